Context: an optimization exercise on an open-source flow, tuned for small area, a short achievable clock period and few clock cycles per item. The choices shown serve that exercise and are no tape-out recipe.
Only simulation tests tie the RTL to the original design; equivalence was not proved.
Runs are listed by start time; runs that overlapped did not see each other's results, and the first one shown may already differ from the original design.
Not every run is shown, and edits may drop behaviour that the tests do not exercise.
Power and IR drop assume default switching activity.

File: flow/run.sh
#!/bin/bash
# synth_recipe.tcl (not shown) runs the flow's synth.tcl, then flattens the netlist and writes it again
# the make line also repeats each setting of config.mk as NAME=value (left out here)
make -C /OpenROAD-flow-scripts/flow DESIGN_CONFIG=/design/flow/config.mk WORK_HOME=/design/flow/orfs CLKGATE_MAP_FILE= SYNTH_SCRIPT=/design/flow/synth_recipe.tcl finish
File: flow/config.mk
export PLATFORM = sky130hd
export DESIGN_NAME = perceptron_weight_trainer
export DESIGN_NICKNAME = perceptron_weight_trainer
export VERILOG_FILES = /design/flow/design.v
export SDC_FILE = /design/flow/constraint.sdc
export NUM_CORES = 4
export LEC_CHECK = 0
export ABC_CLOCK_PERIOD_IN_PS = 2400
export CAP_MARGIN = 20
export CORE_MARGIN = 2
export CORE_UTILIZATION = 45
export PLACE_DENSITY = 0.6
export SETUP_SLACK_MARGIN = 2.6
export SLEW_MARGIN = 20
File: flow/constraint.sdc
create_clock -name core_clock -period 5.0 [get_ports {clk}]
set_input_delay 1.0000 -clock core_clock [delete_from_list [all_inputs] [get_ports {clk}]]
set_output_delay 1.0000 -clock core_clock [all_outputs]
set_load 0.01 [all_outputs]
File: flow/design.v
package perceptron_pkg;
  localparam int NUM_WEIGHTS = 12;
  localparam int WEIGHT_W    = 4;
  localparam int ROW_W       = NUM_WEIGHTS * WEIGHT_W;
  typedef enum logic [2:0] {
    ST_CLEAR  = 3'd0,
    ST_IDLE   = 3'd1,
    ST_READ   = 3'd2,
    ST_UPDATE = 3'd3,
    ST_WRITE  = 3'd4,
    ST_DONE   = 3'd5
  } state_t;
  function automatic logic [WEIGHT_W-1:0] get_field(input logic [ROW_W-1:0] row,
                                                    input int i);
    get_field = row[i*WEIGHT_W +: WEIGHT_W];
  endfunction
endpackage
import perceptron_pkg::*;
module sat_weight_update
(
  input  logic [WEIGHT_W-1:0] w,
  input  logic                inc,
  output logic [WEIGHT_W-1:0] w_next
);
  localparam logic [WEIGHT_W-1:0] W_MAX = {WEIGHT_W{1'b1}};
  localparam logic [WEIGHT_W-1:0] W_MIN = {WEIGHT_W{1'b0}};
  localparam logic [WEIGHT_W-1:0] W_ONE = {{(WEIGHT_W-1){1'b0}}, 1'b1};
  always_comb begin
    w_next = w;
    if (inc) begin
      if (w == W_MAX) begin
        w_next = w;
      end else begin
        w_next = w + W_ONE;
      end
    end else begin
      if (w == W_MIN) begin
        w_next = w;
      end else begin
        w_next = w - W_ONE;
      end
    end
  end
endmodule
import perceptron_pkg::*;
module perceptron_weight_trainer
#(
  parameter int TABLE_DEPTH = 64,
  parameter int IDX_W       = 6,
  parameter int INIT_W      = 8
)
(
  input  logic                   clk,
  input  logic                   reset_n,
  input  logic                   train_valid,
  output logic                   train_ready,
  input  logic [IDX_W-1:0]       train_idx,
  input  logic [NUM_WEIGHTS-1:0] train_hist,
  input  logic                   train_taken,
  input  logic                   train_pred,
  input  logic                   train_confident,
  input  logic [IDX_W-1:0]       rd_idx,
  output logic [ROW_W-1:0]       rd_weights,
  output logic                   upd_done,
  output logic                   upd_written,
  output logic                   init_busy
);
  localparam logic [WEIGHT_W-1:0] INIT_FIELD = WEIGHT_W'(INIT_W);
  localparam logic [ROW_W-1:0]    INIT_ROW   = {NUM_WEIGHTS{INIT_FIELD}};
  logic [TABLE_DEPTH-1:0][ROW_W-1:0] mem;
  logic                   init_wr;
  logic                   req_v;
  logic                   req_wr;      
  logic [IDX_W-1:0]       req_idx;
  logic [NUM_WEIGHTS-1:0] req_hist;
  logic                   req_taken;
  logic [ROW_W-1:0]       req_row;     
  logic                   accept;
  logic                   skip;
  logic                   wr_now;
  logic [ROW_W-1:0]       new_row;
  logic [ROW_W-1:0]       wdata;
  logic [TABLE_DEPTH-1:0] tr_sel;
  logic [TABLE_DEPTH-1:0] rd_sel;
  logic [ROW_W-1:0]       tr_data;
  logic [ROW_W-1:0]       rd_data;
  assign accept = train_valid && train_ready;
  assign skip   = (train_pred == train_taken) && train_confident;
  assign wr_now = req_v && req_wr;
  for (genvar g = 0; g < NUM_WEIGHTS; g++) begin : g_upd
    sat_weight_update u_sat (
      .w      (req_row[g*WEIGHT_W +: WEIGHT_W]),
      .inc    (req_hist[g] == req_taken),
      .w_next (new_row[g*WEIGHT_W +: WEIGHT_W])
    );
  end
  assign wdata = init_wr ? INIT_ROW : new_row;
  for (genvar r = 0; r < TABLE_DEPTH; r++) begin : g_row
    always_ff @(posedge clk) begin
      if (init_wr || (wr_now && (req_idx == IDX_W'(r)))) begin
        mem[r] <= wdata;
      end
    end
  end
  always_comb begin
    tr_sel  = '0;
    rd_sel  = '0;
    tr_sel[train_idx] = 1'b1;
    rd_sel[rd_idx]    = 1'b1;
    tr_data = '0;
    rd_data = '0;
    for (int r = 0; r < TABLE_DEPTH; r++) begin
      tr_data = tr_data | ({ROW_W{tr_sel[r]}} & mem[r]);
      rd_data = rd_data | ({ROW_W{rd_sel[r]}} & mem[r]);
    end
  end
  always_ff @(posedge clk) begin
    if (!reset_n) begin
      init_wr     <= 1'b1;
      init_busy   <= 1'b1;
      train_ready <= 1'b0;
      req_v       <= 1'b0;
    end else begin
      init_wr <= 1'b0;
      if (!init_wr && init_busy) begin
        init_busy   <= 1'b0;
        train_ready <= 1'b1;
      end
      req_v <= accept;
    end
  end
  always_ff @(posedge clk) begin
    req_wr    <= !skip;
    req_idx   <= train_idx;
    req_hist  <= train_hist;
    req_taken <= train_taken;
    if (wr_now && (req_idx == train_idx)) begin
      req_row <= new_row;
    end else begin
      req_row <= tr_data;
    end
  end
  assign upd_done    = req_v;
  assign upd_written = req_wr;
  always_ff @(posedge clk) begin
    if (wr_now && (req_idx == rd_idx)) begin
      rd_weights <= new_row;
    end else begin
      rd_weights <= rd_data;
    end
  end
endmodule
==> results of run 1 <==
[synth_stat cells (all sizes together) (45+ instances only)]
cell     instances  area share, %
a2111oi         67           0.47
a211oi          73           0.42
a21oi          226           0.81
a221o           99           0.70
a221oi         443            2.8
a222oi          90           0.64
a22o           445            2.8
a22oi         1388            7.4
a2bb2oi         47           0.30
a31oi           88           0.39
a32o            52           0.37
a32oi           90           0.56
and3            96           0.42
buf            403            1.4
clkbuf         417            1.1
dfxtp          120            1.7
edfxtp        3072             65
inv             48           0.13
mux2i          101           0.71
nand2          812            2.2
nand3          385            1.4
nand4          273            1.2
nor2           244           0.65
nor3           109           0.42
nor4           133           0.64
o211ai          45           0.25
o21ai          188           0.69
o22ai           81           0.36
[repair_timing]
item                                     CTS
gates cloned                             140
pin swaps                                403
endpoints found under the setup margin  6271
setup buffers                            846
resized for setup                       1610
[power by group through the flow]
stage,Combinational [mW],Sequential [mW],Clock [mW]
floorplan,5.29,39.5,0
global placement,12.6,42.2,0
detailed placement,12.8,42.2,0
CTS,16.7,41.8,26.8
[through the flow]
stage	setup slack (ns)	power, mW	cell area, sq um	utilization [%]
floorplan	1.13	44.8	145000	-
detailed placement	-0.226	54.9	167000	53.4
global placement	-0.781	54.8	167000	53.3
CTS	1.69	85.3	196000	62.7
[how the worst max path moves through the flow]
stage | slack (ns) | end | startpoint | cells past startpoint
CTS | 1.69 | req_row[34] | train_idx[0] | 18
floorplan | 1.13 | rd_weights[25] | rd_idx[0] | 13
global placement | -0.78 | rd_weights[32] | rd_idx[0] | 14
detailed placement | -0.23 | rd_weights[21] | rd_idx[1] | 13
[kinds of logic after synthesis]
group,after synthesis
AO/OA/AOI/OAI,3683
XOR/XNOR,58
adder cells (fa/ha/maj),32
buffers and inverters,871
flip-flops,3192
multiplexers,134
AND/OR/NAND/NOR,2305
[routing by layer]
metal	GRT usage, %	overflow
met3	78.9	0
met1	86.0	2
met5	64.1	0
met4	79.0	5
met2	90.6	1
==> impl_metrics.toml, run 1 <==
[outcome]
lastStage = "global routing (5_1_grt)"
firstError = "[ERROR GRT-0232] Routing congestion too high. Check the congestion heatmap in the GUI."
outcome = "aborted with a tool error"

[clock_tree]
htree_levels = 5
cts-root-buf = "clkbuf_16"
postCtsHoldBufs = 0
cts_buffers = 346
clock-sinks = 3192
clockBufferDepth = 4

[grt]
grt_usage_pct = 84.2
gr-total-overflow = 8
grt_max_degree = 65

[place]
place_congestion = 1.25
dp_hpwl_mm = 812
portBuffers = 81
dp_cells = 15300

[yosys]
synth_compound_area_share_pct = 20.5
mappedNetlistArea_sq_um = 141000
synth_mux_area_share_pct = 1.00
async_flop_share_pct = 0
synth-simple-area-share_pct = 8.25
synth_cell_types = 120
synth_cells = 10300
yosysSeqAreaShare_pct = 66.9
synth_top_flop_cell = "edfxtp_1"
avgSynthCellArea_sq_um = 13.8
synth_comb_area_leader = "compound AO/OA/AOI/OAI gates"
synthAdderAreaFrac_pct = 0.283
synth_edf_count = 3072
yosysWarnings = 2
yosys.area_share.xor_xnor_pct = 0.365
synth-seq-cells = 3192

[floorplanning]
die_x_um = 565
io_pins = 82
row_count = 205
initial_core_util_pct = 45.3
die_h_um = 565
Testbench counts, summed over its fixed seeds: cycles 16,008, items 16,000.
==> inputs of run 2 (changes only) <==
--- a/flow/design.v
+++ b/flow/design.v
@@ -23,23 +23,14 @@
   output logic [WEIGHT_W-1:0] w_next
 );
-  localparam logic [WEIGHT_W-1:0] W_MAX = {WEIGHT_W{1'b1}};
-  localparam logic [WEIGHT_W-1:0] W_MIN = {WEIGHT_W{1'b0}};
-  localparam logic [WEIGHT_W-1:0] W_ONE = {{(WEIGHT_W-1){1'b0}}, 1'b1};
+  logic [WEIGHT_W-1:0] d;
+  logic [WEIGHT_W:0]   t;
+  assign d = inc ? w : ~w;
   always_comb begin
-    w_next = w;
-    if (inc) begin
-      if (w == W_MAX) begin
-        w_next = w;
-      end else begin
-        w_next = w + W_ONE;
-      end
-    end else begin
-      if (w == W_MIN) begin
-        w_next = w;
-      end else begin
-        w_next = w - W_ONE;
-      end
-    end
-  end
+    t[0] = 1'b1;
+    for (int i = 0; i < WEIGHT_W; i++) begin
+      t[i+1] = t[i] & d[i];
+    end
+  end
+  assign w_next = w ^ (t[WEIGHT_W-1:0] & {WEIGHT_W{!t[WEIGHT_W]}});
 endmodule
 import perceptron_pkg::*;
@@ -76,13 +67,14 @@
   logic                   req_taken;
   logic [ROW_W-1:0]       req_row;     
+  logic [TABLE_DEPTH-1:0] wr_sel;      
   logic                   accept;
   logic                   skip;
   logic                   wr_now;
+  logic                   tr_fwd;
+  logic                   rd_fwd;
   logic [ROW_W-1:0]       new_row;
   logic [ROW_W-1:0]       wdata;
-  logic [TABLE_DEPTH-1:0] tr_sel;
-  logic [TABLE_DEPTH-1:0] rd_sel;
-  logic [ROW_W-1:0]       tr_data;
-  logic [ROW_W-1:0]       rd_data;
+  logic [TABLE_DEPTH-1:0] tr_dec;
+  logic [TABLE_DEPTH-1:0] rd_dec;
   assign accept = train_valid && train_ready;
   assign skip   = (train_pred == train_taken) && train_confident;
@@ -98,21 +90,29 @@
   for (genvar r = 0; r < TABLE_DEPTH; r++) begin : g_row
     always_ff @(posedge clk) begin
-      if (init_wr || (wr_now && (req_idx == IDX_W'(r)))) begin
+      if (init_wr || wr_sel[r]) begin
         mem[r] <= wdata;
       end
     end
   end
-  always_comb begin
-    tr_sel  = '0;
-    rd_sel  = '0;
-    tr_sel[train_idx] = 1'b1;
-    rd_sel[rd_idx]    = 1'b1;
-    tr_data = '0;
-    rd_data = '0;
-    for (int r = 0; r < TABLE_DEPTH; r++) begin
-      tr_data = tr_data | ({ROW_W{tr_sel[r]}} & mem[r]);
-      rd_data = rd_data | ({ROW_W{rd_sel[r]}} & mem[r]);
-    end
-  end
+  idx_decode u_tr_dec (.idx (train_idx), .sel (tr_dec));
+  idx_decode u_rd_dec (.idx (rd_idx),    .sel (rd_dec));
+  assign tr_fwd = wr_now && (req_idx == train_idx);
+  assign rd_fwd = wr_now && (req_idx == rd_idx);
+  row_read u_tr_read (
+    .mem   (mem),
+    .sel   (tr_dec & ~wr_sel),
+    .fwd   (tr_fwd),
+    .fdata (new_row),
+    .data  (req_row_d)
+  );
+  row_read u_rd_read (
+    .mem   (mem),
+    .sel   (rd_dec & ~wr_sel),
+    .fwd   (rd_fwd),
+    .fdata (new_row),
+    .data  (rd_weights_d)
+  );
+  logic [ROW_W-1:0] req_row_d;
+  logic [ROW_W-1:0] rd_weights_d;
   always_ff @(posedge clk) begin
     if (!reset_n) begin
@@ -121,4 +121,5 @@
       train_ready <= 1'b0;
       req_v       <= 1'b0;
+      wr_sel      <= '0;
     end else begin
       init_wr <= 1'b0;
@@ -127,5 +128,6 @@
         train_ready <= 1'b1;
       end
-      req_v <= accept;
+      req_v  <= accept;
+      wr_sel <= tr_dec & {TABLE_DEPTH{accept && !skip}};
     end
   end
@@ -135,18 +137,95 @@
     req_hist  <= train_hist;
     req_taken <= train_taken;
-    if (wr_now && (req_idx == train_idx)) begin
-      req_row <= new_row;
-    end else begin
-      req_row <= tr_data;
-    end
+    req_row   <= req_row_d;
   end
   assign upd_done    = req_v;
   assign upd_written = req_wr;
   always_ff @(posedge clk) begin
-    if (wr_now && (req_idx == rd_idx)) begin
-      rd_weights <= new_row;
-    end else begin
-      rd_weights <= rd_data;
-    end
-  end
-endmodule
+    rd_weights <= rd_weights_d;
+  end
+endmodule
+module idx_decode
+(
+  input  logic [5:0]  idx,
+  output logic [63:0] sel
+);
+  logic [7:0] lo, hi;
+  always_comb begin
+    for (int i = 0; i < 8; i++) begin
+      lo[i] = (idx[2:0] == 3'(i));
+      hi[i] = (idx[5:3] == 3'(i));
+    end
+    for (int r = 0; r < 64; r++) begin
+      sel[r] = hi[r / 8] & lo[r % 8];
+    end
+  end
+endmodule
+module row_read
+(
+  input  logic [63:0][perceptron_pkg::ROW_W-1:0] mem,
+  input  logic [63:0]                            sel,
+  input  logic                                   fwd,
+  input  logic [perceptron_pkg::ROW_W-1:0]       fdata,
+  output logic [perceptron_pkg::ROW_W-1:0]       data
+);
+  localparam int W = perceptron_pkg::ROW_W;
+  logic [21:0][W-1:0] n;
+  logic [5:0][W-1:0]  p;
+  logic [2:0][W-1:0]  q;
+  logic [W-1:0]       fn;
+  for (genvar k = 0; k < 21; k++) begin : g_sl
+    row_aoi3 u_sl (
+      .s   (sel[3*k +: 3]),
+      .a   (mem[3*k]), .b (mem[3*k+1]), .c (mem[3*k+2]),
+      .y_n (n[k])
+    );
+  end
+  nand2_w u_last (.a (mem[63]), .b ({W{sel[63]}}), .y (n[21]));
+  for (genvar k = 0; k < 5; k++) begin : g_p
+    nand4_w u_p (.a (n[4*k]), .b (n[4*k+1]), .c (n[4*k+2]), .d (n[4*k+3]), .y (p[k]));
+  end
+  nand2_w u_p5 (.a (n[20]), .b (n[21]), .y (p[5]));
+  for (genvar k = 0; k < 3; k++) begin : g_q
+    nor2_w u_q (.a (p[2*k]), .b (p[2*k+1]), .y (q[k]));
+  end
+  nand2_w u_fn (.a (fdata), .b ({W{fwd}}), .y (fn));
+  nand4_w u_out (.a (q[0]), .b (q[1]), .c (q[2]), .d (fn), .y (data));
+endmodule
+module row_aoi3
+(
+  input  logic [2:0]                         s,
+  input  logic [perceptron_pkg::ROW_W-1:0]   a,
+  input  logic [perceptron_pkg::ROW_W-1:0]   b,
+  input  logic [perceptron_pkg::ROW_W-1:0]   c,
+  output logic [perceptron_pkg::ROW_W-1:0]   y_n
+);
+  assign y_n = ~(({perceptron_pkg::ROW_W{s[0]}} & a) |
+                 ({perceptron_pkg::ROW_W{s[1]}} & b) |
+                 ({perceptron_pkg::ROW_W{s[2]}} & c));
+endmodule
+module nand2_w
+(
+  input  logic [perceptron_pkg::ROW_W-1:0] a,
+  input  logic [perceptron_pkg::ROW_W-1:0] b,
+  output logic [perceptron_pkg::ROW_W-1:0] y
+);
+  assign y = ~(a & b);
+endmodule
+module nand4_w
+(
+  input  logic [perceptron_pkg::ROW_W-1:0] a,
+  input  logic [perceptron_pkg::ROW_W-1:0] b,
+  input  logic [perceptron_pkg::ROW_W-1:0] c,
+  input  logic [perceptron_pkg::ROW_W-1:0] d,
+  output logic [perceptron_pkg::ROW_W-1:0] y
+);
+  assign y = ~(a & b & c & d);
+endmodule
+module nor2_w
+(
+  input  logic [perceptron_pkg::ROW_W-1:0] a,
+  input  logic [perceptron_pkg::ROW_W-1:0] b,
+  output logic [perceptron_pkg::ROW_W-1:0] y
+);
+  assign y = ~(a | b);
+endmodule
--- a/flow/config.mk
+++ b/flow/config.mk
@@ -6,9 +6,13 @@
 export NUM_CORES = 4
 export LEC_CHECK = 0
-export ABC_CLOCK_PERIOD_IN_PS = 2400
 export CAP_MARGIN = 20
+export CELL_PAD_IN_SITES_DETAIL_PLACEMENT = 1
+export CELL_PAD_IN_SITES_GLOBAL_PLACEMENT = 1
 export CORE_MARGIN = 2
 export CORE_UTILIZATION = 45
-export PLACE_DENSITY = 0.6
-export SETUP_SLACK_MARGIN = 2.6
+export GPL_TIMING_DRIVEN = 0
+export PLACE_DENSITY = 0.55
+export SETUP_SLACK_MARGIN = 2.3
 export SLEW_MARGIN = 20
+export SYNTH_HIERARCHICAL = 1
+export SYNTH_MINIMUM_KEEP_SIZE = 0
==> impl_metrics.toml, run 2 <==
[outcome]
outcome = "no timing/DRC/antenna violations"

[yosys]
synthTopCellsByArea = "edfxtp_1 (70%), a222oi_1 (15%), dfxtp_1 (2.8%)"
synth-seq-cells = 3256
async_flop_share_pct = 0
synth_top_area_cell = "edfxtp_1"
synth_compound_area_share_pct = 16.0
synthAdderAreaFrac_pct = 0
synth_common_cells = "edfxtp_1 (3072), a222oi_1 (2016), nand4_1 (580)"
yosysWarnings = 9
synth_edf_count = 3072
yosys.area_share.xor_xnor_pct = 0.246
avgSynthCellArea_sq_um = 16.6
yosysSeqAreaShare_pct = 72.9
synth_cell_types = 41
synth_cells = 7918
synth_top_flop_cell = "edfxtp_1"
synth-simple-area-share_pct = 7.09
mappedNetlistArea_sq_um = 132000
synth_comb_area_leader = "compound AO/OA/AOI/OAI gates"
synth_most_common_cell = "edfxtp_1"
synth_mux_area_share_pct = 0
synth_top_area_share_pct = 70.1

[worst_setup_path]
critical_path_class = "reg -> reg"
ff2ff_path_depth = 7
cp_slowest_cell = "dfxtp_1"
cp-end-kind = "flop"
path_max_fanout = 5
r2r-end = "rd_weights[29]"
endpoint = "rd_weights[29]"
cp.arrival_ns = 3.87
critical_path_required_ns = 5.75
crit_chain = "nor2b_4 -> buf_12 -> buf_16 -> a222oi_1 -> nand4_1 -> nor2_4 -> nand4_1"
r2r_slack_ns = 1.88
r2r_start = "wr_sel[9]"
critPathMostFrequentCell = "nand4_1"
startpoint_type = "flop"
cpPeakStageDelay_ns = 0.69
crit_path_start = "wr_sel[9]"

[place]
dp_hpwl_mm = 387
place_congestion = 0.968
placed_cell_area_sq_um = 141000
portBuffers = 81
dp_slack_ns = -1.15

[timing]
slew_headroom_pct = 26.4
setup_viol = 0
tightest_slew_ns = 1.10
worst_slack_ns = 1.88
max_freq_mhz = 321
fin_skew_ns = 0.0411
finalHoldViolations = 0
final_max_slew_viol_count = 0
rsz0062_at_grt = "true"
min_period_ns = 3.12
fin_crit_sh_pct = 62.4

[detailed_routing]
drtPass1Iterations = 14
via_per_inst = 7.62
wl_met3_mm = 80.3
highest_layer = "met5"
met1Wirelength_mm = 225
wl_met2_mm = 269
wl_per_cell_um = 47.3
vias = 99500
ant_nets = 0
drc = 0
dr.first_iter.drc_count = 23500
wl_mm = 618

[clock_tree]
htree_levels = 5
clk_latency_ns = 0.96
clock-sinks = 3256
cts-root-buf = "clkbuf_16"
cts_buffers = 356
clockBufferDepth = 4
clk_transition_reported_paths_ns = 0.06
postCtsHoldBufs = 0
cts_tree = "built"

[power]
pwr_density_cell_nw_per_um2 = 450
ir_drop_uv = 335
p_total_mw = 71.9
leakagePower_nw = 55.5

[floorplanning]
die_h_um = 545
initial_core_util_pct = 45.2
core_area_sq_um = 291000
die_x_um = 545
row_count = 198
dieArea_sq_um = 297000
io_pins = 82

[hold_path]
worstHoldPathCells = 1
hp-class = "in -> reg"

[cells_and_area]
design_area_sq_um = 160000
mostFrequentLayoutCells = "edfxtp_1 (3072), a222oi_1 (2016), nand4_1 (580), clkbuf_16 (378), buf_6 (305)"
fillers = 26400
layout_commonest_cell = "edfxtp_1"
fin_nets = 8888
regMostFlops = "mem"
area_growth_pct = 21.2
largest_register_ff_count = 3072
reg_top3 = "mem x3072, wr_sel x64"
drive_gt1_share_pct = 23.7
fin_util_pct = 54.8

[grt]
antenna_found_initial = 52
grt_max_degree = 65
grt_pass1_wl_mm = 789
first_global_vias = 94900
gr-total-overflow = 0
grt_usage_pct = 38.9

[flow_run]
maxCapViolCount = 0
==> run 2: cell types whose count changed after synthesis, moves of 133 or more <==
cell | previous run | this run
nand4_1 | 273 | 580
clkbuf_1 | 417 | 241
a221oi_1 | 438 | 0
a22oi_1 | 1387 | 0
a22o_1 | 445 | 0
a222oi_1 | 90 | 2016
nor2b_1 | 22 | 164
nand3_1 | 383 | 12
a21oi_1 | 224 | 13
buf_6 | 9 | 264
nand2_1 | 810 | 305
nor2_1 | 242 | 441
buf_2 | 275 | 142
o21ai_0 | 171 | 24
==> run 2: area by class of cell <==
type                       instances  area (sq um)  area share, %
multi-input combinational       3996         33500           21.0
tap                             3900          4880           3.06
sequential                      3256         96000           60.1
clock inverter                   177          1460          0.914
antenna                           15          37.5         0.0235
buffer                           719          6780           4.25
clock buffer                     469          9610           6.02
inverter                          14          52.6         0.0329
timing repair buffer             515          7300           4.58
==> run 2: Yosys stat by module (local to each module, per instance), excerpt <==
module,area [sq um],flip-flops and latches
idx_decode,469,0
nand4_w,300,0
nor2_w,180,0
perceptron_weight_trainer,98300,3256
row_aoi3,586,0
sat_weight_update,170,0
==> run 2: worst min-delay path by stage <==
stage                       endpoint  slack [ns]          from
final                     req_idx[5]        0.20  train_idx[5]
after global routing      req_idx[5]        0.18  train_idx[5]
after CTS                 req_idx[2]        0.18  train_idx[2]
after detailed placement   init_busy        0.47     init_busy
after global placement     init_busy        0.45     init_busy
after floorplan            init_busy        0.48     init_busy
==> run 2: layer usage <==
metal	global-route usage, %	vias up
met4	24.0	26
li1	-	38200
met3	9.11	1449
met1	51.4	52000
met5	0	-
met2	58.1	7842
==> run 2: cells by family after synthesis <==
| kind of cell | count (synthesis) |
|---|---|
| compound gates | 2138 |
| flops | 3256 |
| simple gates | 1754 |
| buf+inv | 733 |
| xor+xnor | 37 |
==> run 2: power by group <==
group | internal, mW | switching, mW | leakage, nW | total [mW]
Combinational | 2.47 | 5.79 | 17.9 | 8.25
Clock | 14.6 | 11.1 | 5.42 | 25.7
Sequential | 35.7 | 2.20 | 32.2 | 37.9
Total | 52.7 | 19.1 | 55.5 | 71.9
==> run 2: what timing repair did <==
| item | in CTS | in global routing |
|---|---|---|
| setup buffers | 115 | 148 |
| setup endpoints to repair | 5044 | 3173 |
| gates resized for setup | 842 | 695 |
| pin swaps | 169 | 320 |
| gates cloned | 19 | 67 |
==> run 2: critical path: cells and delay by family, from the launching register on <==
kind,cells,cell delay [ns]
flops,1,0.69
compound gates,1,0.48
simple gates,4,1.39
buf+inv,2,0.34
==> run 2: metrics by stage <==
step | TNS (ns) | cells | hold slack, ns
6_report | 0 | 13100 | 0.200
5_1_grt | 0 | 13000 | 0.178
4_1_cts | 0 | 12800 | 0.178
3_5_place_dp | -45.50 | 12100 | 0.467
3_3_place_gp | -293.56 | 11900 | 0.449
2_1_floorplan | 0 | 7918 | 0.478
Testbench counts for the RTL of run 2, summed over its fixed seeds: cycles 16,008, items 16,000.
==> inputs of run 3 (changes only) <==
--- a/flow/config.mk
+++ b/flow/config.mk
@@ -11,4 +11,6 @@
 export CORE_MARGIN = 2
 export CORE_UTILIZATION = 45
+export CTS_CLUSTER_DIAMETER = 60
+export CTS_CLUSTER_SIZE = 24
 export GPL_TIMING_DRIVEN = 0
 export PLACE_DENSITY = 0.55
==> impl_metrics.toml, run 3 <==
[floorplanning]
initial_core_util_pct = 45.2
io_pins = 82
core_area_sq_um = 291000
die_h_um = 545
dieArea_sq_um = 297000
die_x_um = 545
row_count = 198

[worst_setup_path]
cp.arrival_ns = 3.76
cp-end-kind = "flop"
r2r_slack_ns = 1.97
crit_chain = "buf_12 -> nand2b_4 -> buf_8 -> clkbuf_16 -> nor2_1 -> nor2b_1 -> buf_6 -> buf_6 -> a222oi_1 -> nand4_1 -> nor2_4 -> nand4_1"
critical_path_class = "in -> reg"
startpoint_type = "input port"
cp_slowest_cell = "nand4_1"
cpPeakStageDelay_ns = 0.45
critical_path_required_ns = 5.63
path_max_fanout = 10

[yosys]
synth_cell_types = 41
synth_edf_count = 3072
synthTopCellsByArea = "edfxtp_1 (70%), a222oi_1 (15%), dfxtp_1 (2.8%)"
synth-seq-cells = 3256
yosysSeqAreaShare_pct = 72.9
synth_top_area_share_pct = 70.1
synth_most_common_cell = "edfxtp_1"
mappedNetlistArea_sq_um = 132000
async_flop_share_pct = 0
synth_top_area_cell = "edfxtp_1"
synth_common_cells = "edfxtp_1 (3072), a222oi_1 (2016), nand4_1 (580)"
synth_top_flop_cell = "edfxtp_1"
synth_cells = 7918
yosysWarnings = 9
avgSynthCellArea_sq_um = 16.6

[detailed_routing]
vias = 99200
drc = 0
wl_per_cell_um = 47.7
ant_nets = 0
wl_mm = 619
drtPass1Iterations = 13
via_per_inst = 7.65
dr.first_iter.drc_count = 24200

[power]
p_sw_share_pct = 27.9
pwr_density_cell_nw_per_um2 = 434
pwr-share-seq_pct = 54.9
leakagePower_nw = 55.0
combPwrFrac_pct = 12.1
p_sw_mw = 19.3
intPower_mw = 49.7
ir_drop_uv = 365
p_clk_share_pct = 33.1

[clock_tree]
htree_levels = 5
clockBufferDepth = 4
clk_transition_reported_paths_ns = 0.07
clock-sinks = 3256
postCtsHoldBufs = 0
cts_tree = "built"
clk_latency_ns = 0.96
cts-root-buf = "clkbuf_16"
cts_buffers = 267

[timing]
finalHoldViolations = 0
worst_slack_ns = 1.87
tightest_slew_ns = 1.13
final_max_slew_viol_count = 0
min_period_ns = 3.13
slew_headroom_pct = 24.7
fin_crit_sh_pct = 62.5
rsz0062_at_grt = "true"
fin_skew_ns = 0.0500
setup_viol = 0
max_freq_mhz = 320

[place]
place_congestion = 0.968
portBuffers = 81
dp_hpwl_mm = 387
dp_cells = 12100
dp_slack_ns = -1.15

[cells_and_area]
mostFrequentLayoutCells = "edfxtp_1 (3072), a222oi_1 (2016), nand4_1 (580), buf_4 (353), buf_6 (304)"
drive_gt1_share_pct = 24.6
layout_commonest_cell = "edfxtp_1"
regMostFlops = "mem"
largest_register_ff_count = 3072
fin_nets = 8866
reg_top3 = "mem x3072, wr_sel x64"
final_cells = 13000
area_growth_pct = 20.7

[grt]
first_global_vias = 93800
grt_usage_pct = 38.6
grt_max_degree = 65
grt_pass1_wl_mm = 783
antenna_found_initial = 52
gr-total-overflow = 0

[outcome]
outcome = "no timing/DRC/antenna violations"

[hold_path]
hp-class = "in -> reg"

[flow_run]
maxCapViolCount = 0
-- run 3: cell counts after synthesis --
No cell type changed its count.
-- run 3: path summary, 6_finish.rpt --
| kind | start | endpoint | cells past startpoint |
|---|---|---|---|
| worst max-delay path | train_idx[5] | req_row[27] | 12 |
| worst min-delay path | train_idx[1] | req_idx[1] | 1 |
| worst max register to register | wr_sel[14] | req_row[27] | 7 |
| worst min register to register | init_busy | init_busy | 2 |
-- run 3: layout make-up --
type | instances | area, sq um
diodes | 18 | 45.0
plain buffers | 719 | 7040
clock buffers | 297 | 7010
inverters | 14 | 52.6
fillers | 26400 | 132000
clock inverters | 190 | 2150
repair buffers | 585 | 8230
flip-flops and latches | 3256 | 96000
multi-input cells | 3993 | 33400
well taps | 3900 | 4880
-- run 3: worst max-delay path, delay by kind of cell --
kind,cells,cell delay (ns)
AND/OR/NAND/NOR,6,1.57
AO/OA/AOI/OAI,1,0.35
buffers and inverters,5,0.80
-- run 3: logic make-up after synthesis --
kind of cell	count (synthesis)	share of synthesized area (%)
xor gates and xnor gates	37	0.246
DFF	3256	72.9
buffers and inverters	733	3.81
AOI/OAI and AO/OA	2138	16.0
and+or+nand+nor	1754	7.09
-- run 3: per-stage QoR --
step	hold slack, ns	cell area [sq um]	setup TNS, ns	power [mW]	utilization [%]
after CTS	0.198	154000	0	68.1	52.8
after detailed placement	0.467	141000	-45.50	45.6	48.6
after global routing	0.206	159000	0	70.5	54.5
after global placement	0.449	138000	-293.56	44.2	47.2
final	0.208	159000	0	68.9	54.6
after floorplan	0.478	132000	0	40.6	-
-- run 3: modules after synthesis (local to each module, per instance), a selection --
module / cell area (sq um) / times used / cells inside / flops+latches
row_aoi3: 586 / 42 / 63 / 0
perceptron_weight_trainer: 98300 / 1 / 3618 / 3256
nand4_w: 300 / 12 / 48 / 0
sat_weight_update: 170 / 12 / 26 / 0
nand2_w: 180 / 6 / 48 / 0
nor2_w: 180 / 6 / 48 / 0
idx_decode: 469 / 2 / 95 / 0
-- run 3: timing repair --
item,in CTS,in global routing
pin swaps,138,328
endpoints found under the setup margin,5137,3900
setup buffers,103,219
resized for setup,765,888
cloned,14,80
-- run 3: power groups by stage --
stage | clock, mW | combinational [mW] | sequential (mW)
after floorplan | 0 | 2.93 | 37.7
final | 22.8 | 8.33 | 37.8
after global placement | 0 | 6.05 | 38.2
after detailed placement | 0 | 7.29 | 38.3
after CTS | 22.9 | 7.52 | 37.7
after global routing | 23.8 | 8.48 | 38.2
-- run 3: routing by layer --
| metal | track usage (%) | part of all wire [%] | up-vias |
|---|---|---|---|
| li1 | - | - | 38200 |
| met1 | 51.3 | 36 | 51700 |
| met2 | 58.0 | 44 | 7947 |
| met3 | 8.61 | 13 | 1356 |
| met4 | 23.0 | 7.3 | 18 |
| met5 | 0 | 0.038 | - |
==> inputs of run 4 (changes only) <==
--- a/flow/design.v
+++ b/flow/design.v
@@ -76,5 +76,4 @@
   logic [ROW_W-1:0]       wdata;
   logic [TABLE_DEPTH-1:0] tr_dec;
-  logic [TABLE_DEPTH-1:0] rd_dec;
   assign accept = train_valid && train_ready;
   assign skip   = (train_pred == train_taken) && train_confident;
@@ -95,11 +94,14 @@
     end
   end
-  idx_decode u_tr_dec (.idx (train_idx), .sel (tr_dec));
-  idx_decode u_rd_dec (.idx (rd_idx),    .sel (rd_dec));
+  logic [TABLE_DEPTH-1:0] tr_sel;
+  logic [TABLE_DEPTH-1:0] rd_sel;
+  idx_decode u_tr_dec (.idx (train_idx), .mask ('0),     .sel (tr_dec));
+  idx_decode u_tr_sel (.idx (train_idx), .mask (wr_sel), .sel (tr_sel));
+  idx_decode u_rd_sel (.idx (rd_idx),    .mask (wr_sel), .sel (rd_sel));
   assign tr_fwd = wr_now && (req_idx == train_idx);
   assign rd_fwd = wr_now && (req_idx == rd_idx);
   row_read u_tr_read (
     .mem   (mem),
-    .sel   (tr_dec & ~wr_sel),
+    .sel   (tr_sel),
     .fwd   (tr_fwd),
     .fdata (new_row),
@@ -108,5 +110,5 @@
   row_read u_rd_read (
     .mem   (mem),
-    .sel   (rd_dec & ~wr_sel),
+    .sel   (rd_sel),
     .fwd   (rd_fwd),
     .fdata (new_row),
@@ -148,16 +150,45 @@
 (
   input  logic [5:0]  idx,
+  input  logic [63:0] mask,
   output logic [63:0] sel
 );
-  logic [7:0] lo, hi;
-  always_comb begin
-    for (int i = 0; i < 8; i++) begin
-      lo[i] = (idx[2:0] == 3'(i));
-      hi[i] = (idx[5:3] == 3'(i));
-    end
-    for (int r = 0; r < 64; r++) begin
-      sel[r] = hi[r / 8] & lo[r % 8];
-    end
-  end
+  logic [5:0] idx_n;
+  logic [7:0] lo_n, hi_n;
+  assign idx_n = ~idx;
+  for (genvar i = 0; i < 8; i++) begin : g_pre
+    nand3_g u_lo (
+      .a (i[0] ? idx[0] : idx_n[0]),
+      .b (i[1] ? idx[1] : idx_n[1]),
+      .c (i[2] ? idx[2] : idx_n[2]),
+      .y (lo_n[i])
+    );
+    nand3_g u_hi (
+      .a (i[0] ? idx[3] : idx_n[3]),
+      .b (i[1] ? idx[4] : idx_n[4]),
+      .c (i[2] ? idx[5] : idx_n[5]),
+      .y (hi_n[i])
+    );
+  end
+  for (genvar r = 0; r < 64; r++) begin : g_row
+    nor3_g u_sel (.a (lo_n[r % 8]), .b (hi_n[r / 8]), .c (mask[r]), .y (sel[r]));
+  end
+endmodule
+module nand3_g
+(
+  input  logic a,
+  input  logic b,
+  input  logic c,
+  output logic y
+);
+  assign y = ~(a & b & c);
+endmodule
+module nor3_g
+(
+  input  logic a,
+  input  logic b,
+  input  logic c,
+  output logic y
+);
+  assign y = ~(a | b | c);
 endmodule
 module row_read
--- a/flow/config.mk
+++ b/flow/config.mk
@@ -15,5 +15,5 @@
 export GPL_TIMING_DRIVEN = 0
 export PLACE_DENSITY = 0.55
-export SETUP_SLACK_MARGIN = 2.3
+export SETUP_SLACK_MARGIN = 2.5
 export SLEW_MARGIN = 20
 export SYNTH_HIERARCHICAL = 1
==> impl_metrics.toml, run 4 <==
[cells_and_area]
drive_gt1_share_pct = 27.0
regMostFlops = "mem"
fin_nets = 8925
layout_commonest_cell = "edfxtp_1"
area_growth_pct = 20.9
reg_top3 = "mem x3072, wr_sel x64"
mostFrequentLayoutCells = "edfxtp_1 (3072), a222oi_1 (2016), nand4_1 (578), buf_4 (345), buf_6 (333)"
largest_register_ff_count = 3072

[worst_setup_path]
r2r_start = "wr_sel[45]"
path_buf_inv = 6
cp_top_family = "simple AND/OR/NAND/NOR gates"
r2r-end = "rd_weights[29]"
startpoint_type = "input port"
cp.arrival_ns = 3.66
path_max_fanout = 8
crit_chain = "buf_12 -> clkinvlp_4 -> buf_6 -> nand3_4 -> buf_12 -> nor3_4 -> buf_8 -> buf_4 -> a222oi_1 -> nand4_1 -> nor2_4 -> nand4_1"
cpPeakStageDelay_ns = 0.43
crit_path_start = "rd_idx[0]"
cp-end-kind = "flop"
cp_slowest_cell = "a222oi_1"
ff2ff_path_depth = 8
r2r_slack_ns = 2.06
critical_path_class = "in -> reg"
critical_path_required_ns = 5.64

[yosys]
yosysWarnings = 8
yosysSeqAreaShare_pct = 72.6
synth_edf_count = 3072
synth_top_area_share_pct = 69.8
synth_common_cells = "edfxtp_1 (3072), a222oi_1 (2016), nand4_1 (578)"
mappedNetlistArea_sq_um = 132000
avgSynthCellArea_sq_um = 16.8
synthTopCellsByArea = "edfxtp_1 (70%), a222oi_1 (15%), dfxtp_1 (2.8%)"
synth_top_flop_cell = "edfxtp_1"
async_flop_share_pct = 0
synth_most_common_cell = "edfxtp_1"
synth_cells = 7859
synth_top_area_cell = "edfxtp_1"
synth-seq-cells = 3256
synth_cell_types = 38

[timing]
slew_headroom_pct = 24.8
fin_crit_sh_pct = 60.4
final_max_slew_viol_count = 0
max_freq_mhz = 331
rsz0062_at_grt = "true"
setup_tns_ns = 0
worst_slack_ns = 1.98
tightest_slew_ns = 1.13
finalHoldViolations = 0
min_period_ns = 3.02
fin_skew_ns = 0.0442
setup_viol = 0

[detailed_routing]
via_per_inst = 7.45
wl_mm = 563
drc = 0
vias = 97000
drtPass1Iterations = 13
dr.first_iter.drc_count = 20900
ant_nets = 0
wl_per_cell_um = 43.2

[place]
place_congestion = 0.904
portBuffers = 81
dp_hpwl_mm = 360
dp_slack_ns = -0.672

[power]
leakagePower_nw = 54.6
ir_drop_uv = 351
pwr_density_cell_nw_per_um2 = 432

[grt]
first_global_vias = 94600
grt_usage_pct = 35.7
grt_pass1_wl_mm = 747
gr-total-overflow = 0
grt_max_degree = 65
antenna_found_initial = 16

[hold_path]
hp-start = "train_idx[2]"
hold_end = "req_idx[2]"
worstHoldPathCells = 1
hp-class = "in -> reg"

[clock_tree]
clk_transition_reported_paths_ns = 0.07
clockBufferDepth = 4
htree_levels = 5
cts-root-buf = "clkbuf_16"
cts_tree = "built"
cts_buffers = 266
clock-sinks = 3256
clk_latency_ns = 0.93
postCtsHoldBufs = 0

[floorplanning]
die_x_um = 546
dieArea_sq_um = 298000
die_h_um = 546
initial_core_util_pct = 45.3
core_area_sq_um = 292000
io_pins = 82
row_count = 198

[flow_run]
maxCapViolCount = 0

[outcome]
outcome = "no timing/DRC/antenna violations"
==> run 4: changes by cell type after synthesis, sizes merged, moves of 18 or more <==
cell | previous run | this run
inv | 14 | 32
nand3 | 12 | 60
clkbuf | 247 | 227
nor2 | 441 | 313
nor3 | 24 | 216
nor2b | 164 | 36
==> run 4: final cells by class <==
class                   instances  area (sq um)
plain buffers                 697          6130
clock inverters               193          2170
flip-flops and latches       3256         96000
inverters                      32           165
clock buffers                 293          7100
fillers                     26400        132000
well taps                    3900          4880
diodes                         21          52.6
repair buffers                640          8450
multi-input cells            4002         34800
==> run 4: timing repair <==
item                                    in CTS  in global routing
pin swaps                                  339                461
endpoints found under the setup margin    5881               1902
setup buffers                              258                133
resized for setup                         1131                561
cloned                                      71                 39
==> run 4: report_power, final <==
group | switching (mW) | internal (mW)
Clock | 11.1 | 11.7
Combinational | 5.75 | 2.68
Sequential | 2.13 | 35.6
Total | 19.0 | 49.9
==> run 4: worst max path at each step <==
stage | endpoint | slack, ns | depth (start not counted)
5_1_grt | rd_weights[30] | 2.11 | 11
2_1_floorplan | req_row[46] | 2.29 | 4
3_5_place_dp | rd_weights[21] | -0.67 | 9
3_3_place_gp | rd_weights[22] | -1.30 | 6
6_report | rd_weights[17] | 1.98 | 12
4_1_cts | rd_weights[1] | 2.23 | 10
==> run 4: cell families after synthesis <==
group,synth area share [%]
simple gates,7.45
xor+xnor,0.245
other cells,0.00284
buf+inv,3.78
compound gates,15.9
flops,72.6
==> run 4: metrics by stage <==
stage	hold WS, ns	std cells	power, mW	utilization [%]	instance area, sq um
after floorplan	0.478	7922	40.6	-	133000
after global placement	0.452	11900	43.8	47.4	138000
after detailed placement	0.451	12000	44.9	48.5	141000
after CTS	0.161	12800	68.3	53.7	157000
after global routing	0.193	13000	70.7	54.7	160000
final	0.232	13000	69.0	54.8	160000
==> run 4: metal layers <==
metal | vias to the layer above | routed length (um) | track usage, %
li1 | 38400 | - | -
met3 | 1112 | 58600 | 6.67
met2 | 6678 | 255000 | 55.1
met5 | - | 0 | 0
met1 | 50900 | 212000 | 47.7
met4 | 0 | 37400 | 19.9
==> run 4: modules after synthesis, one instance, submodules excluded, excerpt <==
module,cells inside,copies in the design,flip-flops and latches,area (sq um)
nand4_w,48,12,0,300
sat_weight_update,26,12,0,170
idx_decode,6,3,0,22.5
nor2_w,48,6,0,180
perceptron_weight_trainer,3491,1,3256,97500
nor3_g,1,192,0,10.0
nand3_g,1,48,0,5.00
nand2_w,48,6,0,180
row_aoi3,63,42,0,586
Testbench counts for the RTL of run 4, summed over its fixed seeds: cycles 16,008, items 16,000.
==> inputs of run 5 (changes only) <==
--- a/flow/design.v
+++ b/flow/design.v
@@ -67,4 +67,8 @@
   logic                   req_taken;
   logic [ROW_W-1:0]       req_row;     
+  logic [ROW_W-1:0]       req_h0_n;    
+  logic [ROW_W-1:0]       req_h1_n;
+  logic [ROW_W-1:0]       rd_h0_n;     
+  logic [ROW_W-1:0]       rd_h1_n;
   logic [TABLE_DEPTH-1:0] wr_sel;      
   logic                   accept;
@@ -106,5 +110,6 @@
     .fwd   (tr_fwd),
     .fdata (new_row),
-    .data  (req_row_d)
+    .half0_n (tr_h0_d),
+    .half1_n (tr_h1_d)
   );
   row_read u_rd_read (
@@ -113,8 +118,8 @@
     .fwd   (rd_fwd),
     .fdata (new_row),
-    .data  (rd_weights_d)
+    .half0_n (rd_h0_d),
+    .half1_n (rd_h1_d)
   );
-  logic [ROW_W-1:0] req_row_d;
-  logic [ROW_W-1:0] rd_weights_d;
+  logic [ROW_W-1:0] tr_h0_d, tr_h1_d, rd_h0_d, rd_h1_d;
   always_ff @(posedge clk) begin
     if (!reset_n) begin
@@ -139,11 +144,15 @@
     req_hist  <= train_hist;
     req_taken <= train_taken;
-    req_row   <= req_row_d;
-  end
+    req_h0_n  <= tr_h0_d;
+    req_h1_n  <= tr_h1_d;
+  end
+  assign req_row = ~(req_h0_n & req_h1_n);
   assign upd_done    = req_v;
   assign upd_written = req_wr;
   always_ff @(posedge clk) begin
-    rd_weights <= rd_weights_d;
-  end
+    rd_h0_n <= rd_h0_d;
+    rd_h1_n <= rd_h1_d;
+  end
+  assign rd_weights = ~(rd_h0_n & rd_h1_n);
 endmodule
 module idx_decode
@@ -198,10 +207,10 @@
   input  logic                                   fwd,
   input  logic [perceptron_pkg::ROW_W-1:0]       fdata,
-  output logic [perceptron_pkg::ROW_W-1:0]       data
+  output logic [perceptron_pkg::ROW_W-1:0]       half0_n,
+  output logic [perceptron_pkg::ROW_W-1:0]       half1_n
 );
   localparam int W = perceptron_pkg::ROW_W;
   logic [21:0][W-1:0] n;
   logic [5:0][W-1:0]  p;
-  logic [2:0][W-1:0]  q;
   logic [W-1:0]       fn;
   for (genvar k = 0; k < 21; k++) begin : g_sl
@@ -213,13 +222,11 @@
   end
   nand2_w u_last (.a (mem[63]), .b ({W{sel[63]}}), .y (n[21]));
+  nand2_w u_fn (.a (fdata), .b ({W{fwd}}), .y (fn));
   for (genvar k = 0; k < 5; k++) begin : g_p
     nand4_w u_p (.a (n[4*k]), .b (n[4*k+1]), .c (n[4*k+2]), .d (n[4*k+3]), .y (p[k]));
   end
-  nand2_w u_p5 (.a (n[20]), .b (n[21]), .y (p[5]));
-  for (genvar k = 0; k < 3; k++) begin : g_q
-    nor2_w u_q (.a (p[2*k]), .b (p[2*k+1]), .y (q[k]));
-  end
-  nand2_w u_fn (.a (fdata), .b ({W{fwd}}), .y (fn));
-  nand4_w u_out (.a (q[0]), .b (q[1]), .c (q[2]), .d (fn), .y (data));
+  nand3_w u_p5 (.a (n[20]), .b (n[21]), .c (fn), .y (p[5]));
+  nor3_w u_h0 (.a (p[0]), .b (p[1]), .c (p[2]), .y (half0_n));
+  nor3_w u_h1 (.a (p[3]), .b (p[4]), .c (p[5]), .y (half1_n));
 endmodule
 module row_aoi3
@@ -261,2 +268,20 @@
   assign y = ~(a | b);
 endmodule
+module nand3_w
+(
+  input  logic [perceptron_pkg::ROW_W-1:0] a,
+  input  logic [perceptron_pkg::ROW_W-1:0] b,
+  input  logic [perceptron_pkg::ROW_W-1:0] c,
+  output logic [perceptron_pkg::ROW_W-1:0] y
+);
+  assign y = ~(a & b & c);
+endmodule
+module nor3_w
+(
+  input  logic [perceptron_pkg::ROW_W-1:0] a,
+  input  logic [perceptron_pkg::ROW_W-1:0] b,
+  input  logic [perceptron_pkg::ROW_W-1:0] c,
+  output logic [perceptron_pkg::ROW_W-1:0] y
+);
+  assign y = ~(a | b | c);
+endmodule
--- a/flow/config.mk
+++ b/flow/config.mk
@@ -13,5 +13,5 @@
 export CTS_CLUSTER_DIAMETER = 60
 export CTS_CLUSTER_SIZE = 24
-export GPL_TIMING_DRIVEN = 0
+export GPL_TIMING_DRIVEN = 1
 export PLACE_DENSITY = 0.55
 export SETUP_SLACK_MARGIN = 2.5
==> impl_metrics.toml, run 5 <==
[outcome]
outcome = "no timing/DRC/antenna violations"

[yosys]
synth-simple-area-share_pct = 7.84
synth-seq-cells = 3352
synthTopCellsByArea = "edfxtp_1 (68%), a222oi_1 (15%), dfxtp_1 (4.2%)"
yosysWarnings = 8
synth_cells = 7859
synth_top_area_cell = "edfxtp_1"
synth_edf_count = 3072
synth_compound_area_share_pct = 15.6
yosysSeqAreaShare_pct = 72.6
async_flop_share_pct = 0
avgSynthCellArea_sq_um = 17.1
synth_cell_types = 38
synth_mux_area_share_pct = 0
synthAdderAreaFrac_pct = 0
yosys.area_share.xor_xnor_pct = 0.240
synth_top_flop_cell = "edfxtp_1"
synth_common_cells = "edfxtp_1 (3072), a222oi_1 (2016), nand4_1 (482)"
synth_most_common_cell = "edfxtp_1"
synth_top_area_share_pct = 68.5
synth_comb_area_leader = "compound AO/OA/AOI/OAI gates"
mappedNetlistArea_sq_um = 135000

[clock_tree]
clk_latency_ns = 0.96
clock-sinks = 3352
postCtsHoldBufs = 0
cts_tree = "built"
cts-root-buf = "clkbuf_16"
cts_buffers = 276
clk_transition_reported_paths_ns = 0.09
clockBufferDepth = 4
htree_levels = 5

[timing]
slew_headroom_pct = 16.3
setup_tns_ns = 0
max_freq_mhz = 371
finalHoldViolations = 0
setup_viol = 0
hold_ws_ns = 0.246
tightest_slew_ns = 1.26
final_max_slew_viol_count = 0
min_period_ns = 2.70
fin_crit_sh_pct = 53.9
rsz0062_at_grt = "true"
fin_skew_ns = 0.0611

[grt]
grt_usage_pct = 40.2
antenna_found_initial = 32
grt_max_degree = 65
grt_pass1_wl_mm = 833
gr-total-overflow = 0
first_global_vias = 96200

[power]
pwr_density_cell_nw_per_um2 = 447
leakagePower_nw = 53.2
ir_drop_uv = 336
p_sw_share_pct = 28.5
intPower_mw = 51.0
p_clk_share_pct = 33.8
p_sw_mw = 20.3
pwr-share-seq_pct = 55.0
combPwrFrac_pct = 11.2

[detailed_routing]
vias = 101000
via_per_inst = 8.01
drc = 0
ant_nets = 0
drtPass1Iterations = 11
dr.first_iter.drc_count = 24500
wl_mm = 653
wl_per_cell_um = 51.7

[cells_and_area]
mostFrequentLayoutCells = "edfxtp_1 (3072), a222oi_1 (2016), nand4_1 (482), buf_4 (480), clkbuf_16 (319)"
drive_gt1_share_pct = 26.1
area_growth_pct = 18.3
largest_register_ff_count = 3072
fin_util_pct = 53.6
fin_nets = 8490
layout_commonest_cell = "edfxtp_1"
reg_top3 = "mem x3072, wr_sel x64"
fillers = 26700
regMostFlops = "mem"

[worst_setup_path]
critical_path_class = "reg -> out"
startpoint_type = "flop"
r2r_start = "init_wr"
critical_path_required_ns = 4.00
cpPeakStageDelay_ns = 0.48
cp-end-kind = "output port"
cp.arrival_ns = 1.70
r2r-end = "mem[383]"
r2r_slack_ns = 2.42
crit_chain = "nand2_8 -> buf_6"
path_max_fanout = 1
cp_slowest_cell = "dfxtp_4"
ff2ff_path_depth = 3

[place]
portBuffers = 81
dp_hpwl_mm = 361
place_congestion = 0.869

[floorplanning]
io_pins = 82
dieArea_sq_um = 304000
initial_core_util_pct = 45.3
core_area_sq_um = 298000
row_count = 200
die_h_um = 551
die_x_um = 551

[flow_run]
maxCapViolCount = 0

[hold_path]
hp-class = "in -> reg"
worstHoldPathCells = 1
hp-start = "train_idx[0]"
hold_end = "req_idx[0]"
run 5: changes by cell type after synthesis, sizes merged:
cell	delta
nor3	+192
nor2	-288
nand4	-96
nand3	+96
dfxtp	+96
run 5: worst max-delay path by stage:
| stage | startpoint | to |
|---|---|---|
| after floorplan | train_idx[5] | req_h1_n[10] |
| after CTS | rd_h0_n[40] | rd_weights[40] |
| after detailed placement | train_idx[1] | req_h0_n[31] |
| final | rd_h0_n[40] | rd_weights[40] |
| after global placement | train_idx[1] | req_h0_n[31] |
| after global routing | rd_h0_n[37] | rd_weights[37] |
run 5: cell type report:
cell class	instances	area (sq um)	share of cell area, %
sequential	3352	98200	61.6
multi-input combinational	3886	35200	22.1
timing repair buffer	912	11100	6.98
clock buffer	307	7400	4.64
tap	3939	4930	3.09
clock inverter	199	2400	1.51
inverter	32	148	0.0926
antenna	19	47.5	0.0298
run 5: what timing repair did:
action,in CTS,in global routing
resized for setup,812,208
gates cloned,38,41
pin swaps,153,141
setup buffers,89,181
endpoints found under the setup margin,4144,2060
run 5: cell families (layout without fill, tap and decap cells):
kind of cell,Yosys count,count (layout)
flops,3352,3352
other cells,1,83
compound gates,2138,2138
simple gates,1602,1644
buf+inv,729,1450
xor+xnor,37,40
run 5: critical path: cells and delay by family, from the launching register on:
family / cells / cell delay [ns]
buf+inv: 1 / 0.14
simple gates: 1 / 0.11
flops: 1 / 0.48
run 5: Yosys stat by module (local to each module, per instance), a selection:
module / cells inside / flip-flops and latches
nand3_g: 1 / 0
row_aoi3: 63 / 0
perceptron_weight_trainer: 3683 / 3352
sat_weight_update: 26 / 0
nand3_w: 48 / 0
nand2_w: 48 / 0
nor3_g: 1 / 0
idx_decode: 6 / 0
nor3_w: 48 / 0
nand4_w: 48 / 0
run 5: power by group through the flow:
stage	Sequential (mW)	Clock (mW)	Combinational, mW
2_1_floorplan	38.4	0	3.22
3_3_place_gp	39.2	0	6.28
3_5_place_dp	39.5	0	6.49
4_1_cts	39.0	24.1	7.23
5_1_grt	39.6	25.1	8.09
6_report	39.2	24.1	7.96
run 5: metrics by stage:
step | setup WS [ns] | power, mW | cells | instance area, sq um
finish | 2.30 | 71.2 | 12600 | 159000
global route | 2.31 | 72.7 | 12600 | 159000
CTS | 2.30 | 70.4 | 12400 | 156000
detailed placement | 0.531 | 46.0 | 11800 | 143000
global placement | 0.524 | 45.5 | 11800 | 143000
floorplan | 2.19 | 41.6 | 7922 | 135000
run 5: layer usage:
layer  GRT usage (%)  up-vias  wire, um
met3            10.0     1693     89000
met1            52.7    53100    229000
met4            21.2        6     42000
met5               0        -        38
met2            61.9     8932    293000
li1                -    37600         -
Testbench counts for the RTL of run 5, summed over its fixed seeds: cycles 16,008, items 16,000.
==> inputs of run 6 (changes only) <==
--- a/flow/config.mk
+++ b/flow/config.mk
@@ -13,5 +13,5 @@
 export CTS_CLUSTER_DIAMETER = 60
 export CTS_CLUSTER_SIZE = 24
-export GPL_TIMING_DRIVEN = 1
+export GPL_TIMING_DRIVEN = 0
 export PLACE_DENSITY = 0.55
 export SETUP_SLACK_MARGIN = 2.5
==> impl_metrics.toml, run 6 <==
[outcome]
outcome = "no timing/DRC/antenna violations"

[clock_tree]
cts_tree = "built"
postCtsHoldBufs = 0
clockBufferDepth = 4
clk_latency_ns = 0.95
clk_transition_reported_paths_ns = 0.09
htree_levels = 5
clock-sinks = 3352
cts-root-buf = "clkbuf_16"
cts_buffers = 280

[detailed_routing]
ant_nets = 0
wl_mm = 561
dr.first_iter.drc_count = 19500
via_per_inst = 7.36
drtPass1Iterations = 13
vias = 96800
wl_per_cell_um = 42.7
drc = 0

[floorplanning]
die_x_um = 551
io_pins = 82
initial_core_util_pct = 45.3
core_area_sq_um = 298000
dieArea_sq_um = 304000
die_h_um = 551
row_count = 200

[power]
leakagePower_nw = 56.1
pwr_density_cell_nw_per_um2 = 438
ir_drop_uv = 411
p_total_mw = 71.7

[yosys]
synth_top_area_share_pct = 68.5
synth_top_area_cell = "edfxtp_1"
synth_most_common_cell = "edfxtp_1"
async_flop_share_pct = 0
synth_common_cells = "edfxtp_1 (3072), a222oi_1 (2016), nand4_1 (482)"
synth_cells = 7859
avgSynthCellArea_sq_um = 17.1
yosysWarnings = 8
mappedNetlistArea_sq_um = 135000
synth_cell_types = 38
synth_edf_count = 3072
synthTopCellsByArea = "edfxtp_1 (68%), a222oi_1 (15%), dfxtp_1 (4.2%)"
synth_top_flop_cell = "edfxtp_1"
synth-seq-cells = 3352
yosysSeqAreaShare_pct = 72.6

[timing]
tightest_slew_ns = 1.30
final_max_slew_viol_count = 0
setup_viol = 0
fin_skew_ns = 0.0618
min_period_ns = 2.77
rsz0062_at_grt = "true"
max_freq_mhz = 361
finalHoldViolations = 0
fin_crit_sh_pct = 55.4
worst_slack_ns = 2.23
slew_headroom_pct = 12.9

[cells_and_area]
area_growth_pct = 21.5
fin_nets = 8993
largest_register_ff_count = 3072
drive_gt1_share_pct = 28.6
mostFrequentLayoutCells = "edfxtp_1 (3072), a222oi_1 (2016), nand4_1 (482), buf_4 (368), buf_6 (343)"
final_cells = 13100
design_area_sq_um = 164000
regMostFlops = "mem"
reg_top3 = "mem x3072, wr_sel x64"
layout_commonest_cell = "edfxtp_1"

[worst_setup_path]
cp_slowest_cell = "nand4_1"
critical_path_class = "in -> reg"
path_buf_inv = 6
critical_path_required_ns = 5.81
cp-end-kind = "flop"
cpPeakStageDelay_ns = 0.51
path_max_fanout = 7
startpoint_type = "input port"
cp_top_family = "simple AND/OR/NAND/NOR gates"
crit_chain = "buf_16 -> clkinvlp_4 -> buf_6 -> nand3_4 -> buf_12 -> nor3_4 -> buf_12 -> clkbuf_16 -> a222oi_1 -> nand4_1 -> nor3_4"
cp.arrival_ns = 3.58

[place]
dp_cells = 12100
dp_slack_ns = -0.179
place_congestion = 0.938
placed_cell_area_sq_um = 144000
portBuffers = 81
dp_hpwl_mm = 364

[grt]
gr-total-overflow = 0
grt_pass1_wl_mm = 734
grt_usage_pct = 34.6
antenna_found_initial = 60
grt_max_degree = 65
first_global_vias = 92600

[hold_path]
hp-class = "in -> reg"

[flow_run]
maxCapViolCount = 0
-- run 6: cell counts after synthesis --
Identical to the previous run, type by type.
-- run 6: path summary, 6_finish.rpt --
| check | slack [ns] | cells past startpoint | from | to |
|---|---|---|---|---|
| max reg2reg | 2.41 | 6 | wr_sel[21] | req_h0_n[35] |
| min | 0.21 | 1 | train_idx[1] | req_idx[1] |
| max | 2.23 | 11 | train_idx[2] | req_h0_n[35] |
| min reg2reg | 0.49 | 2 | init_busy | init_busy |
-- run 6: timing repair --
| action | 4_1_cts | 5_1_grt |
|---|---|---|
| hold endpoints to repair | 0 | 0 |
| setup buffers | 184 | 224 |
| gates resized for setup | 1027 | 669 |
| cloned | 80 | 77 |
| pin swaps | 267 | 485 |
| setup endpoints to repair | 6101 | 1977 |
-- run 6: cell type report --
type | count | area [sq um]
tap | 3939 | 4930
clock buffer | 309 | 7360
antenna | 12 | 30.0
timing repair buffer | 679 | 8990
inverter | 32 | 165
sequential | 3352 | 98000
multi-input combinational | 3921 | 36100
clock inverter | 203 | 2240
buffer | 697 | 5970
fill | 26700 | 134000
-- run 6: cell families (layout without fill, tap and decap cells) --
family                    after synthesis  after routing  share of synthesized area, %
AOI/OAI and AO/OA                    2138           2138                          15.6
xor gates and xnor gates               37             37                         0.240
buffers and inverters                 729           1920                          3.70
DFF                                  3352           3352                          72.6
other                                   1             76                       0.00278
and+or+nand+nor                      1602           1682                          7.84
-- run 6: Yosys stat by module, one instance, submodules excluded, excerpt --
module / flops+latches / cells / times used
idx_decode: 0 / 6 / 3
nand3_w: 0 / 48 / 2
row_aoi3: 0 / 63 / 42
nand3_g: 0 / 1 / 48
perceptron_weight_trainer: 3352 / 3683 / 1
nor3_w: 0 / 48 / 4
-- run 6: per-layer routing --
layer	up-vias	track usage [%]	wire, um
met2	6180	54.6	259000
met3	871	5.93	59400
met4	0	14.5	25400
met5	-	0	0
met1	51100	47.4	217000
li1	38600	-	-
-- run 6: per-stage QoR --
stage	TNS (ns)	util, %	hold slack, ns
3_5_place_dp	-5.69	48.3	0.483
5_1_grt	0	55.0	0.180
3_3_place_gp	-49.77	47.4	0.459
2_1_floorplan	0	-	0.478
4_1_cts	0	53.3	0.185
6_report	0	55.0	0.208
-- run 6: power breakdown --
group	internal, mW	leakage (nW)	switching [mW]
Combinational	3.14	18.5	6.44
Clock	11.9	4.63	11.6
Sequential	36.4	33.0	2.16
Total	51.5	56.1	20.2
==> inputs of run 7 (changes only) <==
--- a/flow/config.mk
+++ b/flow/config.mk
@@ -11,10 +11,11 @@
 export CORE_MARGIN = 2
 export CORE_UTILIZATION = 45
-export CTS_CLUSTER_DIAMETER = 60
-export CTS_CLUSTER_SIZE = 24
-export GPL_TIMING_DRIVEN = 0
+export CTS_CLUSTER_DIAMETER = 80
+export CTS_CLUSTER_SIZE = 30
+export GPL_TIMING_DRIVEN = 1
 export PLACE_DENSITY = 0.55
-export SETUP_SLACK_MARGIN = 2.5
+export SETUP_SLACK_MARGIN = 2.6
 export SLEW_MARGIN = 20
 export SYNTH_HIERARCHICAL = 1
 export SYNTH_MINIMUM_KEEP_SIZE = 0
+export TNS_END_PERCENT = 0
==> impl_metrics.toml, run 7 <==
[yosys]
yosysSeqAreaShare_pct = 72.6
synth_common_cells = "edfxtp_1 (3072), a222oi_1 (2016), nand4_1 (482)"
synthTopCellsByArea = "edfxtp_1 (68%), a222oi_1 (15%), dfxtp_1 (4.2%)"
avgSynthCellArea_sq_um = 17.1
yosysWarnings = 8
synth_top_area_cell = "edfxtp_1"
synth_top_area_share_pct = 68.5
synth_edf_count = 3072
async_flop_share_pct = 0
mappedNetlistArea_sq_um = 135000
synth_most_common_cell = "edfxtp_1"
synth-seq-cells = 3352
synth_top_flop_cell = "edfxtp_1"
synth_cells = 7859
synth_cell_types = 38

[detailed_routing]
vias = 95500
wl_per_cell_um = 47.3
via_per_inst = 7.82
drtPass1Iterations = 13
dr.first_iter.drc_count = 21900
wl_mm = 577
ant_nets = 0
drc = 0

[floorplanning]
initial_core_util_pct = 45.3
io_pins = 82
core_area_sq_um = 298000
die_h_um = 551
row_count = 200
dieArea_sq_um = 304000
die_x_um = 551

[power]
pwr_density_cell_nw_per_um2 = 422
ir_drop_uv = 391
p_total_mw = 64.1
leakagePower_nw = 49.5

[clock_tree]
clock-sinks = 3352
cts_tree = "built"
cts-root-buf = "clkbuf_16"
clk_transition_reported_paths_ns = 0.10
clk_latency_ns = 0.95
postCtsHoldBufs = 0
cts_buffers = 163
htree_levels = 4
clockBufferDepth = 4

[worst_setup_path]
critical_path_required_ns = 5.58
startpoint_type = "flop"
critical_path_class = "reg -> reg"
path_max_fanout = 12
cp-end-kind = "flop"
cp.arrival_ns = 3.41

[grt]
grt_usage_pct = 36.8
grt_max_degree = 65
antenna_found_initial = 31
first_global_vias = 91500
gr-total-overflow = 0
grt_pass1_wl_mm = 773

[cells_and_area]
mostFrequentLayoutCells = "edfxtp_1 (3072), a222oi_1 (2016), nand4_1 (482), buf_4 (365), nor3_2 (251)"
fin_nets = 8148
area_growth_pct = 12.7
layout_commonest_cell = "edfxtp_1"
design_area_sq_um = 152000
largest_register_ff_count = 3072
fin_util_pct = 51.1
drive_gt1_share_pct = 21.4
regMostFlops = "mem"
reg_top3 = "mem x3072, wr_sel x64"

[place]
dp_hpwl_mm = 343
place_congestion = 0.877
placed_cell_area_sq_um = 143000
portBuffers = 81

[timing]
min_period_ns = 2.83
rsz0062_at_grt = "true"
fin_crit_sh_pct = 56.6
finalHoldViolations = 0
final_max_slew_viol_count = 0
setup_viol = 0
slew_headroom_pct = 21.8
tightest_slew_ns = 1.17
max_freq_mhz = 354
fin_skew_ns = 0.0666
setup_tns_ns = 0

[outcome]
outcome = "no timing/DRC/antenna violations"

[hold_path]
hp-class = "in -> reg"

[flow_run]
maxCapViolCount = 0
==> run 7: changes by cell type in the layout (fill, tap and decap cells not counted), moves of 94 or more <==
| cell | before | now |
|---|---|---|
| nor3_4 | 231 | 133 |
| buf_2 | 136 | 37 |
| buf_6 | 343 | 35 |
| clkbuf_2 | 101 | 2 |
| clkbuf_16 | 325 | 173 |
| nor3_2 | 157 | 251 |
==> run 7: cells by family (layout without fill, tap and decap cells) <==
group / Yosys count / in the layout / share of synthesized area, %
other cells: 1 / 80 / 0.00278
flops: 3352 / 3352 / 72.6
compound gates: 2138 / 2138 / 15.6
simple gates: 1602 / 1646 / 7.84
xor+xnor: 37 / 37 / 0.240
buf+inv: 729 / 1010 / 3.70
==> run 7: where the power goes <==
part / total [mW] / internal, mW / switching, mW
Combinational: 7.78 / 2.02 / 5.76
Clock: 17.2 / 7.22 / 10.0
Sequential: 39.1 / 36.4 / 2.63
Total: 64.1 / 45.7 / 18.4
==> run 7: final timing paths <==
kind	start	slack, ns	cells past startpoint	endpoint
worst max-delay path	req_h0_n[0]	2.17	3	mem[336]
worst min-delay path	train_idx[2]	0.42	1	req_idx[2]
worst max register to register	req_h0_n[0]	2.17	3	mem[336]
worst min register to register	init_busy	0.47	2	init_busy
==> run 7: worst max-delay path, stage by stage, from the launching register on <==
cell and delay (ns):
dfxtp_1 0.60, nand2_2 0.35, o2bb2ai_4 0.58, nor2b_2 0.93
==> run 7: final cells by class <==
| class | instances | area (sq um) |
|---|---|---|
| flip-flops and latches | 3352 | 98200 |
| clock inverters | 94 | 1240 |
| clock buffers | 200 | 4480 |
| multi-input cells | 3885 | 35000 |
| diodes | 16 | 40.0 |
| fillers | 27000 | 146000 |
| repair buffers | 684 | 7930 |
| well taps | 3939 | 4930 |
| inverters | 32 | 135 |
==> run 7: layer usage <==
| layer | routed length, um | part of all wire [%] | GRT usage (%) | vias up |
|---|---|---|---|---|
| li1 | - | - | - | 36700 |
| met1 | 217000 | 38 | 50.1 | 50600 |
| met2 | 262000 | 45 | 57.2 | 7024 |
| met3 | 74600 | 13 | 8.96 | 1105 |
| met4 | 23700 | 4.1 | 13.8 | 4 |
| met5 | 27 | 0.0047 | 0 | - |
==> run 7: metrics by stage <==
stage / hold slack, ns / setup slack [ns] / cells
after floorplan: 0.478 / 2.02 / 7922
after global placement: 0.448 / 0.597 / 11700
after detailed placement: 0.458 / 0.517 / 11700
after CTS: 0.355 / 2.33 / 12100
after global routing: 0.418 / 2.22 / 12200
final: 0.421 / 2.17 / 12200
==> run 7: per-module statistics from Yosys (local to each module, per instance), a selection <==
module                     times used  cells  area (sq um)
idx_decode                          3      6          22.5
nor3_g                            192      1          10.0
perceptron_weight_trainer           1   3683         99800
row_aoi3                           42     63           586
nand3_w                             2     48           240
nor3_w                              4     48           480
nand4_w                            10     48           300
nand2_w                             4     48           180
sat_weight_update                  12     26           170
nand3_g                            48      1          5.00
==> run 7: timing repair <==
item | 4_1_cts | 5_1_grt
gates cloned | 45 | 4
hold endpoints to repair | 0 | 0
endpoints found under the setup margin | 4997 | 4344
resized for setup | 684 | 63
setup buffers | 95 | 37
pin swaps | 74 | 23
==> inputs of run 8 (changes only) <==
--- a/flow/design.v
+++ b/flow/design.v
@@ -100,7 +100,10 @@
   logic [TABLE_DEPTH-1:0] tr_sel;
   logic [TABLE_DEPTH-1:0] rd_sel;
-  idx_decode u_tr_dec (.idx (train_idx), .mask ('0),     .sel (tr_dec));
-  idx_decode u_tr_sel (.idx (train_idx), .mask (wr_sel), .sel (tr_sel));
-  idx_decode u_rd_sel (.idx (rd_idx),    .mask (wr_sel), .sel (rd_sel));
+  logic [7:0] tr_lo_n, tr_hi_n, rd_lo_n, rd_hi_n;
+  idx_predecode u_tr_pre (.idx (train_idx), .lo_n (tr_lo_n), .hi_n (tr_hi_n));
+  idx_predecode u_rd_pre (.idx (rd_idx),    .lo_n (rd_lo_n), .hi_n (rd_hi_n));
+  idx_select u_tr_dec (.lo_n (tr_lo_n), .hi_n (tr_hi_n), .mask ('0),     .sel (tr_dec));
+  idx_select u_tr_sel (.lo_n (tr_lo_n), .hi_n (tr_hi_n), .mask (wr_sel), .sel (tr_sel));
+  idx_select u_rd_sel (.lo_n (rd_lo_n), .hi_n (rd_hi_n), .mask (wr_sel), .sel (rd_sel));
   assign tr_fwd = wr_now && (req_idx == train_idx);
   assign rd_fwd = wr_now && (req_idx == rd_idx);
@@ -156,12 +159,11 @@
   assign rd_weights = ~(rd_h0_n & rd_h1_n);
 endmodule
-module idx_decode
-(
-  input  logic [5:0]  idx,
-  input  logic [63:0] mask,
-  output logic [63:0] sel
+module idx_predecode
+(
+  input  logic [5:0] idx,
+  output logic [7:0] lo_n,
+  output logic [7:0] hi_n
 );
   logic [5:0] idx_n;
-  logic [7:0] lo_n, hi_n;
   assign idx_n = ~idx;
   for (genvar i = 0; i < 8; i++) begin : g_pre
@@ -179,4 +181,12 @@
     );
   end
+endmodule
+module idx_select
+(
+  input  logic [7:0]  lo_n,
+  input  logic [7:0]  hi_n,
+  input  logic [63:0] mask,
+  output logic [63:0] sel
+);
   for (genvar r = 0; r < 64; r++) begin : g_row
     nor3_g u_sel (.a (lo_n[r % 8]), .b (hi_n[r / 8]), .c (mask[r]), .y (sel[r]));
==> impl_metrics.toml, run 8 <==
[clock_tree]
clk_latency_ns = 0.95
cts-root-buf = "clkbuf_16"
postCtsHoldBufs = 0
clk_transition_reported_paths_ns = 0.11
cts_buffers = 163
cts_tree = "built"
htree_levels = 4
clockBufferDepth = 4
clock-sinks = 3352

[yosys]
synthTopCellsByArea = "edfxtp_1 (69%), a222oi_1 (15%), dfxtp_1 (4.2%)"
synth_top_area_cell = "edfxtp_1"
yosysSeqAreaShare_pct = 72.7
mappedNetlistArea_sq_um = 135000
synthAdderAreaFrac_pct = 0
synth_cells = 7837
synth_top_flop_cell = "edfxtp_1"
synth_comb_area_leader = "compound AO/OA/AOI/OAI gates"
synth_compound_area_share_pct = 15.6
synth_mux_area_share_pct = 0
yosys.area_share.xor_xnor_pct = 0.241
synth_most_common_cell = "edfxtp_1"
synth_top_area_share_pct = 68.5
synth_edf_count = 3072
synth-simple-area-share_pct = 7.78
synth-seq-cells = 3352
synth_cell_types = 38
yosysWarnings = 8
async_flop_share_pct = 0
avgSynthCellArea_sq_um = 17.2
synth_common_cells = "edfxtp_1 (3072), a222oi_1 (2016), nand4_1 (482)"

[worst_setup_path]
cp.arrival_ns = 3.64
startpoint_type = "flop"
path_max_fanout = 4
critical_path_class = "reg -> reg"
critical_path_required_ns = 5.84
r2r_slack_ns = 2.20
cp-end-kind = "flop"

[cells_and_area]
largest_register_ff_count = 3072
design_area_sq_um = 151000
area_growth_pct = 12.1
mostFrequentLayoutCells = "edfxtp_1 (3072), a222oi_1 (2016), nand4_1 (482), buf_4 (356), nand2_1 (261)"
regMostFlops = "mem"
layout_commonest_cell = "edfxtp_1"
reg_top3 = "mem x3072, wr_sel x64"
drive_gt1_share_pct = 20.8
fin_nets = 8123

[detailed_routing]
dr.first_iter.drc_count = 22000
drc = 0
wl_mm = 593
vias = 96400
wl_per_cell_um = 48.7
drtPass1Iterations = 14
via_per_inst = 7.91
ant_nets = 0

[power]
p_total_mw = 63.2
pwr_density_cell_nw_per_um2 = 419
leakagePower_nw = 49.3
ir_drop_uv = 278

[flow_run]
maxCapViolCount = 0

[timing]
max_freq_mhz = 357
fin_crit_sh_pct = 56.1
fin_skew_ns = 0.0520
tightest_slew_ns = 1.20
setup_viol = 0
finalHoldViolations = 0
min_period_ns = 2.80
setup_tns_ns = 0
slew_headroom_pct = 20.1
rsz0062_at_grt = "true"
worst_slack_ns = 2.20
final_max_slew_viol_count = 0

[grt]
grt_pass1_wl_mm = 791
grt_max_degree = 65
antenna_found_initial = 34
first_global_vias = 93200
grt_usage_pct = 37.9
gr-total-overflow = 0

[floorplanning]
row_count = 200
initial_core_util_pct = 45.3
dieArea_sq_um = 304000
die_x_um = 551
die_h_um = 551
core_area_sq_um = 297000
io_pins = 82

[place]
dp_hpwl_mm = 341
dp_slack_ns = 0.684
place_congestion = 0.865
portBuffers = 81
placed_cell_area_sq_um = 143000

[hold_path]
hp-class = "in -> reg"

[outcome]
outcome = "no timing/DRC/antenna violations"
run 8: modules after synthesis (local to each module, per instance), excerpt:
module,area (sq um),flip-flops and latches,cells
nor3_w,480,0,48
row_aoi3,586,0,63
nand2_w,180,0,48
nand3_w,240,0,48
nor3_g,10.0,0,1
nand4_w,300,0,48
nand3_g,5.00,0,1
run 8: metal layers:
metal	track usage [%]	vias up	part of all wire, %
li1	-	36600	-
met1	50.2	50700	36
met3	7.98	1407	12
met4	17.3	14	5.1
met2	59.9	7567	46
met5	0.156	-	0.023
run 8: layout make-up:
| cell class | count | area, sq um |
|---|---|---|
| diodes | 15 | 37.5 |
| clock buffers | 195 | 4330 |
| clock inverters | 99 | 1200 |
| fillers | 27200 | 146000 |
| inverters | 26 | 109 |
| multi-input cells | 3882 | 34600 |
| flip-flops and latches | 3352 | 98100 |
| well taps | 3939 | 4930 |
| repair buffers | 668 | 7580 |
run 8: timing repair:
action,CTS,global route
pin swaps,75,32
setup buffers,69,25
gates resized for setup,499,138
hold endpoints to repair,0,0
gates cloned,50,9
endpoints found under the setup margin,5116,3930
run 8: power breakdown:
part           leakage (nW)  switching [mW]  internal, mW
combinational          13.6            5.37          1.82
sequential             33.0            2.64          36.4
clock                  2.70            10.0          6.94
run 8: cell families (layout without fill, tap and decap cells):
| family | after synthesis | in the layout |
|---|---|---|
| compound gates | 2138 | 2139 |
| xor+xnor | 37 | 37 |
| buf+inv | 723 | 988 |
| flops | 3352 | 3352 |
| other cells | 1 | 79 |
| simple gates | 1586 | 1642 |
run 8: worst max-delay path: stages, from the launching register on:
cell      delay, ns
dfxtp_1        0.78
nor3_4         0.19
buf_12         0.19
buf_4          0.13
a222oi_1       0.52
nand4_1        0.47
nor3_4         0.42
run 8: stage by stage:
stage          utilization [%]  std cells  hold WS, ns
6_report                  50.8      12200        0.298
5_1_grt                   50.8      12200        0.283
4_1_cts                   50.6      12100        0.324
3_5_place_dp              48.0      11700        0.471
3_3_place_gp              48.0      11700        0.444
2_1_floorplan                -       7900        0.478
run 8: path summary, 6_finish.rpt:
path | from | endpoint | depth (start not counted)
max | wr_sel[26] | rd_h0_n[22] | 6
min | train_idx[5] | req_idx[5] | 1
max reg2reg | wr_sel[26] | rd_h0_n[22] | 6
min reg2reg | init_busy | init_busy | 2
Testbench counts for the RTL of run 8, summed over its fixed seeds: cycles 16,008, items 16,000.
==> inputs of run 9 (changes only) <==
--- a/flow/config.mk
+++ b/flow/config.mk
@@ -10,9 +10,9 @@
 export CELL_PAD_IN_SITES_GLOBAL_PLACEMENT = 1
 export CORE_MARGIN = 2
-export CORE_UTILIZATION = 45
+export CORE_UTILIZATION = 50
 export CTS_CLUSTER_DIAMETER = 80
 export CTS_CLUSTER_SIZE = 30
 export GPL_TIMING_DRIVEN = 1
-export PLACE_DENSITY = 0.55
+export PLACE_DENSITY = 0.62
 export SETUP_SLACK_MARGIN = 2.6
 export SLEW_MARGIN = 20
==> impl_metrics.toml, run 9 <==
[grt]
grt_pass1_wl_mm = 761
antenna_found_initial = 31
grt_max_degree = 65
grt_usage_pct = 40.1
gr-total-overflow = 0
first_global_vias = 95100

[clock_tree]
clock-sinks = 3352
cts_buffers = 151
clockBufferDepth = 3
postCtsHoldBufs = 0
cts-root-buf = "clkbuf_16"
clk_latency_ns = 0.91
htree_levels = 4
clk_transition_reported_paths_ns = 0.11
cts_tree = "built"

[timing]
finalHoldViolations = 0
min_period_ns = 2.76
setup_tns_ns = 0
rsz0062_at_grt = "true"
fin_skew_ns = 0.0415
tightest_slew_ns = 1.21
max_freq_mhz = 362
slew_headroom_pct = 19.5
fin_crit_sh_pct = 55.2
worst_slack_ns = 2.24
setup_viol = 0
final_max_slew_viol_count = 0

[hold_path]
hp-class = "in -> reg"

[detailed_routing]
drc = 0
drtPass1Iterations = 12
via_per_inst = 8.26
wl_mm = 576
wl_per_cell_um = 48.9
dr.first_iter.drc_count = 24900
vias = 97300
ant_nets = 0

[floorplanning]
dieArea_sq_um = 273000
die_x_um = 523
initial_core_util_pct = 50.3
row_count = 190
die_h_um = 523
io_pins = 82
core_area_sq_um = 268000

[cells_and_area]
fin_nets = 8124
layout_commonest_cell = "edfxtp_1"
area_growth_pct = 11.3
mostFrequentLayoutCells = "edfxtp_1 (3072), a222oi_1 (2016), nand4_1 (482), buf_4 (399), nand2_1 (271)"
drive_gt1_share_pct = 20.6
fillers = 23700
reg_top3 = "mem x3072, wr_sel x64"
largest_register_ff_count = 3072
final_cells = 11800
regMostFlops = "mem"

[yosys]
synth_cells = 7837
synth_edf_count = 3072
synth_top_area_cell = "edfxtp_1"
synth-seq-cells = 3352
synth_top_area_share_pct = 68.5
synth_common_cells = "edfxtp_1 (3072), a222oi_1 (2016), nand4_1 (482)"
synth_top_flop_cell = "edfxtp_1"
synth_most_common_cell = "edfxtp_1"
yosysSeqAreaShare_pct = 72.7
async_flop_share_pct = 0
synthTopCellsByArea = "edfxtp_1 (69%), a222oi_1 (15%), dfxtp_1 (4.2%)"
avgSynthCellArea_sq_um = 17.2
synth_cell_types = 38
mappedNetlistArea_sq_um = 135000
yosysWarnings = 8

[flow_run]
maxCapViolCount = 0

[power]
pwr_density_cell_nw_per_um2 = 416
leakagePower_nw = 49.1
ir_drop_uv = 426

[outcome]
outcome = "no timing/DRC/antenna violations"

[worst_setup_path]
cp-end-kind = "flop"
r2r_start = "req_h0_n[17]"
path_max_fanout = 35
critical_path_required_ns = 5.65
critical_path_class = "reg -> reg"
startpoint_type = "flop"
cp_slowest_cell = "o2bb2ai_1"
endpoint = "mem[736]"
ff2ff_path_depth = 5
r2r-end = "mem[736]"
cpPeakStageDelay_ns = 0.61
cp.arrival_ns = 3.41
r2r_slack_ns = 2.24
crit_chain = "nand2_1 -> nor3_1 -> o2bb2ai_1 -> nor2b_4 -> buf_4"
crit_path_start = "req_h0_n[17]"

[place]
portBuffers = 81
dp_cells = 11300
dp_hpwl_mm = 326
place_congestion = 0.880
dp_slack_ns = 0.674
[run 9: worst min path at each step]
stage	slack, ns	start	depth (start not counted)	endpoint
2_1_floorplan	0.48	init_busy	2	init_busy
3_3_place_gp	0.45	init_busy	2	init_busy
3_5_place_dp	0.51	init_busy	2	init_busy
4_1_cts	0.34	train_idx[2]	1	req_idx[2]
5_1_grt	0.27	train_idx[1]	1	req_idx[1]
6_report	0.29	train_idx[1]	1	req_idx[1]
[run 9: layout make-up]
| type | instances | area, sq um | area share (%) |
|---|---|---|---|
| tap | 3552 | 4440 | 2.96 |
| inverter | 26 | 105 | 0.0701 |
| multi-input combinational | 3860 | 34400 | 22.9 |
| timing repair buffer | 703 | 7640 | 5.10 |
| clock buffer | 192 | 4050 | 2.70 |
| antenna | 9 | 22.5 | 0.0150 |
| sequential | 3352 | 98100 | 65.5 |
| clock inverter | 86 | 1170 | 0.783 |
[run 9: worst max-delay path, delay by kind of cell (launching register included)]
kind	cells	cell delay (ns)
buffers and inverters	1	0.45
AOI/OAI and AO/OA	1	0.61
DFF	1	0.38
and+or+nand+nor	3	1.03
[run 9: report_power, final]
part	internal (mW)	switching, mW	leakage, nW
Clock	6.67	9.58	2.53
Sequential	36.4	2.55	33.0
Combinational	1.81	5.33	13.6
Total	44.9	17.5	49.1
[run 9: routing by layer]
| metal | up-vias | routed length, um | track usage (%) |
|---|---|---|---|
| li1 | 36600 | - | - |
| met1 | 50300 | 197000 | 51.8 |
| met2 | 8558 | 261000 | 62.6 |
| met3 | 1819 | 82500 | 10.3 |
| met4 | 12 | 36400 | 20.9 |
| met5 | - | 230 | 0 |
[run 9: what timing repair did]
action	CTS	global route
endpoints found under the setup margin	4151	4124
pin swaps	40	49
setup buffers	41	81
hold endpoints to repair	0	0
cloned	21	24
resized for setup	332	265
[run 9: through the flow]
| step | utilization, % | power, mW | hold WS (ns) | instance area (sq um) |
|---|---|---|---|---|
| floorplan | - | 41.5 | 0.478 | 135000 |
| global placement | 53.0 | 45.1 | 0.454 | 142000 |
| detailed placement | 53.0 | 45.6 | 0.511 | 142000 |
| CTS | 55.4 | 61.6 | 0.344 | 148000 |
| global route | 55.9 | 63.8 | 0.273 | 150000 |
| finish | 56.0 | 62.4 | 0.290 | 150000 |
[run 9: cells by family after synthesis]
kind of cell / share of synthesized area [%]
AOI/OAI and AO/OA: 15.6
xor gates and xnor gates: 0.241
buffers and inverters: 3.69
other: 0.00278
and+or+nand+nor: 7.78
DFF: 72.7
[run 9: per-module statistics from Yosys (local to each module, per instance), a selection]
| module | flops+latches | area (sq um) |
|---|---|---|
| nand3_w | 0 | 240 |
| nand4_w | 0 | 300 |
| perceptron_weight_trainer | 3352 | 99800 |
| sat_weight_update | 0 | 170 |
| nor3_g | 0 | 10.0 |
| row_aoi3 | 0 | 586 |
| nand3_g | 0 | 5.00 |
| nand2_w | 0 | 180 |
| nor3_w | 0 | 480 |
| idx_predecode | 0 | 22.5 |
==> inputs of run 10 (changes only) <==
--- a/flow/design.v
+++ b/flow/design.v
@@ -18,8 +18,13 @@
 import perceptron_pkg::*;
 module sat_weight_update
+#(
+  parameter logic [WEIGHT_W-1:0] INIT = WEIGHT_W'(8)
+)
 (
   input  logic [WEIGHT_W-1:0] w,
   input  logic                inc,
-  output logic [WEIGHT_W-1:0] w_next
+  input  logic                init,
+  output logic [WEIGHT_W-1:0] w_next,
+  output logic [WEIGHT_W-1:0] w_upd
 );
   logic [WEIGHT_W-1:0] d;
@@ -32,5 +37,6 @@
     end
   end
-  assign w_next = w ^ (t[WEIGHT_W-1:0] & {WEIGHT_W{!t[WEIGHT_W]}});
+  assign w_upd  = w ^ (t[WEIGHT_W-1:0] & {WEIGHT_W{!t[WEIGHT_W]}});
+  assign w_next = init ? INIT : w_upd;
 endmodule
 import perceptron_pkg::*;
@@ -58,5 +64,4 @@
 );
   localparam logic [WEIGHT_W-1:0] INIT_FIELD = WEIGHT_W'(INIT_W);
-  localparam logic [ROW_W-1:0]    INIT_ROW   = {NUM_WEIGHTS{INIT_FIELD}};
   logic [TABLE_DEPTH-1:0][ROW_W-1:0] mem;
   logic                   init_wr;
@@ -64,6 +69,5 @@
   logic                   req_wr;      
   logic [IDX_W-1:0]       req_idx;
-  logic [NUM_WEIGHTS-1:0] req_hist;
-  logic                   req_taken;
+  logic [NUM_WEIGHTS-1:0] req_inc;     
   logic [ROW_W-1:0]       req_row;     
   logic [ROW_W-1:0]       req_h0_n;    
@@ -84,11 +88,12 @@
   assign wr_now = req_v && req_wr;
   for (genvar g = 0; g < NUM_WEIGHTS; g++) begin : g_upd
-    sat_weight_update u_sat (
+    sat_weight_update #(.INIT (INIT_FIELD)) u_sat (
       .w      (req_row[g*WEIGHT_W +: WEIGHT_W]),
-      .inc    (req_hist[g] == req_taken),
-      .w_next (new_row[g*WEIGHT_W +: WEIGHT_W])
+      .inc    (req_inc[g]),
+      .init   (init_wr),
+      .w_next (wdata[g*WEIGHT_W +: WEIGHT_W]),
+      .w_upd  (new_row[g*WEIGHT_W +: WEIGHT_W])
     );
   end
-  assign wdata = init_wr ? INIT_ROW : new_row;
   for (genvar r = 0; r < TABLE_DEPTH; r++) begin : g_row
     always_ff @(posedge clk) begin
@@ -145,6 +150,5 @@
     req_wr    <= !skip;
     req_idx   <= train_idx;
-    req_hist  <= train_hist;
-    req_taken <= train_taken;
+    req_inc   <= ~(train_hist ^ {NUM_WEIGHTS{train_taken}});
     req_h0_n  <= tr_h0_d;
     req_h1_n  <= tr_h1_d;
@@ -165,19 +169,16 @@
   output logic [7:0] hi_n
 );
-  logic [5:0] idx_n;
-  assign idx_n = ~idx;
-  for (genvar i = 0; i < 8; i++) begin : g_pre
-    nand3_g u_lo (
-      .a (i[0] ? idx[0] : idx_n[0]),
-      .b (i[1] ? idx[1] : idx_n[1]),
-      .c (i[2] ? idx[2] : idx_n[2]),
-      .y (lo_n[i])
-    );
-    nand3_g u_hi (
-      .a (i[0] ? idx[3] : idx_n[3]),
-      .b (i[1] ? idx[4] : idx_n[4]),
-      .c (i[2] ? idx[5] : idx_n[5]),
-      .y (hi_n[i])
-    );
+  pre3_decode u_lo (.idx (idx[2:0]), .sel_n (lo_n));
+  pre3_decode u_hi (.idx (idx[5:3]), .sel_n (hi_n));
+endmodule
+module pre3_decode
+(
+  input  logic [2:0] idx,
+  output logic [7:0] sel_n
+);
+  always_comb begin
+    for (int i = 0; i < 8; i++) begin
+      sel_n[i] = (idx != 3'(i));
+    end
   end
 endmodule
@@ -192,13 +193,4 @@
     nor3_g u_sel (.a (lo_n[r % 8]), .b (hi_n[r / 8]), .c (mask[r]), .y (sel[r]));
   end
-endmodule
-module nand3_g
-(
-  input  logic a,
-  input  logic b,
-  input  logic c,
-  output logic y
-);
-  assign y = ~(a & b & c);
 endmodule
 module nor3_g
--- a/flow/config.mk
+++ b/flow/config.mk
@@ -10,12 +10,12 @@
 export CELL_PAD_IN_SITES_GLOBAL_PLACEMENT = 1
 export CORE_MARGIN = 2
-export CORE_UTILIZATION = 50
-export CTS_CLUSTER_DIAMETER = 80
-export CTS_CLUSTER_SIZE = 30
+export CORE_UTILIZATION = 45
+export CTS_CLUSTER_DIAMETER = 70
+export CTS_CLUSTER_SIZE = 28
 export GPL_TIMING_DRIVEN = 1
-export PLACE_DENSITY = 0.62
+export PLACE_DENSITY = 0.55
 export SETUP_SLACK_MARGIN = 2.6
 export SLEW_MARGIN = 20
 export SYNTH_HIERARCHICAL = 1
 export SYNTH_MINIMUM_KEEP_SIZE = 0
-export TNS_END_PERCENT = 0
+export TNS_END_PERCENT = 20
==> impl_metrics.toml, run 10 <==
[outcome]
outcome = "no timing/DRC/antenna violations"

[yosys]
synth_cell_types = 41
synth-seq-cells = 3351
synth_top_area_share_pct = 68.5
synth_most_common_cell = "edfxtp_1"
synth_top_flop_cell = "edfxtp_1"
yosysWarnings = 9
mappedNetlistArea_sq_um = 135000
synthTopCellsByArea = "edfxtp_1 (68%), a222oi_1 (15%), dfxtp_1 (4.1%)"
synth_common_cells = "edfxtp_1 (3072), a222oi_1 (2016), nand4_1 (482)"
synth_edf_count = 3072
avgSynthCellArea_sq_um = 17.2
synth_cells = 7856
synth_top_area_cell = "edfxtp_1"
async_flop_share_pct = 0
yosysSeqAreaShare_pct = 72.6

[cells_and_area]
regMostFlops = "mem"
seq_area_sq_um = 98100
fin_nets = 8331
mostFrequentLayoutCells = "edfxtp_1 (3072), a222oi_1 (2016), nand4_1 (482), buf_4 (428), nor3_2 (244)"
layout_commonest_cell = "edfxtp_1"
area_growth_pct = 15.5
multi_input_area_sq_um = 34700
reg_top3 = "mem x3072, wr_sel x64"
drive_gt1_share_pct = 22.6
largest_register_ff_count = 3072
design_area_sq_um = 156000
fillers = 26900

[hold_path]
worstHoldPathCells = 1
hp-class = "in -> reg"
hp-start = "train_idx[5]"

[floorplanning]
dieArea_sq_um = 304000
io_pins = 82
row_count = 200
initial_core_util_pct = 45.3
die_x_um = 551
core_area_sq_um = 297000
die_h_um = 551

[detailed_routing]
via_per_inst = 7.93
wl_per_cell_um = 50.7
ant_nets = 0
drc = 0
wl_mm = 629
drtPass1Iterations = 12
dr.first_iter.drc_count = 23400
vias = 98400

[grt]
grt_usage_pct = 40.0
first_global_vias = 93800
gr-total-overflow = 0
antenna_found_initial = 24
grt_max_degree = 65
grt_pass1_wl_mm = 826

[timing]
worst_slack_ns = 2.27
setup_viol = 0
fin_skew_ns = 0.0753
slew_headroom_pct = 24.2
max_freq_mhz = 366
rsz0062_at_grt = "true"
setup_tns_ns = 0
finalHoldViolations = 0
fin_crit_sh_pct = 54.7
tightest_slew_ns = 1.14
min_period_ns = 2.73
final_max_slew_viol_count = 0

[clock_tree]
postCtsHoldBufs = 0
cts_tree = "built"
htree_levels = 4
clk_transition_reported_paths_ns = 0.10
clockBufferDepth = 4
cts-root-buf = "clkbuf_16"
clk_latency_ns = 0.99
cts_buffers = 192
clock-sinks = 3351

[worst_setup_path]
cp_slowest_cell = "dfxtp_1"
startpoint_type = "flop"
crit_chain = "nor3_4 -> buf_12 -> buf_4 -> a222oi_1 -> nand4_1 -> nor3_2"
critical_path_class = "reg -> reg"
cp.depth = 6
critical_path_required_ns = 5.84
cp_top_family = "simple AND/OR/NAND/NOR gates"
ff2ff_path_depth = 6
cp.arrival_ns = 3.57
path_buf_inv = 2
cpPeakStageDelay_ns = 0.87
cp-end-kind = "flop"
path_max_fanout = 14
r2r_start = "wr_sel[27]"
crit_path_start = "wr_sel[27]"

[place]
dp_slack_ns = 0.452
placed_cell_area_sq_um = 143000
portBuffers = 81
dp_hpwl_mm = 341
place_congestion = 0.856

[power]
ir_drop_uv = 413
pwr_density_cell_nw_per_um2 = 419
leakagePower_nw = 51.6
p_total_mw = 65.3

[flow_run]
maxCapViolCount = 0
## run 10: worst reg2reg max path, delay by kind of cell, from the launching register on
kind,cells,cell delay [ns]
flip-flops,1,0.87
AO/OA/AOI/OAI,1,0.34
buffers and inverters,2,0.46
AND/OR/NAND/NOR,3,0.98
## run 10: power by group
part / total (mW) / switching (mW) / internal [mW]
sequential: 38.9 / 2.62 / 36.3
clock: 19.1 / 10.8 / 8.30
combinational: 7.18 / 5.38 / 1.80
## run 10: what timing repair did
action | CTS | global route
endpoints found under the hold margin | 0 | 0
setup buffers | 170 | 57
cloned | 75 | 10
resized for setup | 757 | 95
pin swaps | 199 | 33
endpoints found under the setup margin | 4954 | 3039
## run 10: through the flow
step	instances	hold slack (ns)	util [%]
after CTS	12300	0.222	52.0
after detailed placement	11700	0.463	48.0
after global placement	11700	0.450	48.0
after floorplan	7919	0.478	-
final	12400	0.218	52.3
after global routing	12400	0.189	52.3
## run 10: cell families (layout without fill, tap and decap cells)
family                 Yosys count  in the layout  synth area share [%]
flip-flops                    3351           3351                  72.6
other                            1             76               0.00278
XOR/XNOR                        37             37                 0.246
AO/OA/AOI/OAI                 2150           2156                  15.7
buffers and inverters          707           1210                  3.59
AND/OR/NAND/NOR               1610           1640                  7.86
## run 10: Yosys stat by module (local to each module, per instance), excerpt
module                     flip-flops and latches  cells  times used
nor3_g                                          0      1         192
pre3_decode                                     0      8           4
nand3_w                                         0     48           2
nor3_w                                          0     48           4
row_aoi3                                        0     63          42
perceptron_weight_trainer                    3351   3630           1
nand2_w                                         0     48           4
nand4_w                                         0     48          10
## run 10: worst paths after layout
kind / to / slack [ns]
max reg2reg: req_h0_n[34] / 2.27
max: req_h0_n[34] / 2.27
min reg2reg: train_ready / 0.53
min: req_idx[5] / 0.22
## run 10: layout make-up
cell class | instances | area share (%)
Antenna cell | 12 | 0.0193
Clock inverter | 140 | 1.19
Clock buffer | 211 | 3.25
Multi-Input combinational cell | 3897 | 22.3
Tap cell | 3939 | 3.17
Sequential cell | 3351 | 63.1
Timing Repair Buffer | 845 | 6.99
Inverter | 14 | 0.0338
## run 10: layer usage
layer | routed length, um | global-route usage, % | vias up
li1 | - | - | 37200
met1 | 222000 | 51.9 | 51800
met2 | 285000 | 62.3 | 7841
met3 | 78700 | 9.19 | 1528
met4 | 43000 | 22.1 | 8
met5 | 48 | 0 | -
Testbench counts for the RTL of run 10, summed over its fixed seeds: cycles 16,008, items 16,000.
==> inputs of run 11 (changes only) <==
--- a/flow/config.mk
+++ b/flow/config.mk
@@ -15,7 +15,6 @@
 export GPL_TIMING_DRIVEN = 1
 export PLACE_DENSITY = 0.55
-export SETUP_SLACK_MARGIN = 2.6
+export SETUP_SLACK_MARGIN = 2.5
 export SLEW_MARGIN = 20
 export SYNTH_HIERARCHICAL = 1
 export SYNTH_MINIMUM_KEEP_SIZE = 0
-export TNS_END_PERCENT = 20
==> impl_metrics.toml, run 11 <==
[detailed_routing]
drtPass1Iterations = 13
wl_per_cell_um = 49.2
vias = 97200
ant_nets = 0
drc = 0
dr.first_iter.drc_count = 22200
via_per_inst = 7.81
wl_mm = 612

[floorplanning]
row_count = 200
dieArea_sq_um = 304000
die_h_um = 551
core_area_sq_um = 297000
io_pins = 82
die_x_um = 551
initial_core_util_pct = 45.3

[clock_tree]
clk_latency_ns = 0.96
cts_tree = "built"
htree_levels = 4
cts_buffers = 193
cts-root-buf = "clkbuf_16"
clk_transition_reported_paths_ns = 0.10
postCtsHoldBufs = 0
clockBufferDepth = 4
clock-sinks = 3351

[worst_setup_path]
r2r-end = "req_h0_n[18]"
r2r_slack_ns = 2.43
cp.arrival_ns = 1.68
r2r_start = "wr_sel[15]"
cp-end-kind = "output port"
path_max_fanout = 1
critical_path_class = "reg -> out"
startpoint_type = "flop"
ff2ff_path_depth = 6
critical_path_required_ns = 4.00

[cells_and_area]
reg_top3 = "mem x3072, wr_sel x64"
fin_nets = 8354
drive_gt1_share_pct = 23.0
layout_commonest_cell = "edfxtp_1"
final_cells = 12400
area_growth_pct = 15.5
regMostFlops = "mem"
mostFrequentLayoutCells = "edfxtp_1 (3072), a222oi_1 (2016), nand4_1 (482), buf_4 (433), nor3_2 (252)"
largest_register_ff_count = 3072

[outcome]
outcome = "no timing/DRC/antenna violations"

[yosys]
yosysSeqAreaShare_pct = 72.6
synth_common_cells = "edfxtp_1 (3072), a222oi_1 (2016), nand4_1 (482)"
synth_top_flop_cell = "edfxtp_1"
avgSynthCellArea_sq_um = 17.2
synthTopCellsByArea = "edfxtp_1 (68%), a222oi_1 (15%), dfxtp_1 (4.1%)"
synth_edf_count = 3072
async_flop_share_pct = 0
mappedNetlistArea_sq_um = 135000
yosysWarnings = 9
synth-seq-cells = 3351
synth_most_common_cell = "edfxtp_1"
synth_cell_types = 41
synth_top_area_share_pct = 68.5
synth_cells = 7856
synth_top_area_cell = "edfxtp_1"

[hold_path]
hp-class = "in -> reg"
worstHoldPathCells = 1
hold_end = "req_idx[2]"
hp-start = "train_idx[2]"

[timing]
finalHoldViolations = 0
fin_skew_ns = 0.0682
fin_crit_sh_pct = 53.7
max_freq_mhz = 373
rsz0062_at_grt = "true"
tightest_slew_ns = 1.13
setup_tns_ns = 0
setup_viol = 0
final_max_slew_viol_count = 0
slew_headroom_pct = 24.7
min_period_ns = 2.68

[flow_run]
maxCapViolCount = 0

[place]
place_congestion = 0.883
dp_hpwl_mm = 345
dp_cells = 11700
portBuffers = 81

[power]
leakagePower_nw = 51.5
ir_drop_uv = 351
pwr_density_cell_nw_per_um2 = 420

[grt]
grt_usage_pct = 38.7
grt_max_degree = 65
grt_pass1_wl_mm = 807
first_global_vias = 93000
gr-total-overflow = 0
antenna_found_initial = 15
-- run 11: cell counts after synthesis --
Identical to the previous run, type by type.
-- run 11: final cells by class --
| cell class | count | area (sq um) |
|---|---|---|
| inverters | 14 | 52.6 |
| flip-flops and latches | 3351 | 98200 |
| multi-input cells | 3915 | 34800 |
| fillers | 27000 | 142000 |
| repair buffers | 849 | 10700 |
| diodes | 17 | 42.5 |
| clock buffers | 220 | 5080 |
| clock inverters | 135 | 1880 |
| well taps | 3939 | 4930 |
-- run 11: modules after synthesis (local to each module, per instance), excerpt --
| module | cells inside | flops+latches | area, sq um |
|---|---|---|---|
| nor3_w | 48 | 0 | 480 |
| nand2_w | 48 | 0 | 180 |
| nor3_g | 1 | 0 | 10.0 |
| pre3_decode | 8 | 0 | 60.1 |
| nand4_w | 48 | 0 | 300 |
| row_aoi3 | 63 | 0 | 586 |
| perceptron_weight_trainer | 3630 | 3351 | 99400 |
| nand3_w | 48 | 0 | 240 |
-- run 11: where the power goes --
group / leakage [nW] / internal (mW) / switching [mW]
registers: 33.0 / 36.3 / 2.65
clock network: 3.35 / 8.39 / 10.9
logic: 15.1 / 1.77 / 5.35
-- run 11: worst max-delay path by stage --
stage / startpoint / endpoint / slack (ns) / depth (start not counted)
3_3_place_gp: train_idx[0] / req_h1_n[34] / 0.54 / 9
2_1_floorplan: train_idx[5] / req_h1_n[10] / 2.20 / 5
4_1_cts: rd_h0_n[7] / rd_weights[7] / 2.15 / 2
3_5_place_dp: train_idx[0] / req_h1_n[34] / 0.48 / 9
6_report: rd_h0_n[7] / rd_weights[7] / 2.32 / 2
5_1_grt: rd_h0_n[7] / rd_weights[7] / 2.32 / 2
-- run 11: critical path: stages, from the launching register on --
cell     delay, ns
dfxtp_4       0.47
nand2_4       0.11
buf_6         0.14
-- run 11: timing repair --
action	4_1_cts	5_1_grt
setup endpoints to repair	4056	1484
endpoints found under the hold margin	0	0
setup buffers	195	76
pin swaps	194	97
gates resized for setup	722	156
cloned	79	13
-- run 11: kinds of logic after synthesis --
| group | count (synthesis) | synth area share [%] |
|---|---|---|
| buf+inv | 707 | 3.59 |
| other cells | 1 | 0.00278 |
| flops | 3351 | 72.6 |
| simple gates | 1610 | 7.86 |
| xor+xnor | 37 | 0.246 |
| compound gates | 2150 | 15.7 |
-- run 11: routing by layer --
layer,routed length (um),GRT usage [%],part of all wire [%]
met5,75,0,0.012
met4,35100,17.9,5.7
met3,72100,7.89,12
met2,285000,62.5,47
met1,219000,50.5,36
-- run 11: per-stage QoR --
step | hold slack (ns) | utilization (%) | setup WS (ns) | total power, mW | instance area (sq um)
finish | 0.293 | 52.4 | 2.32 | 65.4 | 156000
global placement | 0.449 | 47.9 | 0.537 | 45.0 | 142000
floorplan | 0.478 | - | 2.20 | 41.4 | 135000
global route | 0.286 | 52.3 | 2.32 | 66.9 | 156000
detailed placement | 0.468 | 47.9 | 0.476 | 45.5 | 142000
CTS | 0.254 | 51.9 | 2.15 | 64.9 | 154000
==> inputs of run 12 (changes only) <==
--- a/flow/config.mk
+++ b/flow/config.mk
@@ -10,11 +10,12 @@
 export CELL_PAD_IN_SITES_GLOBAL_PLACEMENT = 1
 export CORE_MARGIN = 2
-export CORE_UTILIZATION = 45
+export CORE_UTILIZATION = 50
 export CTS_CLUSTER_DIAMETER = 70
 export CTS_CLUSTER_SIZE = 28
 export GPL_TIMING_DRIVEN = 1
-export PLACE_DENSITY = 0.55
-export SETUP_SLACK_MARGIN = 2.5
+export PLACE_DENSITY = 0.62
+export SETUP_SLACK_MARGIN = 2.6
 export SLEW_MARGIN = 20
 export SYNTH_HIERARCHICAL = 1
 export SYNTH_MINIMUM_KEEP_SIZE = 0
+export TNS_END_PERCENT = 20
==> impl_metrics.toml, run 12 <==
[grt]
first_global_vias = 95500
grt_usage_pct = 41.7
grt_max_degree = 65
gr-total-overflow = 0
antenna_found_initial = 24
grt_pass1_wl_mm = 788

[outcome]
outcome = "no timing/DRC/antenna violations"

[cells_and_area]
mostFrequentLayoutCells = "edfxtp_1 (3072), a222oi_1 (2016), nand4_1 (482), buf_4 (420), nor3_2 (248)"
reg_top3 = "mem x3072, wr_sel x64"
area_growth_pct = 14.8
layout_commonest_cell = "edfxtp_1"
fin_util_pct = 57.8
largest_register_ff_count = 3072
fin_nets = 8318
fillers = 23500
regMostFlops = "mem"
drive_gt1_share_pct = 22.2

[worst_setup_path]
startpoint_type = "input port"
r2r_slack_ns = 2.37
cp.arrival_ns = 3.65
cp_slowest_cell = "a222oi_1"
ff2ff_path_depth = 5
crit_path_start = "rd_idx[4]"
cpPeakStageDelay_ns = 0.50
r2r-end = "mem[577]"
critical_path_class = "in -> reg"
path_max_fanout = 8
crit_chain = "buf_8 -> buf_6 -> buf_6 -> nand3b_1 -> buf_6 -> nor3_4 -> buf_6 -> buf_12 -> buf_4 -> buf_16 -> a222oi_1 -> nand4_1 -> nor3_2 -> buf_4"
r2r_start = "req_h0_n[0]"
cp-end-kind = "flop"
critical_path_required_ns = 5.86
critPathMostFrequentCell = "buf_6"

[yosys]
async_flop_share_pct = 0
synth_cell_types = 41
synth_most_common_cell = "edfxtp_1"
avgSynthCellArea_sq_um = 17.2
synth_top_area_cell = "edfxtp_1"
synthTopCellsByArea = "edfxtp_1 (68%), a222oi_1 (15%), dfxtp_1 (4.1%)"
synth_common_cells = "edfxtp_1 (3072), a222oi_1 (2016), nand4_1 (482)"
synth_edf_count = 3072
synth_top_flop_cell = "edfxtp_1"
synth_cells = 7856
yosysWarnings = 9
synth_top_area_share_pct = 68.5
mappedNetlistArea_sq_um = 135000
yosysSeqAreaShare_pct = 72.6
synth-seq-cells = 3351

[timing]
fin_skew_ns = 0.0596
final_max_slew_viol_count = 0
setup_tns_ns = 0
fin_crit_sh_pct = 55.9
rsz0062_at_grt = "true"
finalHoldViolations = 0
setup_viol = 0
min_period_ns = 2.79
tightest_slew_ns = 1.14
worst_slack_ns = 2.21
max_freq_mhz = 358
slew_headroom_pct = 23.7

[hold_path]
hold_end = "req_idx[5]"
hp-start = "train_idx[5]"
hp-class = "in -> reg"
worstHoldPathCells = 1

[place]
portBuffers = 81
place_congestion = 0.897
dp_hpwl_mm = 329
dp_slack_ns = 0.469

[detailed_routing]
wl_per_cell_um = 49.7
drtPass1Iterations = 14
ant_nets = 0
drc = 0
vias = 99400
via_per_inst = 8.28
dr.first_iter.drc_count = 24300
wl_mm = 596

[clock_tree]
htree_levels = 4
clockBufferDepth = 4
clk_transition_reported_paths_ns = 0.10
cts_buffers = 184
cts-root-buf = "clkbuf_16"
clock-sinks = 3351
clk_latency_ns = 0.94
cts_tree = "built"

[floorplanning]
die_x_um = 523
die_h_um = 523
initial_core_util_pct = 50.3
row_count = 190
dieArea_sq_um = 274000
core_area_sq_um = 268000
io_pins = 82

[power]
pwr_density_cell_nw_per_um2 = 418
ir_drop_uv = 391
leakagePower_nw = 51.2

[flow_run]
maxCapViolCount = 0
run 12: changes by cell type in the layout (fill, tap and decap cells not counted), sizes merged, moves of 3 or more:
cell	delta
buf	+9
dlygate4sd2	+4
diode	+3
o221a	+6
or2	-40
clkbuf	-5
inv	-3
clkinv	-16
bufbuf	-11
run 12: logic make-up (layout without fill, tap and decap cells):
logic type	after synthesis	after routing	synth area share [%]
AOI/OAI and AO/OA	2150	2166	15.7
xor gates and xnor gates	37	37	0.246
buffers and inverters	707	1200	3.59
DFF	3351	3351	72.6
other	1	84	0.00278
and+or+nand+nor	1610	1614	7.86
run 12: power breakdown:
part / switching [mW] / leakage (nW) / total (mW) / internal [mW]
logic: 5.51 / 15.1 / 7.38 / 1.88
registers: 2.72 / 33.0 / 39.1 / 36.3
clock network: 10.3 / 3.09 / 18.3 / 7.95
run 12: what timing repair did:
| item | 4_1_cts | 5_1_grt |
|---|---|---|
| setup buffers | 193 | 63 |
| gates cloned | 39 | 21 |
| pin swaps | 195 | 72 |
| endpoints found under the setup margin | 4130 | 2301 |
| endpoints found under the hold margin | 0 | 0 |
| hold buffers | 0 | 0 |
| gates resized for setup | 766 | 124 |
run 12: worst max path at each step:
stage,slack (ns),end,cells past startpoint
final,2.21,rd_h0_n[22],14
after global routing,2.32,rd_h0_n[12],12
after CTS,2.31,rd_weights[10],2
after detailed placement,0.47,rd_h0_n[19],9
after global placement,0.49,rd_h0_n[19],9
after floorplan,2.17,mem[1007],5
run 12: routing by layer:
metal / vias up / wire length (um) / track usage (%)
met4: 4 / 40700 / 23.5
met3: 1828 / 88500 / 11.7
met5: - / 29 / 0
li1: 37100 / - / -
met1: 51200 / 202000 / 54.0
met2: 9171 / 265000 / 63.4
run 12: stage by stage:
| stage | cell area (sq um) | power (mW) | std cells | hold slack, ns |
|---|---|---|---|---|
| detailed placement | 142000 | 45.6 | 11300 | 0.479 |
| floorplan | 135000 | 41.4 | 7919 | 0.478 |
| global route | 155000 | 66.0 | 12000 | 0.316 |
| global placement | 142000 | 45.0 | 11300 | 0.446 |
| CTS | 153000 | 63.9 | 11900 | 0.309 |
| finish | 155000 | 64.7 | 12000 | 0.309 |
run 12: area by class of cell:
class | count | area (sq um) | area share (%)
multi-input cells | 3881 | 34800 | 22.5
clock buffers | 210 | 4800 | 3.10
flip-flops and latches | 3351 | 98100 | 63.4
inverters | 14 | 56.3 | 0.0364
diodes | 20 | 50.0 | 0.0323
clock inverters | 120 | 1570 | 1.01
repair buffers | 856 | 11000 | 7.08
well taps | 3552 | 4440 | 2.87
run 12: worst max-delay path, delay by kind of cell:
family | cells | cell delay [ns]
buffers and inverters | 9 | 1.17
AND/OR/NAND/NOR | 4 | 0.96
AO/OA/AOI/OAI | 1 | 0.50
run 12: per-module statistics from Yosys, one instance, submodules excluded, excerpt:
module                     copies in the design  flops+latches
nor3_w                                        4              0
perceptron_weight_trainer                     1           3351
nand2_w                                       4              0
nor3_g                                      192              0
pre3_decode                                   4              0
nand4_w                                      10              0
row_aoi3                                     42              0
nand3_w                                       2              0
==> inputs of run 13 (changes only) <==
--- a/flow/config.mk
+++ b/flow/config.mk
@@ -19,3 +19,3 @@
 export SYNTH_HIERARCHICAL = 1
 export SYNTH_MINIMUM_KEEP_SIZE = 0
-export TNS_END_PERCENT = 20
+export TNS_END_PERCENT = 0
==> impl_metrics.toml, run 13 <==
[outcome]
outcome = "no timing/DRC/antenna violations"

[power]
leakagePower_nw = 49.3
pwr-share-seq_pct = 60.7
p_total_mw = 64.1
pwr_density_cell_nw_per_um2 = 426
p_clk_share_pct = 28.6
combPwrFrac_pct = 10.7
p_sw_mw = 18.3
p_sw_share_pct = 28.5
ir_drop_uv = 398
intPower_mw = 45.9

[timing]
finalHoldViolations = 0
rsz0062_at_grt = "true"
slew_headroom_pct = 13.9
final_max_slew_viol_count = 0
setup_viol = 0
fin_crit_sh_pct = 54.2
max_freq_mhz = 369
fin_skew_ns = 0.0539
setup_tns_ns = 0
min_period_ns = 2.71
tightest_slew_ns = 1.28

[grt]
grtUsageMet3_pct = 11.5
first_global_vias = 94500
antenna_found_initial = 19
gr-total-overflow = 0
grt_usage_pct = 41.0
grt_max_degree = 65
grt_pass1_wl_mm = 777
grt_busiest_layer = "met2"
gr-usage-met1_pct = 53.9
grtUsageMet2_pct = 62.4

[yosys]
synth_edf_count = 3072
synth_cells = 7856
synth_cell_types = 41
synth-seq-cells = 3351
synth_mux_area_share_pct = 0
synth_common_cells = "edfxtp_1 (3072), a222oi_1 (2016), nand4_1 (482)"
mappedNetlistArea_sq_um = 135000
yosysWarnings = 9
synth-simple-area-share_pct = 7.86
synth_compound_area_share_pct = 15.7
synthAdderAreaFrac_pct = 0
yosys.area_share.xor_xnor_pct = 0.246
async_flop_share_pct = 0
synth_comb_area_leader = "compound AO/OA/AOI/OAI gates"
synth_most_common_cell = "edfxtp_1"
synthTopCellsByArea = "edfxtp_1 (68%), a222oi_1 (15%), dfxtp_1 (4.1%)"
yosysSeqAreaShare_pct = 72.6
synth_top_area_share_pct = 68.5
synth_top_flop_cell = "edfxtp_1"
synth_top_area_cell = "edfxtp_1"
avgSynthCellArea_sq_um = 17.2

[worst_setup_path]
cp_slowest_cell = "a222oi_1"
startpoint_type = "input port"
critical_path_class = "in -> reg"
cp.arrival_ns = 3.54
path_max_fanout = 28
critical_path_required_ns = 5.83
crit_chain = "buf_2 -> nand3b_1 -> buf_6 -> nor3_4 -> buf_12 -> buf_4 -> a222oi_1 -> nand4_1 -> nor3_2"
cp-end-kind = "flop"
cp_top_family = "buffers and inverters"
path_buf_inv = 4
cpPeakStageDelay_ns = 0.52

[clock_tree]
htree_levels = 4
cts-root-buf = "clkbuf_16"
cts_buffers = 185
clock-sinks = 3351
clockBufferDepth = 4
clk_latency_ns = 0.94
postCtsHoldBufs = 0
clk_transition_reported_paths_ns = 0.10
cts_tree = "built"

[cells_and_area]
fin_util_pct = 56.2
mostFrequentLayoutCells = "edfxtp_1 (3072), a222oi_1 (2016), nand4_1 (482), buf_4 (296), nand2_1 (257)"
layout_commonest_cell = "edfxtp_1"
regMostFlops = "mem"
area_growth_pct = 11.7
final_cells = 11800
fillers = 23600
reg_top3 = "mem x3072, wr_sel x64"
design_area_sq_um = 151000
fin_nets = 8072
largest_register_ff_count = 3072
drive_gt1_share_pct = 19.5

[place]
dp_cells = 11300
portBuffers = 81
placed_cell_area_sq_um = 142000
place_congestion = 0.906
dp_hpwl_mm = 325

[detailed_routing]
via_per_inst = 8.30
wl_per_cell_um = 49.4
dr.first_iter.drc_count = 24400
wl_mm = 581
ant_nets = 0
vias = 97500
drtPass1Iterations = 11
drc = 0

[hold_path]
hp-class = "in -> reg"

[floorplanning]
row_count = 190
initial_core_util_pct = 50.3
io_pins = 82
die_x_um = 523
core_area_sq_um = 268000
dieArea_sq_um = 274000
die_h_um = 523

[flow_run]
maxCapViolCount = 0
==> run 13: worst reg2reg max path: cells and delay by family (launching register included) <==
family,cells,cell delay [ns]
AO/OA/AOI/OAI,1,0.21
buffers and inverters,3,1.37
flip-flops,1,0.69
==> run 13: area by class of cell <==
cell class	count	area, sq um	area share [%]
Timing Repair Buffer	604	7100	4.72
Antenna cell	16	40.0	0.0266
Clock buffer	211	4790	3.18
Tap cell	3552	4440	2.95
Inverter	14	52.6	0.0349
Multi-Input combinational cell	3886	34400	22.9
Sequential cell	3351	98000	65.1
Clock inverter	124	1670	1.11
==> run 13: repair_timing <==
action,4_1_cts,5_1_grt
gates resized for setup,477,109
setup endpoints to repair,4750,3472
gates cloned,28,8
hold endpoints to repair,0,0
pin swaps,101,36
setup buffers,82,20
==> run 13: modules after synthesis, one instance, submodules excluded, a selection <==
module | times used | flops+latches
nand3_w | 2 | 0
row_aoi3 | 42 | 0
nor3_w | 4 | 0
nand4_w | 10 | 0
nor3_g | 192 | 0
pre3_decode | 4 | 0
==> run 13: layer usage <==
metal / part of all wire, % / wire length, um / vias up
met2: 45 / 259000 / 8749
met5: 0.018 / 106 / -
met4: 6.0 / 35100 / 6
li1: - / - / 36600
met1: 35 / 201000 / 50500
met3: 15 / 85700 / 1658
==> run 13: final timing paths <==
| check | from | endpoint | slack [ns] | depth (start not counted) |
|---|---|---|---|---|
| worst max-delay path | train_idx[5] | req_h0_n[35] | 2.29 | 9 |
| worst min-delay path | train_idx[0] | req_idx[0] | 0.36 | 1 |
| worst max register to register | init_wr | mem[811] | 2.38 | 4 |
| worst min register to register | init_busy | init_busy | 0.48 | 2 |
==> run 13: power by group through the flow <==
stage	clock network (mW)	registers, mW	logic, mW
global placement	0	38.9	5.99
CTS	18.4	38.7	6.43
floorplan	0	38.3	3.10
global route	19.2	39.3	6.99
finish	18.4	38.9	6.85
detailed placement	0	39.3	6.21
==> run 13: metrics by stage <==
| stage | hold slack (ns) | worst slack, ns |
|---|---|---|
| after floorplan | 0.478 | 2.17 |
| after global placement | 0.446 | 0.619 |
| after detailed placement | 0.472 | 0.540 |
| after CTS | 0.436 | 2.36 |
| after global routing | 0.358 | 2.39 |
| final | 0.364 | 2.29 |
==> run 13: logic make-up after synthesis <==
group / count (synthesis)
AND/OR/NAND/NOR: 1610
buffers and inverters: 707
AO/OA/AOI/OAI: 2150
XOR/XNOR: 37
other: 1
flip-flops: 3351

## separate check: timing with driven ports
How much do the figures lean on ideal ports? The routed layouts below were timed once more, with nothing changed but the port constraints.
Step 1 assumes that a clkbuf_16 drives the clock port and a buf_2 every other input.
Step 2 adds t to the input delays and takes it off the output delays; t is the mean of the earliest and latest rising clock arrival at the registers after step 1. Input paths then give back, and output paths get back, about the clock's delay inside the block.
a / b / c = ideal / step 1 / step 2; a / b = the first two.
run | shift t [ns] | slack for setup (ns) | latest minus earliest clock arrival (ns)
run 2 | 1.052 | 1.880 / 1.816 / 0.764 | 0.048 / 0.048
run 3 | 1.039 | 1.875 / 1.756 / 0.716 | 0.059 / 0.059
run 4 | 1.013 | 1.980 / 1.990 / 0.977 | 0.046 / 0.046
run 5 | 1.026 | 2.303 / 2.201 / 1.299 | 0.064 / 0.064
run 6 | 1.019 | 2.228 / 2.209 / 1.189 | 0.062 / 0.063
run 7 | 1.014 | 2.172 / 2.172 / 1.265 | 0.068 / 0.069
run 8 | 1.032 | 2.196 / 2.192 / 1.289 | 0.057 / 0.057
run 9 | 0.988 | 2.239 / 2.221 / 1.292 | 0.046 / 0.046
run 10 | 1.051 | 2.266 / 2.178 / 1.354 | 0.084 / 0.084
run 11 | 1.024 | 2.317 / 2.213 / 1.378 | 0.080 / 0.080
run 12 | 1.022 | 2.207 / 2.198 / 1.253 | 0.060 / 0.060
run 13 | 1.012 | 2.290 / 2.259 / 1.357 | 0.067 / 0.067
After both steps every run listed still meets setup and hold. The setup slack of run 3, which loses most, moves by -0.119 ns with the drivers and by -1.159 ns with both steps.
